This is an optimization exercise on Yosys and OpenROAD, whose aim is small area, a short achievable clock period and few clock cycles, not a production implementation. Function was checked by simulation only, so behaviour that the tests miss may differ from the original. The runs stand in the order in which they began. Some may have run side by side, so a run need not build on the results above it, and the first need not be the original design. Some runs may be left out. An edit can pass the tests and still lose a function that they never use. Power figures rest on the tool's default switching activity, not on a simulated workload.

$ cat flow/design.v
`timescale 1ns / 1ps
package toeq_pkg;
  localparam int FIELD_TIME_W = 40;
  localparam int KIND_W       = 3;
  localparam int IDENT_W      = 16;
  localparam int LINE_W       = 8;
  localparam int OCC_W        = 7;
  localparam int STATUS_W     = 3;
  localparam int APB_ADDR_W = 4;
  localparam int APB_DATA_W = 64;
  localparam logic [APB_ADDR_W-1:0] REG_HORIZON_ADDR = 4'h0;
  typedef enum logic {
    REQ_INSERT = 1'b0,
    REQ_PULL   = 1'b1
  } req_type_t;
  typedef enum logic [STATUS_W-1:0] {
    ST_INSERTED     = 3'd0,
    ST_DROP_HORIZON = 3'd1,
    ST_DROP_FULL    = 3'd2,
    ST_PULLED       = 3'd3,
    ST_END_EVENT    = 3'd4
  } status_t;
  typedef struct packed {
    logic [KIND_W-1:0]  kind;
    logic [IDENT_W-1:0] ident;
    logic [LINE_W-1:0]  line;
  } event_tag_t;
  typedef struct packed {
    logic load_new;
    logic shift_prev;
    logic shift_next;
  } cell_ctrl_t;
endpackage
`timescale 1ns / 1ps
import toeq_pkg::*;
module toeq_gt #(
  parameter int W = 40
) (
  input  logic [W-1:0] a,
  input  logic [W-1:0] b,
  output logic         gt
);
  localparam int LV = $clog2(W) + 1;
  logic [W-1:0] g [LV];
  logic [W-1:0] p [LV];
  assign g[0] = a & ~b;
  assign p[0] = a | ~b;
  for (genvar l = 1; l < LV; l++) begin : g_lvl
    for (genvar k = 0; k < W; k++) begin : g_node
      localparam int SPAN = 1 << l;
      localparam int LO   = (k / SPAN) * SPAN;
      localparam int MI   = LO + SPAN / 2;
      if (k == LO && MI < W) begin : g_pair
        assign g[l][k] = g[l-1][MI] | (p[l-1][MI] & g[l-1][LO]);
        assign p[l][k] = p[l-1][MI] & p[l-1][LO];
      end else if (k == LO) begin : g_pass
        assign g[l][k] = g[l-1][LO];
        assign p[l][k] = p[l-1][LO];
      end else begin : g_unused
        assign g[l][k] = 1'b0;
        assign p[l][k] = 1'b0;
      end
    end
  end
  assign gt = g[LV-1][0];
endmodule
module toeq_cell #(
  parameter int TIME_BITS = 40,
  parameter int TAG_W     = 27
) (
  input  logic                 clk,
  input  logic                 sel_hold,
  input  logic                 sel_prev,
  input  logic                 sel_next,
  input  logic                 sel_new,
  input  logic [TIME_BITS-1:0] new_time,
  input  logic [TAG_W-1:0]     new_tag,
  input  logic [TIME_BITS-1:0] prev_time,
  input  logic [TAG_W-1:0]     prev_tag,
  input  logic [TIME_BITS-1:0] next_time,
  input  logic [TAG_W-1:0]     next_tag,
  output logic [TIME_BITS-1:0] cell_time,
  output logic [TAG_W-1:0]     cell_tag
);
  always_ff @(posedge clk) begin
    cell_time <= ({TIME_BITS{sel_hold}} & cell_time) | ({TIME_BITS{sel_prev}} & prev_time)
               | ({TIME_BITS{sel_next}} & next_time) | ({TIME_BITS{sel_new}}  & new_time);
    cell_tag  <= ({TAG_W{sel_hold}} & cell_tag) | ({TAG_W{sel_prev}} & prev_tag)
               | ({TAG_W{sel_next}} & next_tag) | ({TAG_W{sel_new}}  & new_tag);
  end
endmodule
`timescale 1ns / 1ps
import toeq_pkg::*;
module time_ordered_event_queue #(
  parameter int QUEUE_DEPTH = 64,
  parameter int TIME_BITS   = 40
) (
  input  logic                  clk,
  input  logic                  rst,
  input  logic                    req_valid,
  output logic                    req_ready,
  input  logic                    req_type,
  input  logic [FIELD_TIME_W-1:0] req_event_time,
  input  logic [KIND_W-1:0]       req_event_kind,
  input  logic [IDENT_W-1:0]      req_event_ident,
  input  logic [LINE_W-1:0]       req_line_number,
  output logic                    rsp_valid,
  input  logic                    rsp_ready,
  output logic [STATUS_W-1:0]     rsp_status,
  output logic [FIELD_TIME_W-1:0] rsp_out_time,
  output logic [KIND_W-1:0]       rsp_out_kind,
  output logic [IDENT_W-1:0]      rsp_out_ident,
  output logic [LINE_W-1:0]       rsp_out_line,
  output logic [OCC_W-1:0]        rsp_occupancy,
  input  logic                  psel,
  input  logic                  penable,
  input  logic                  pwrite,
  input  logic [APB_ADDR_W-1:0] paddr,
  input  logic [APB_DATA_W-1:0] pwdata,
  output logic [APB_DATA_W-1:0] prdata,
  output logic                  pready
);
  localparam int N     = QUEUE_DEPTH;
  localparam int CNT_W = $clog2(QUEUE_DEPTH + 1);
  localparam int TAG_W = KIND_W + IDENT_W + LINE_W;
  localparam int RES_W = STATUS_W + FIELD_TIME_W + TAG_W + OCC_W;
  logic [TIME_BITS-1:0] horizon;
  assign pready = 1'b1;
  always_ff @(posedge clk) begin
    if (rst) begin
      horizon <= '0;
    end else if (psel && penable && pwrite && (paddr == REG_HORIZON_ADDR)) begin
      horizon <= TIME_BITS'(pwdata[FIELD_TIME_W-1:0]);
    end
  end
  always_comb begin
    prdata = '0;
    if (paddr == REG_HORIZON_ADDR) begin
      prdata = APB_DATA_W'(FIELD_TIME_W'(horizon));
    end
  end
  logic a_valid, b_valid, skid_valid;
  logic exec_b, adv_a, accept;
  assign exec_b    = b_valid && !skid_valid;
  assign adv_a     = a_valid && (!b_valid || !skid_valid);
  assign req_ready = !a_valid || !b_valid || !skid_valid;
  assign accept    = req_valid && req_ready;
  always_ff @(posedge clk) begin
    if (rst) begin
      a_valid <= 1'b0;
      b_valid <= 1'b0;
    end else begin
      a_valid <= accept || (a_valid && !adv_a);
      b_valid <= adv_a || (b_valid && !exec_b);
    end
  end
  logic                 a_pull;
  logic [TIME_BITS-1:0] a_time;
  logic [TAG_W-1:0]     a_tag;
  always_ff @(posedge clk) begin
    if (accept) begin
      a_pull <= req_type;
      a_time <= TIME_BITS'(req_event_time);
      a_tag  <= {req_event_kind, req_event_ident, req_line_number};
    end
  end
  logic                 b_pull;
  logic [TIME_BITS-1:0] b_time;
  logic [TAG_W-1:0]     b_tag;
  logic                 b_past;
  logic [N-1:0]         b_after;
  logic                 a_past;
  logic [N-1:0]         a_after;
  assign a_past = (a_time >= horizon);
  always_ff @(posedge clk) begin
    if (adv_a) begin
      b_pull  <= a_pull;
      b_time  <= a_time;
      b_tag   <= a_tag;
      b_past  <= a_past;
      b_after <= a_after;
    end
  end
  logic [CNT_W-1:0] count;
  logic [N-1:0]     occ;
  logic             is_full, is_empty, do_insert, do_pull;
  logic [CNT_W-1:0] count_next;
  assign is_full   = occ[N-1];
  assign is_empty  = !occ[0];
  assign do_insert = exec_b && !b_pull && !b_past && !is_full;
  assign do_pull   = exec_b && b_pull && !is_empty;
  always_comb begin
    count_next = count;
    if (do_insert) begin
      count_next = count + CNT_W'(1);
    end else if (do_pull) begin
      count_next = count - CNT_W'(1);
    end
  end
  always_ff @(posedge clk) begin
    if (rst) begin
      count <= '0;
      occ   <= '0;
    end else if (do_insert) begin
      count <= count_next;
      occ   <= {occ[N-2:0], 1'b1};
    end else if (do_pull) begin
      count <= count_next;
      occ   <= {1'b0, occ[N-1:1]};
    end
  end
  logic [N-1:0] sel_hold, sel_prev, sel_next, sel_new;
  for (genvar i = 0; i < N; i++) begin : g_sel
    logic ap;
    if (i == 0) begin : g_head
      assign ap = 1'b0;
    end else begin : g_body
      assign ap = b_after[i-1];
    end
    assign sel_prev[i] = do_insert && ap;
    assign sel_new[i]  = do_insert && b_after[i] && !ap;
    assign sel_next[i] = do_pull;
    assign sel_hold[i] = !do_pull && !(do_insert && b_after[i]);
  end
  logic [TIME_BITS-1:0] cell_time [N];
  logic [TAG_W-1:0]     cell_tag  [N];
  for (genvar i = 0; i < N; i++) begin : g_cell
    logic [TIME_BITS-1:0] prev_time, next_time;
    logic [TAG_W-1:0]     prev_tag,  next_tag;
    if (i == 0) begin : g_head
      assign prev_time = b_time;
      assign prev_tag  = b_tag;
    end else begin : g_body
      assign prev_time = cell_time[i-1];
      assign prev_tag  = cell_tag[i-1];
    end
    if (i == N - 1) begin : g_tail
      assign next_time = cell_time[i];
      assign next_tag  = cell_tag[i];
    end else begin : g_inner
      assign next_time = cell_time[i+1];
      assign next_tag  = cell_tag[i+1];
    end
    toeq_cell #(
      .TIME_BITS(TIME_BITS),
      .TAG_W    (TAG_W)
    ) u_cell (
      .clk      (clk),
      .sel_hold (sel_hold[i]),
      .sel_prev (sel_prev[i]),
      .sel_next (sel_next[i]),
      .sel_new  (sel_new[i]),
      .new_time (b_time),
      .new_tag  (b_tag),
      .prev_time(prev_time),
      .prev_tag (prev_tag),
      .next_time(next_time),
      .next_tag (next_tag),
      .cell_time(cell_time[i]),
      .cell_tag (cell_tag[i])
    );
  end
  logic [N-1:0] raw;
  logic         new_gt;
  for (genvar i = 0; i < N; i++) begin : g_cmp
    logic gt;
    toeq_gt #(.W(TIME_BITS)) u_gt (.a(cell_time[i]), .b(a_time), .gt(gt));
    assign raw[i] = !occ[i] || gt;
  end
  toeq_gt #(.W(TIME_BITS)) u_gt_new (.a(b_time), .b(a_time), .gt(new_gt));
  for (genvar i = 0; i < N; i++) begin : g_adj
    logic rp, rn;
    if (i == 0) begin : g_head
      assign rp = 1'b0;
    end else begin : g_body
      assign rp = raw[i-1];
    end
    if (i == N - 1) begin : g_tail
      assign rn = 1'b1;
    end else begin : g_inner
      assign rn = raw[i+1];
    end
    assign a_after[i] = (sel_hold[i] && raw[i]) || (sel_prev[i] && rp)
                     || (sel_next[i] && rn) || (sel_new[i] && new_gt);
  end
  logic [STATUS_W-1:0]     ex_status;
  logic [FIELD_TIME_W-1:0] ex_time;
  logic [TAG_W-1:0]        ex_tag;
  always_comb begin
    ex_status = ST_INSERTED;
    ex_time   = '0;
    ex_tag    = '0;
    if (b_pull) begin
      if (is_empty) begin
        ex_status = ST_END_EVENT;
        ex_time   = FIELD_TIME_W'(horizon);
      end else begin
        ex_status = ST_PULLED;
        ex_time   = FIELD_TIME_W'(cell_time[0]);
        ex_tag    = cell_tag[0];
      end
    end else if (b_past) begin
      ex_status = ST_DROP_HORIZON;
    end else if (is_full) begin
      ex_status = ST_DROP_FULL;
    end
  end
  logic [RES_W-1:0] ex_res;
  logic [RES_W-1:0] skid_res;
  logic [RES_W-1:0] out_res;
  logic             out_free;
  assign ex_res   = {ex_status, ex_time, ex_tag, OCC_W'(count_next)};
  assign out_free = !rsp_valid || rsp_ready;
  always_ff @(posedge clk) begin
    if (rst) begin
      rsp_valid  <= 1'b0;
      skid_valid <= 1'b0;
    end else if (out_free) begin
      rsp_valid  <= skid_valid || exec_b;
      skid_valid <= 1'b0;
    end else if (exec_b) begin
      skid_valid <= 1'b1;
    end
  end
  always_ff @(posedge clk) begin
    if (out_free) begin
      out_res <= skid_valid ? skid_res : ex_res;
    end
    if (!out_free && exec_b) begin
      skid_res <= ex_res;
    end
  end
  assign {rsp_status, rsp_out_time, rsp_out_kind, rsp_out_ident, rsp_out_line, rsp_occupancy} = out_res;
endmodule
$ cat flow/run.sh
#!/bin/bash
# synth_recipe.tcl (not shown) runs the flow's synth.tcl, then flattens the netlist and writes it again
# the make line also repeats each setting of config.mk as NAME=value (left out here)
make -C /OpenROAD-flow-scripts/flow DESIGN_CONFIG=/design/flow/config.mk WORK_HOME=/design/flow/orfs CLKGATE_MAP_FILE= SYNTH_SCRIPT=/design/flow/synth_recipe.tcl finish
$ cat flow/config.mk
export PLATFORM = sky130hd
export DESIGN_NAME = time_ordered_event_queue
export DESIGN_NICKNAME = time_ordered_event_queue
export VERILOG_FILES = /design/flow/design.v
export SDC_FILE = /design/flow/constraint.sdc
export NUM_CORES = 8
export LEC_CHECK = 0
export ABC_CLOCK_PERIOD_IN_PS = 3300
export CAP_MARGIN = 20
export CORE_MARGIN = 2
export CORE_UTILIZATION = 35
export PLACE_DENSITY = 0.42
export SETUP_SLACK_MARGIN = 3.0
export SLEW_MARGIN = 20
export TNS_END_PERCENT = 100
$ cat flow/constraint.sdc
create_clock -name core_clock -period 6.5 [get_ports {clk}]
set_input_delay 1.3000 -clock core_clock [delete_from_list [all_inputs] [get_ports {clk}]]
set_output_delay 1.3000 -clock core_clock [all_outputs]
set_load 0.01 [all_outputs]
==> notes.md, run 1 <==
max cap viols=0; post-synth top area cell=dfxtp_1; cell area after layout=287000 um^2; Crit Path Max Fanout=8; slowest stage cell, crit path=edfxtp_1; synth unique cells=93; largest net degree at the start of global routing=190; core area=695000 um^2; Post-Synthesis Cell Area=244000 um^2; RSZ-0062 raised after global routing=true; Warnings, synthesis=7; DP HPWL=961000 um; Row Count=306; Buffers on Ports=roughly 240; H-tree Lvls=6; Mapped Cells=a little over 30000; clk buf depth=4; hold slack=approximately 420 ps; Layout Nets=29800; final cell count without fillers=slightly below 40000; WS Path Type=flip-flop to flip-flop; count leader, synth=nand3_1; Via density=about 7; GPL Wtd Cong=approximately 0.97; CP peak stage delay=between 400 and 500 ps; initial antenna violation count=154; crit path DAT=4760 ps; Initial Util=a little over a third; Die Ht=840 um; first-pass GRT wire length=2040000 um; crit-path leading delay family=compound AO/OA/AOI/OAI gates; ys flop type=dfxtp_1; gr usage total=39.7%; register bit total from synthesis=4758; drt pass-1 iters=14; buffers and inverters on the worst path=6; share of cells above drive strength 1=approximately a tenth; outcome=finished clean; overall via count from detail_route=272000; top cells by instance count after synthesis=nand3_1, nand2_1, dfxtp_1; chip width=840 um; fin crit share=59.6%; Num CTS Buffers=605; Setup crit end kind=flip-flop; Area Growth Syn to Fin=17.2%; Worst Setup EP=b_after[44]; clock sink total=~4800; TNS Setup=0 ps; CP Depth=15; Total Wirelength=1510000 um; VDD IR max=0.301 mV; Hold Path Class=flip-flop to flip-flop; # IOs=between 200 and 300; total power after layout=92400 uW; Tmin final=about 3900 ps; GRT overflow=0; Slew Limit Fails=0; Critical Path Most Common Cell=buf_12; Critical path origin=a_time[7]; top cells by area, synth=dfxtp_1, a22oi_1, nand3_1; Final setup viols=0; worst reg2reg endpoint=b_after[44]; Seq/Total Area, Yosys=40.4%; Slew @ Worst Pin=1300 ps; CTS root buf=clkbuf_16; Inst Count DP=37800; die footprint=between 700000 and 800000 um^2; CTS tree=done; # DRC=0; placed cell areas=255000 um^2; Crit path required time=approximately 7400 ps; vias in the first global route=256000; Leak Pwr=0.103 uW; drt first-iter violations=41600; Syn Area/Cell=7.93 um^2; Post-synth EDFFs=355; Fmax=0.258 GHz; crit path cell chain=buf_12 > buf_12 > buf_12 > clkbuf_16 > o21ai_0 > a22oi_1 > maj3_2 > a31oi_4 > o21ai_4 > and2_4 > nor2_4 > buf_12 > buf_16 > a222oi_1 > o31ai_1; reg2reg setup slack=approximately 2600 ps; Reg-to-Reg Start=a_time[7]; Slew Limit Headroom=a little over an eighth; clock skew=37.7 ps; clk slew on worst S/H paths=60 ps; clock latency on the worst-skew pair=approximately 1200 ps; Worst R2R Path Depth=15; Pwr Density=323 nW/um^2; remaining antenna violation count=0; final hold vios=0; share of the synthesized area in the top cell type=36.1%; crit start category=flip-flop; asr flop ratio synth=0%; WL/cell=38.1 um
==> flip-flops by register name, summed over array words and instances (netlist names) <==
signal,flops
rsp_valid,1
b_pull,1
count,7
skid_res,77
b_tag,27
a_time,40
b_past,1
skid_valid,1
b_time,40
horizon,40
out_res,77
b_valid,1
a_pull,1
a_valid,1
g_cell.u_cell.cell_tag,1728
occ,64
b_after,64
g_cell.u_cell.cell_time,2560
a_tag,27
==> worst register-to-register path, cell delays in order, from the launching register on <==
cell and delay [ps]:
edfxtp_1 430, buf_12 230, buf_12 170, buf_12 140
clkbuf_16 220, o21ai_0 140, a22oi_1 180, maj3_2 280
a31oi_4 140, o21ai_4 350, and2_4 260, nor2_4 60
buf_12 200, buf_16 210, a222oi_1 480, o31ai_1 130
==> cells in the final DEF, fill, tap and decap left out, types with 94 or more instances in the layout <==
cell	n
nor2_4	94
buf_4	861
buf_12	276
clkbuf_1	191
nor2b_1	163
o211ai_1	1018
nand3_1	5451
a222oi_1	874
o22ai_1	438
nand2_1	4518
a21oi_1	889
clkdlybuf4s50_1	189
dfxtp_1	4399
nor3_1	96
clkbuf_16	660
edfxtp_1	355
diode_2	123
buf_6	148
o21ai_0	479
clkbuf_8	137
inv_1	1152
nor2_1	524
a22oi_1	3936
o311ai_0	469
a22o_1	118
o221ai_1	135
nand2b_1	220
maj3_1	308
==> stage by stage <==
step / setup slack, ps / util [%]
5_1_grt: 2730 / 41.2
4_1_cts: 2780 / 40.6
3_3_place_gp: 551 / 36.7
3_5_place_dp: 1580 / 36.7
6_report: 2620 / 41.2
2_1_floorplan: 2940 / -
==> layer usage <==
layer	share of wire (%)	vias up	track usage, %
met5	0.072	-	0.366
met4	6.8	68	22.5
met3	11	3726	11.3
met2	43	16400	60.0
met1	39	138000	50.7
li1	-	114000	-
==> power breakdown <==
part           switching (uW)  leakage, uW  internal, uW  total, uW
logic                    9630       0.0533          6420      16000
clock network           14600      0.00969         20100      34700
registers                7160       0.0397         34600      41700
==> worst min-delay path by stage <==
stage	slack, ps	to	from	cells past startpoint
final	420	b_tag[24]	a_tag[24]	0
after floorplan	400	b_pull	a_pull	0
after global routing	420	b_tag[24]	a_tag[24]	0
after CTS	420	b_tag[24]	a_tag[24]	0
after detailed placement	410	b_pull	a_pull	0
after global placement	400	b_pull	a_pull	0
==> layout make-up <==
class	instances	area [um^2]
repair inverters	6	57.6
multi-input cells	21500	132000
fillers	71000	408000
repair buffers	1635	19300
clock inverters	128	1260
clock buffers	959	18400
flip-flops and latches	4758	98800
diodes	123	308
inverters	1192	4980
well taps	9240	11600
==> cells by family (layout without fill, tap and decap cells) <==
kind of cell    after synthesis  in the layout  share of synthesized area [%]
compound gates             9364           9365                           28.7
xor+xnor                      6              6                         0.0215
fa+ha+maj                   398            398                           1.68
buf+inv                    4645           3920                           7.26
flops                      4758           4758                           40.4
mux                         113            113                          0.500
other cells                   2            148                        0.00307
simple gates              11500          11500                           21.4
==> repair_timing <==
action / 4_1_cts / 5_1_grt
gates resized for setup: 863 / 424
endpoints found under the setup margin: 2230 / 1573
setup buffers: 269 / 142
hold buffers: 0 / 0
pin swaps: 187 / 267
cloned: 71 / 37
Testbench counts, summed over its fixed seeds: cycles 32,024.
==> inputs of run 2 (changes only) <==
--- a/flow/design.v
+++ b/flow/design.v
@@ -40,29 +40,38 @@
   input  logic [W-1:0] b,
   output logic         gt
 );
-  localparam int LV = $clog2(W) + 1;
-  logic [W-1:0] g [LV];
-  logic [W-1:0] p [LV];
-  assign g[0] = a & ~b;
-  assign p[0] = a | ~b;
-  for (genvar l = 1; l < LV; l++) begin : g_lvl
-    for (genvar k = 0; k < W; k++) begin : g_node
-      localparam int SPAN = 1 << l;
-      localparam int LO   = (k / SPAN) * SPAN;
-      localparam int MI   = LO + SPAN / 2;
-      if (k == LO && MI < W) begin : g_pair
-        assign g[l][k] = g[l-1][MI] | (p[l-1][MI] & g[l-1][LO]);
-        assign p[l][k] = p[l-1][MI] & p[l-1][LO];
-      end else if (k == LO) begin : g_pass
-        assign g[l][k] = g[l-1][LO];
-        assign p[l][k] = p[l-1][LO];
-      end else begin : g_unused
-        assign g[l][k] = 1'b0;
-        assign p[l][k] = 1'b0;
-      end
+  localparam int N1 = (W + 3) / 4;
+  localparam int N2 = (N1 + 3) / 4;
+  logic [4*N1-1:0] g0, p0;
+  logic [4*N2-1:0] g1, p1;
+  logic [3:0]      g2, p2;
+  assign g0 = (4*N1)'(a & ~b);
+  assign p0 = {{(4*N1-W){1'b1}}, a | ~b};
+  for (genvar k = 0; k < 4 * N2; k++) begin : g_l1
+    if (k < N1) begin : g_grp
+      logic [3:0] g, p;
+      assign g = g0[4*k +: 4];
+      assign p = p0[4*k +: 4];
+      assign g1[k] = g[3] | (p[3] & g[2]) | (p[3] & p[2] & g[1]) | (p[3] & p[2] & p[1] & g[0]);
+      assign p1[k] = &p;
+    end else begin : g_pad
+      assign g1[k] = 1'b0;
+      assign p1[k] = 1'b1;
+    end
+  end
+  for (genvar k = 0; k < 4; k++) begin : g_l2
+    if (k < N2) begin : g_grp
+      logic [3:0] g, p;
+      assign g = g1[4*k +: 4];
+      assign p = p1[4*k +: 4];
+      assign g2[k] = g[3] | (p[3] & g[2]) | (p[3] & p[2] & g[1]) | (p[3] & p[2] & p[1] & g[0]);
+      assign p2[k] = &p;
+    end else begin : g_pad
+      assign g2[k] = 1'b0;
+      assign p2[k] = 1'b1;
     end
   end
-  assign gt = g[LV-1][0];
+  assign gt = g2[3] | (p2[3] & g2[2]) | (p2[3] & p2[2] & g2[1]) | (p2[3] & p2[2] & p2[1] & g2[0]);
 endmodule
 module toeq_cell #(
   parameter int TIME_BITS = 40,
@@ -139,31 +148,19 @@
       prdata = APB_DATA_W'(FIELD_TIME_W'(horizon));
     end
   end
-  logic a_valid, b_valid, skid_valid;
-  logic exec_b, adv_a, accept;
+  logic b_valid, skid_valid;
+  logic exec_b, accept;
   assign exec_b    = b_valid && !skid_valid;
-  assign adv_a     = a_valid && (!b_valid || !skid_valid);
-  assign req_ready = !a_valid || !b_valid || !skid_valid;
+  assign req_ready = !b_valid || !skid_valid;
   assign accept    = req_valid && req_ready;
   always_ff @(posedge clk) begin
     if (rst) begin
-      a_valid <= 1'b0;
       b_valid <= 1'b0;
     end else begin
-      a_valid <= accept || (a_valid && !adv_a);
-      b_valid <= adv_a || (b_valid && !exec_b);
+      b_valid <= accept || (b_valid && !exec_b);
     end
   end
-  logic                 a_pull;
   logic [TIME_BITS-1:0] a_time;
-  logic [TAG_W-1:0]     a_tag;
-  always_ff @(posedge clk) begin
-    if (accept) begin
-      a_pull <= req_type;
-      a_time <= TIME_BITS'(req_event_time);
-      a_tag  <= {req_event_kind, req_event_ident, req_line_number};
-    end
-  end
   logic                 b_pull;
   logic [TIME_BITS-1:0] b_time;
   logic [TAG_W-1:0]     b_tag;
@@ -171,12 +168,13 @@
   logic [N-1:0]         b_after;
   logic                 a_past;
   logic [N-1:0]         a_after;
+  assign a_time = TIME_BITS'(req_event_time);
   assign a_past = (a_time >= horizon);
   always_ff @(posedge clk) begin
-    if (adv_a) begin
-      b_pull  <= a_pull;
+    if (accept) begin
+      b_pull  <= req_type;
       b_time  <= a_time;
-      b_tag   <= a_tag;
+      b_tag   <= {req_event_kind, req_event_ident, req_line_number};
       b_past  <= a_past;
       b_after <= a_after;
     end
@@ -185,10 +183,27 @@
   logic [N-1:0]     occ;
   logic             is_full, is_empty, do_insert, do_pull;
   logic [CNT_W-1:0] count_next;
-  assign is_full   = occ[N-1];
-  assign is_empty  = !occ[0];
-  assign do_insert = exec_b && !b_pull && !b_past && !is_full;
-  assign do_pull   = exec_b && b_pull && !is_empty;
+  assign is_full  = occ[N-1];
+  assign is_empty = !occ[0];
+  logic             out_free;
+  logic             skid_next, b_valid_next, pull_next, past_next, exec_next;
+  logic [N-1:0]     occ_next;
+  assign out_free     = !rsp_valid || rsp_ready;
+  assign skid_next    = !rst && !out_free && (skid_valid || exec_b);
+  assign b_valid_next = !rst && (accept || (b_valid && !exec_b));
+  assign pull_next    = accept ? req_type : b_pull;
+  assign past_next    = accept ? a_past : b_past;
+  assign exec_next    = b_valid_next && !skid_next;
+  assign occ_next = rst       ? '0
+                  : do_insert ? {occ[N-2:0], 1'b1}
+                  : do_pull   ? {1'b0, occ[N-1:1]}
+                  : occ;
+  assign ins_next = exec_next && !pull_next && !past_next && !occ_next[N-1];
+  assign pul_next = exec_next && pull_next && occ_next[0];
+  always_ff @(posedge clk) begin
+    do_insert <= ins_next;
+    do_pull   <= pul_next;
+  end
   always_comb begin
     count_next = count;
     if (do_insert) begin
@@ -200,27 +215,28 @@
   always_ff @(posedge clk) begin
     if (rst) begin
       count <= '0;
-      occ   <= '0;
-    end else if (do_insert) begin
-      count <= count_next;
-      occ   <= {occ[N-2:0], 1'b1};
-    end else if (do_pull) begin
+    end else begin
       count <= count_next;
-      occ   <= {1'b0, occ[N-1:1]};
     end
+    occ <= occ_next;
   end
   logic [N-1:0] sel_hold, sel_prev, sel_next, sel_new;
+  logic [N-1:0] after_next;
+  logic         ins_next, pul_next;
+  assign after_next = accept ? a_after : b_after;
+  assign sel_next   = {N{do_pull}};
   for (genvar i = 0; i < N; i++) begin : g_sel
     logic ap;
     if (i == 0) begin : g_head
       assign ap = 1'b0;
     end else begin : g_body
-      assign ap = b_after[i-1];
+      assign ap = after_next[i-1];
+    end
+    always_ff @(posedge clk) begin
+      sel_prev[i] <= ins_next && ap;
+      sel_new[i]  <= ins_next && after_next[i] && !ap;
+      sel_hold[i] <= !pul_next && !(ins_next && after_next[i]);
     end
-    assign sel_prev[i] = do_insert && ap;
-    assign sel_new[i]  = do_insert && b_after[i] && !ap;
-    assign sel_next[i] = do_pull;
-    assign sel_hold[i] = !do_pull && !(do_insert && b_after[i]);
   end
   logic [TIME_BITS-1:0] cell_time [N];
   logic [TAG_W-1:0]     cell_tag  [N];
@@ -308,9 +324,7 @@
   logic [RES_W-1:0] ex_res;
   logic [RES_W-1:0] skid_res;
   logic [RES_W-1:0] out_res;
-  logic             out_free;
   assign ex_res   = {ex_status, ex_time, ex_tag, OCC_W'(count_next)};
-  assign out_free = !rsp_valid || rsp_ready;
   always_ff @(posedge clk) begin
     if (rst) begin
       rsp_valid  <= 1'b0;
==> flow/flow/run.sh (new file) <==
#!/bin/bash
# The standard layout (standard.sh, with config.mk's settings) plus two
# changes: the APB address and read-data pins sit together on the die's edge
# (io.tcl, read where the floorplan step reads IO_CONSTRAINTS), and the port
# buffers are buf_4 cells instead of the delay buffers buffer_ports would pick.
set -euo pipefail
work=$(pwd)
bash standard.sh \
  "IO_CONSTRAINTS=$work/flow/io.tcl" \
  "BUFFER_PORTS_ARGS=-buffer_cell sky130_fd_sc_hd__buf_4" \
  finish > "$work/standard.log" 2>&1
==> flow/flow/io.tcl (new file) <==
set_io_pin_constraint -group -order -pin_names {paddr[0] paddr[1] paddr[2] paddr[3] prdata[0] prdata[1] prdata[2] prdata[3] prdata[4] prdata[5] prdata[6] prdata[7] prdata[8] prdata[9] prdata[10] prdata[11] prdata[12] prdata[13] prdata[14] prdata[15] prdata[16] prdata[17] prdata[18] prdata[19] prdata[20] prdata[21] prdata[22] prdata[23] prdata[24] prdata[25] prdata[26] prdata[27] prdata[28] prdata[29] prdata[30] prdata[31] prdata[32] prdata[33] prdata[34] prdata[35] prdata[36] prdata[37] prdata[38] prdata[39]}
==> flow/standard.sh (new file) <==
#!/bin/bash
# synth_recipe.tcl (not shown) runs the flow's synth.tcl, then flattens the netlist and writes it again
# the make line also repeats each setting of config.mk as NAME=value (left out here)
make -C /OpenROAD-flow-scripts/flow DESIGN_CONFIG=/design/flow/config.mk WORK_HOME=/design/flow/orfs CLKGATE_MAP_FILE= SYNTH_SCRIPT=/design/flow/synth_recipe.tcl "${@:-finish}"
==> flow/config.mk (replaced) <==
export PLATFORM = sky130hd
export DESIGN_NAME = time_ordered_event_queue
export DESIGN_NICKNAME = time_ordered_event_queue
export VERILOG_FILES = /design/flow/design.v
export SDC_FILE = /design/flow/constraint.sdc
export NUM_CORES = 8
export LEC_CHECK = 0
export CAP_MARGIN = 20
export CORE_MARGIN = 2
export CORE_UTILIZATION = 50
export CTS_CLUSTER_DIAMETER = 100
export CTS_CLUSTER_SIZE = 20
export PLACE_DENSITY = 0.6
export SETUP_SLACK_MARGIN = 3.0
export SLEW_MARGIN = 20
export TNS_END_PERCENT = 100
removed: flow/run.sh
==> notes.md, run 2 <==
outcome=finished clean; Largest Register=g_cell.u_cell.cell_time; top cells by area, synth=dfxtp_1, a22oi_1, nand2_1; max reg flops=2560 (unchanged); clock skew=58.5 ps (+20.8 ps); total power after layout=80700 uW (-13%); RSZ-0062 raised after global routing=true; complex-gate fraction of the synthesized area=37.1% (+8.4 points); Final setup viols=0 (unchanged); Worst R2R Path Depth=16 (+1); initial antenna violation count=105 (-32%); mux cell area share after synthesis=0.744% (+0.24 points); # fillers=45500 (-36%); WL/cell=36.5 um (-4.4%); TNS Setup=0 ps (unchanged); CTS tree=done; max cap viols=0 (unchanged); Crit Path Max Fanout=18 (+10); Critical path origin=req_event_time[39]; commonest cells after routing, fill and taps aside=a22oi_1, nand2_1, dfxtp_1; # DRC=0 (unchanged); CTS Hold Bufs=0 (unchanged); M1 WL=451000 um (-24%); die footprint=490000 um^2 (-30%); Row Count=255 (-17%); fin crit share=57.9% (-1.7 points); VDD IR max=0.247 mV (-18%); commonest non-fill, non-tap cell in the layout=a22oi_1; largest net degree at the start of global routing=198 (+4.2%); Warnings, synthesis=4 (-3); slowest stage cell, crit path=a31oi_4; chip width=700 um (-17%); Fmax=0.266 GHz (+2.9%); Slew @ Worst Pin=1300 ps (-4.21 ps); ys flop type=dfxtp_1; Area Growth Syn to Fin=9.43%; core area=483000 um^2 (-31%); # IOs=287 (unchanged); Seq/Total Area, Yosys=41.2% (+0.79 points); CTS root buf=clkbuf_16; Buffers on Ports=237 (unchanged); asr flop ratio synth=0% (unchanged); Pwr Density=304 nW/um^2 (-5.8%); Post-synth EDFFs=221 (-38%); Setup crit end kind=flip-flop; buffers and inverters on the worst path=3 (-3); main combinational cell family by area after synthesis=compound AO/OA/AOI/OAI gates; top cells by instance count after synthesis=a22oi_1, dfxtp_1, nand2_1; worst reg2reg endpoint=sel_new[4]; H-tree Lvls=5 (-1); remaining antenna violation count=0 (unchanged); synth unique cells=120 (+29%); WS Path Type=input port to flip-flop; clk buf depth=4 (unchanged); post-synthesis adder-cell area fraction=1.56% (-0.12 points); Via density=7.55 (+9.4%); Num CTS Buffers=286 (-53%); Syn Area/Cell=8.44 um^2 (+6.4%); crit path DAT=4770 ps (about the same); Crit path required time=7510 ps (+130 ps); register bit total from synthesis=4881 (+2.6%); GPL Wtd Cong=1.04 (+8.0%); vias in the first global route=236000 (-7.7%); metal2 WL=514000 um (-20%); Worst Hold End=b_tag[26]; Cells on Worst Hold Path=1 (+1); Reg-to-Reg Start=b_time[2]; Die Ht=700 um (-17%); reg2reg setup slack=2750 ps (+130 ps); Post-Synthesis Cell Area=242000 um^2 (-0.81%); post-synth top area cell=dfxtp_1; simple-gate share of the synthesized area=13.0% (-8.4 points); XOR/XNOR share of the synthesized area=0.0217% (+0.00018 points); Layout Nets=27400 (-8.1%); Initial Util=50.2% (+15 points); share of cells above drive strength 1=9.81% (-0.80 points); overall via count from detail_route=255000 (-6.3%); gr usage total=47.0% (+7.3 points); Hold Crit Start=req_event_kind[2]; clock latency on the worst-skew pair=1070 ps (-100 ps); final hold vios=0 (unchanged); share of the synthesized area in the top cell type=38.5% (+2.4 points); Slew Limit Headroom=13.2% (-0.10 points); first-pass GRT wire length=1720000 um (-16%); Tmin final=3770 ps (-110 ps); clock sink total=4881 (+2.6%); Hold Path Class=input port to flip-flop; Slew Limit Fails=0 (unchanged); Total Wirelength=1230000 um (-18%); fin util=55.0% (+14 points); registers with the most flip-flops=g_cell.u_cell.cell_time (2560), g_cell.u_cell.cell_tag (1728); CP peak stage delay=730 ps (+300 ps); drt first-iter violations=41400 (-0.31%); count leader, synth=a22oi_1; crit start category=input port; DP HPWL=814000 um (-15%); drt pass-1 iters=16 (+2); Leak Pwr=0.104 uW (+1.4%); Mapped Cells=28700 (-6.8%); crit-path leading delay family=simple AND/OR/NAND/NOR gates; GRT overflow=0 (unchanged); crit path cell chain=buf_16 > nor2b_1 > nor4_4 > and3_4 > and3_4 > o31ai_4 > buf_4 > buf_6 > a31oi_4 > nor3b_2 > a31oi_2 > and2_4 > nor2b_1; clk slew on worst S/H paths=90 ps (+30 ps); wire length on met3=156000 um (-7.0%); highest metal used=met5
==> run 2: cell count changes after synthesis, sizes merged, moves of 455 or more <==
cell / delta
a22oi: +4458
nand3: -5356
clkbuf: -507
a222oi: -595
o211ai: -912
o311ai: -455
==> run 2: repair_timing <==
| item | CTS | global route |
|---|---|---|
| resized for setup | 554 | 430 |
| pin swaps | 79 | 117 |
| setup buffers | 115 | 130 |
| setup endpoints to repair | 296 | 274 |
| gates cloned | 28 | 29 |
==> run 2: kinds of logic (layout without fill, tap and decap cells) <==
group	Yosys count	after routing
other	2	102
adders and majority gates	366	366
buffers and inverters	3986	2563
and+or+nand+nor	7134	7136
muxes	171	171
DFF	4881	4881
xor gates and xnor gates	6	6
AOI/OAI and AO/OA	12200	12200
==> run 2: worst register-to-register path: stages, from the launching register on <==
cell and delay [ps]:
edfxtp_1 430, buf_12 170, buf_8 120, buf_6 110, or3b_2 210, o2111ai_4 100, a21oi_4 240, o31ai_4 90
o31ai_4 600, nand3_4 150, buf_6 170, buf_16 180, buf_12 170, a221o_1 360, a221o_1 300, o21ai_4 100
and3_1 170
==> run 2: area by class of cell <==
type | instances | area, um^2 | area share [%]
inverter | 807 | 3600 | 1.36
clock buffer | 345 | 7490 | 2.82
antenna | 77 | 193 | 0.0726
timing repair buffer | 1365 | 14500 | 5.48
clock inverter | 43 | 733 | 0.276
sequential | 4881 | 100000 | 37.8
timing repair inverter | 3 | 28.8 | 0.0108
tap | 6425 | 8040 | 3.03
multi-input combinational | 19900 | 130000 | 49.2
==> run 2: per-layer routing <==
metal,global-route usage [%],vias up
li1,-,106000
met1,58.7,126000
met2,68.7,18300
met3,13.9,4791
met4,34.4,54
met5,0.216,-
==> run 2: power breakdown <==
group / internal [uW] / switching [uW] / total [uW]
clock network: 8510 / 11500 / 20000
logic: 6830 / 9200 / 16000
registers: 36000 / 8600 / 44600
==> run 2: through the flow <==
step | area (um^2) | setup slack (ps) | hold slack [ps] | instances
finish | 265000 | 2730 | 421 | 33800
global route | 265000 | 2750 | 413 | 33800
CTS | 261000 | 2900 | 373 | 33600
global placement | 249000 | 862 | 465 | 33100
detailed placement | 249000 | 899 | 472 | 33100
floorplan | 244000 | 2110 | 443 | 28800
==> run 2: worst max-delay path by stage <==
stage | slack, ps | endpoint | depth (start not counted)
final | 2730 | sel_new[36] | 13
after global routing | 2750 | sel_new[4] | 16
after CTS | 2900 | sel_new[4] | 16
after detailed placement | 900 | sel_new[10] | 13
after global placement | 860 | sel_new[6] | 15
after floorplan | 2110 | skid_res[0] | 2
Testbench counts for the RTL of run 2, summed over its fixed seeds: cycles 32,016.
==> inputs of run 3 (changes only) <==
==> flow/run.sh (new file) <==
#!/bin/bash
# synth_recipe.tcl (not shown) runs the flow's synth.tcl, then flattens the netlist and writes it again
# the make line also repeats each setting of config.mk as NAME=value (left out here)
make -C /OpenROAD-flow-scripts/flow DESIGN_CONFIG=/design/flow/config.mk WORK_HOME=/design/flow/orfs CLKGATE_MAP_FILE= SYNTH_SCRIPT=/design/flow/synth_recipe.tcl finish
removed: flow/flow/run.sh
removed: flow/flow/io.tcl
removed: flow/standard.sh
==> notes.md, run 3 <==
crit path DAT=2560 ps (-2210 ps); clk slew on worst S/H paths=80 ps (about the same); largest net degree at the start of global routing=249 (+26%); highest metal used=met5; Slew Limit Fails=0 (unchanged); synth unique cells=120 (unchanged); WS Path Type=input port to primary output; crit start category=input port; sequential power share=55.6% (+0.3 points); Layout Nets=27400 (-0.20%); registers with the most flip-flops=g_cell.u_cell.cell_time (2560), g_cell.u_cell.cell_tag (1728); fin util=55.0% (+0.094 points); Cells on Worst Hold Path=2 (+1); share of cells above drive strength 1=9.00% (-0.81 points); Pwr Density=306 nW/um^2 (+0.69%); Slew Limit Headroom=12.7% (-0.46 points); top cells by area, synth=dfxtp_1, a22oi_1, nand2_1; M1 WL=451000 um (about the same); clock latency on the worst-skew pair=1080 ps (about the same); remaining antenna violation count=0 (unchanged); Via density=7.63 (+1.1%); Post-Synthesis Cell Area=242000 um^2 (unchanged); first-pass GRT wire length=1730000 um (+0.46%); top cells by instance count after synthesis=a22oi_1, dfxtp_1, nand2_1; Leak Pwr=0.104 uW (-0.41%); CTS root buf=clkbuf_16; Setup crit end kind=primary output; total power after layout=81400 uW (+0.86%); asr flop ratio synth=0% (unchanged); # DRC=0 (unchanged); clock skew=73.1 ps (+14.6 ps); clock sink total=4881 (unchanged); wire length on met3=174000 um (+12%); Fmax=0.259 GHz (-2.6%); VDD IR max=0.264 mV (+6.9%); ys flop type=dfxtp_1; core area=483000 um^2 (unchanged); overall via count from detail_route=258000 (+1.2%); Gate power share=20.1% (+0.2 points); drt pass-1 iters=14 (-2); P_sw=30100 uW (+2.6%); worst slack, placed=569 ps (-330 ps); initial antenna violation count=138 (+31%); share of the synthesized area in the top cell type=38.5% (unchanged); Final setup viols=0 (unchanged); TNS Setup=0 ps (unchanged); Slew @ Worst Pin=1310 ps (+12.6 ps); H-tree Lvls=5 (unchanged); Largest Register=g_cell.u_cell.cell_time; Post-synth EDFFs=221 (unchanged); CTS Hold Bufs=0 (unchanged); Crit Path Max Fanout=6 (-12); outcome=finished clean; Total Wirelength=1270000 um (+2.6%); Area Growth Syn to Fin=9.62%; die footprint=490000 um^2 (unchanged); Buffers on Ports=237 (unchanged); vias in the first global route=235000 (-0.58%); worst setup margin=2640 ps (-99.4 ps); Row Count=255 (unchanged); Syn Area/Cell=8.44 um^2 (unchanged); Initial Util=50.2% (unchanged); GPL Wtd Cong=1.08 (+3.5%); GRT overflow=0 (unchanged); switch share=37.0% (+0.64 points); Worst R2R Path Depth=5 (-11); WL/cell=37.4 um (+2.4%); clk buf depth=4 (unchanged); DP HPWL=824000 um (+1.2%); Seq/Total Area, Yosys=41.2% (unchanged); max reg flops=2560 (unchanged); Mapped Cells=28700 (unchanged); Hold Path Class=flip-flop to flip-flop; Die Ht=700 um (unchanged); # IOs=287 (unchanged); # fillers=45400 (-0.24%); clock share of power=24.3% (-0.5 points); drt first-iter violations=45000 (+8.5%); Num CTS Buffers=283 (-1.0%); max cap viols=0 (unchanged); metal2 WL=513000 um (-0.18%); fin crit share=59.5% (+1.5 points); final hold vios=0 (unchanged); Tmin final=3860 ps (+99.4 ps); register bit total from synthesis=4881 (unchanged); RSZ-0062 raised after global routing=true; count leader, synth=a22oi_1; commonest cells after routing, fill and taps aside=a22oi_1, nand2_1, dfxtp_1; gr usage total=47.2% (+0.25 points); Warnings, synthesis=4 (unchanged); post-synth top area cell=dfxtp_1; Crit path required time=5200 ps (-2310 ps); CTS tree=done; commonest non-fill, non-tap cell in the layout=a22oi_1; Int Pwr=51300 uW (-0.15%); chip width=700 um (unchanged)
-- run 3: cell counts after synthesis --
No cell type changed its count.
-- run 3: final cells by class --
type	instances	area [um^2]	area share, %
multi-input cells	19900	131000	49.1
flip-flops and latches	4881	100000	37.7
repair buffers	1310	14800	5.59
well taps	6425	8040	3.03
clock buffers	358	7540	2.84
inverters	807	3560	1.34
clock inverters	27	454	0.171
diodes	170	425	0.160
repair inverters	6	65.1	0.0245
-- run 3: logic make-up after synthesis --
group | Yosys count | synth area share (%)
DFF | 4881 | 41.2
and+or+nand+nor | 7134 | 13.0
other | 2 | 0.00310
adders and majority gates | 366 | 1.56
AOI/OAI and AO/OA | 12200 | 37.1
xor gates and xnor gates | 6 | 0.0217
muxes | 171 | 0.744
buffers and inverters | 3986 | 6.37
-- run 3: worst paths after layout --
| path | startpoint | endpoint | slack [ps] |
|---|---|---|---|
| worst max register to register | do_pull | g_cell[44].u_cell.cell_tag[25] | 2900 |
| worst min-delay path | g_cell[58].u_cell.cell_tag[18] | g_cell[59].u_cell.cell_tag[18] | 480 |
| worst min register to register | g_cell[58].u_cell.cell_tag[18] | g_cell[59].u_cell.cell_tag[18] | 480 |
| worst max-delay path | paddr[1] | prdata[6] | 2640 |
-- run 3: metrics by stage --
step	hold slack [ps]	cells	cell area, um^2
3_3_place_gp	457	33000	249000
4_1_cts	489	33500	260000
6_report	482	33900	266000
3_5_place_dp	469	33000	249000
5_1_grt	506	33700	265000
2_1_floorplan	443	28800	244000
-- run 3: power groups by stage --
stage	logic [uW]	registers (uW)	clock network (uW)
4_1_cts	15100	44500	19700
6_report	16400	45200	19800
3_3_place_gp	14400	45200	0
2_1_floorplan	10800	41200	0
3_5_place_dp	14700	45200	0
5_1_grt	17500	45600	20700
-- run 3: layer usage --
layer	vias up	global-route usage [%]
li1	106000	-
met1	127000	58.1
met2	20000	67.8
met3	5399	15.9
met4	56	36.5
met5	-	0
-- run 3: timing repair --
item | 4_1_cts | 5_1_grt
pin swaps | 54 | 143
setup buffers | 95 | 149
resized for setup | 640 | 563
setup endpoints to repair | 496 | 985
gates cloned | 20 | 50
-- run 3: worst max-delay path: stages --
cell and delay, ps:
buf_6 100, nor4_4 290, buf_4 170, buf_6 100, buf_6 90, buf_12 110, buf_12 160, and2_4 160
buf_6 90
==> inputs of run 4 (changes only) <==
==> flow/flow/run.sh (new file) <==
#!/bin/bash
# The standard layout (standard.sh, with config.mk's settings) plus two
# changes: the APB address and read-data pins sit together on the die's edge
# (io.tcl, read where the floorplan step reads IO_CONSTRAINTS), and the port
# buffers are buf_4 cells instead of the delay buffers buffer_ports would pick.
set -euo pipefail
work=$(pwd)
bash standard.sh \
  "IO_CONSTRAINTS=$work/flow/io.tcl" \
  "BUFFER_PORTS_ARGS=-buffer_cell sky130_fd_sc_hd__buf_4" \
  finish > "$work/standard.log" 2>&1
==> flow/flow/io.tcl (new file) <==
set_io_pin_constraint -group -order -pin_names {paddr[0] paddr[1] paddr[2] paddr[3] prdata[0] prdata[1] prdata[2] prdata[3] prdata[4] prdata[5] prdata[6] prdata[7] prdata[8] prdata[9] prdata[10] prdata[11] prdata[12] prdata[13] prdata[14] prdata[15] prdata[16] prdata[17] prdata[18] prdata[19] prdata[20] prdata[21] prdata[22] prdata[23] prdata[24] prdata[25] prdata[26] prdata[27] prdata[28] prdata[29] prdata[30] prdata[31] prdata[32] prdata[33] prdata[34] prdata[35] prdata[36] prdata[37] prdata[38] prdata[39]}
==> flow/standard.sh (new file) <==
#!/bin/bash
# synth_recipe.tcl (not shown) runs the flow's synth.tcl, then flattens the netlist and writes it again
# the make line also repeats each setting of config.mk as NAME=value (left out here)
make -C /OpenROAD-flow-scripts/flow DESIGN_CONFIG=/design/flow/config.mk WORK_HOME=/design/flow/orfs CLKGATE_MAP_FILE= SYNTH_SCRIPT=/design/flow/synth_recipe.tcl "${@:-finish}"
--- a/flow/config.mk
+++ b/flow/config.mk
@@ -11,6 +11,6 @@
 export CTS_CLUSTER_DIAMETER = 100
 export CTS_CLUSTER_SIZE = 20
 export PLACE_DENSITY = 0.6
-export SETUP_SLACK_MARGIN = 3.0
+export SETUP_SLACK_MARGIN = 3.3
 export SLEW_MARGIN = 20
 export TNS_END_PERCENT = 100
removed: flow/run.sh
==> notes.md, run 4 <==
outcome=finished clean; DP HPWL=726000 um (-12%); remaining antenna violation count=0 (unchanged); drt pass-1 iters=19 (+5); CTS tree=done; share of cells above drive strength 1=12.0% (+3.0 points); Leak Pwr=0.107 uW (+3.2%); WL/cell=32.6 um (-13%); clk slew on worst S/H paths=80 ps (about the same); clock sink total=4881 (unchanged); Pwr Density=294 nW/um^2 (-4.1%); largest net degree at the start of global routing=217 (-13%); gr usage total=42.2% (-5.0 points); Mapped Cells=28700 (unchanged); Gate power share=20.5% (+0.4 points); chip width=700 um (unchanged); vias in the first global route=235000 (+0.22%); clock latency on the worst-skew pair=1030 ps (-50 ps); TNS Setup=0 ps (unchanged); # fillers=45200 (-0.36%); Slew @ Worst Pin=1250 ps (-56.1 ps); placed cell areas=248000 um^2 (-0.32%); Slew Limit Fails=0 (unchanged); Area Growth Syn to Fin=12.4%; max reg flops=2560 (unchanged); Inst Count DP=33000 (-0.036%); die footprint=490000 um^2 (unchanged); final hold vios=0 (unchanged); Post-Synthesis Cell Area=242000 um^2 (unchanged); count leader, synth=a22oi_1; share of the synthesized area in the top cell type=38.5% (unchanged); Int Pwr=51700 uW (+0.83%); first-pass GRT wire length=1590000 um (-8.2%); clock skew=44.2 ps (-28.9 ps); Num CTS Buffers=284 (+0.35%); synth unique cells=120 (unchanged); WS Path Type=input port to primary output; registers with the most flip-flops=g_cell.u_cell.cell_time (2560), g_cell.u_cell.cell_tag (1728); asr flop ratio synth=0% (unchanged); top cells by instance count after synthesis=a22oi_1, dfxtp_1, nand2_1; Crit Path Max Fanout=5 (-1); clk buf depth=4 (unchanged); Syn Area/Cell=8.44 um^2 (unchanged); crit start category=input port; H-tree Lvls=5 (unchanged); Row Count=255 (unchanged); Via density=7.26 (-4.8%); GPL Wtd Cong=0.975 (-9.8%); cell area after layout=272000 um^2 (+2.5%); overall via count from detail_route=247000 (-4.3%); Buffers on Ports=237 (unchanged); Layout Nets=27700 (+1.2%); final cell count without fillers=34100 (+0.55%); drt first-iter violations=34500 (-23%); post-synth top area cell=dfxtp_1; Tmin final=3710 ps (-153 ps); crit path DAT=2410 ps (-150 ps); ys flop type=dfxtp_1; Crit path required time=5200 ps (about the same); Initial Util=50.2% (unchanged); max cap viols=0 (unchanged); CTS root buf=clkbuf_16; GRT overflow=0 (unchanged); Warnings, synthesis=4 (unchanged); Seq/Total Area, Yosys=41.2% (unchanged); Post-synth EDFFs=221 (unchanged); Total Wirelength=1110000 um (-12%); Fmax=0.269 GHz (+4.1%); top cells by area, synth=dfxtp_1, a22oi_1, nand2_1; # IOs=287 (unchanged); # DRC=0 (unchanged); Slew Limit Headroom=16.4% (+3.7 points); initial antenna violation count=42 (-70%); register bit total from synthesis=4881 (unchanged); Die Ht=700 um (unchanged); CTS Hold Bufs=0 (unchanged); RSZ-0062 raised after global routing=true; P_sw=28300 uW (-6.0%); switch share=35.3% (-1.6 points); Setup crit end kind=primary output; commonest non-fill, non-tap cell in the layout=a22oi_1; commonest cells after routing, fill and taps aside=a22oi_1, nand2_1, dfxtp_1; fin crit share=57.1% (-2.4 points); core area=483000 um^2 (unchanged); sequential power share=55.0% (-0.6 points); Largest Register=g_cell.u_cell.cell_time; Hold Path Class=input port to flip-flop; clock share of power=24.5% (+0.2 points); Final setup viols=0 (unchanged); VDD IR max=0.256 mV (-2.9%)
==> run 4: cell count changes in the layout (fill, tap and decap cells not counted), moves of 31 or more <==
cell             change
diode_2            -142
nor2b_1             -31
a21oi_1             -66
buf_4              +358
a21oi_2             +52
buf_8               +31
clkdlybuf4s50_1    -151
bufbuf_16           +36
buf_6               +52
==> run 4: kinds of logic (layout without fill, tap and decap cells) <==
logic type | after synthesis | count (layout) | synth area share, %
and+or+nand+nor | 7134 | 7134 | 13.0
other | 2 | 53 | 0.00310
muxes | 171 | 171 | 0.744
buffers and inverters | 3986 | 2839 | 6.37
AOI/OAI and AO/OA | 12200 | 12200 | 37.1
DFF | 4881 | 4881 | 41.2
xor gates and xnor gates | 6 | 6 | 0.0217
adders and majority gates | 366 | 366 | 1.56
==> run 4: path summary, 6_finish.rpt <==
kind | depth (start not counted) | start | end | slack (ps)
max reg2reg | 14 | b_time[20] | sel_hold[26] | 3010
min reg2reg | 2 | g_cell[0].u_cell.cell_tag[21] | g_cell[1].u_cell.cell_tag[21] | 480
min | 1 | req_event_ident[6] | b_tag[14] | 470
max | 6 | paddr[1] | prdata[2] | 2790
==> run 4: per-stage QoR <==
stage	total power (uW)	utilization [%]	setup slack, ps	hold slack (ps)
finish	80000	56.4	2790	472
global route	83100	56.4	2760	436
CTS	78800	55.3	2870	406
detailed placement	58500	51.4	844	470
global placement	58200	51.4	817	459
floorplan	52000	-	2110	443
==> run 4: power by group through the flow <==
stage | Sequential, uW | Clock [uW] | Combinational (uW)
after detailed placement | 44300 | 0 | 14200
after CTS | 43700 | 19700 | 15500
after floorplan | 41200 | 0 | 10800
final | 44000 | 19600 | 16400
after global placement | 44300 | 0 | 13900
after global routing | 44700 | 20700 | 17800
==> run 4: cell type report <==
type	instances	area (um^2)	share of cell area, %
antenna	28	70.1	0.0257
clock buffer	353	7610	2.79
clock inverter	23	347	0.127
inverter	807	3740	1.37
multi-input combinational	19900	134000	49.0
sequential	4881	100000	36.8
tap	6425	8040	2.95
timing repair buffer	1636	18600	6.81
timing repair inverter	20	231	0.0850
==> run 4: metal layers <==
metal / GRT usage, % / share of wire [%] / up-vias
li1: - / - / 106000
met1: 53.7 / 38 / 124000
met2: 66.2 / 44 / 13500
met3: 7.79 / 9.5 / 3192
met4: 26.7 / 7.9 / 20
met5: 0 / 0.013 / -
==> run 4: what timing repair did <==
action	4_1_cts	5_1_grt
resized for setup	1207	605
pin swaps	337	344
setup endpoints to repair	796	835
setup buffers	384	179
gates cloned	78	29
==> run 4: worst max-delay path, stage by stage <==
cell	delay, ps
buf_6	100
nor4_4	330
buf_6	220
buf_12	160
and2_4	150
buf_6	130
==> inputs of run 5 (changes only) <==
--- a/flow/design.v
+++ b/flow/design.v
@@ -98,6 +98,33 @@
                | ({TAG_W{sel_next}} & next_tag) | ({TAG_W{sel_new}}  & new_tag);
   end
 endmodule
+module toeq_adjust #(
+  parameter int N = 64
+) (
+  input  logic [N-1:0] sel_hold,
+  input  logic [N-1:0] sel_prev,
+  input  logic [N-1:0] sel_next,
+  input  logic [N-1:0] sel_new,
+  input  logic [N-1:0] vec,
+  input  logic         new_gt,
+  output logic [N-1:0] moved
+);
+  for (genvar i = 0; i < N; i++) begin : g_bit
+    logic rp, rn;
+    if (i == 0) begin : g_head
+      assign rp = 1'b0;
+    end else begin : g_body
+      assign rp = vec[i-1];
+    end
+    if (i == N - 1) begin : g_tail
+      assign rn = 1'b1;
+    end else begin : g_inner
+      assign rn = vec[i+1];
+    end
+    assign moved[i] = (sel_hold[i] && vec[i]) || (sel_prev[i] && rp)
+                   || (sel_next[i] && rn) || (sel_new[i] && new_gt);
+  end
+endmodule
 `timescale 1ns / 1ps
 import toeq_pkg::*;
 module time_ordered_event_queue #(
@@ -148,33 +175,48 @@
       prdata = APB_DATA_W'(FIELD_TIME_W'(horizon));
     end
   end
-  logic b_valid, skid_valid;
-  logic exec_b, accept;
+  logic a_valid, b_valid, skid_valid;
+  logic exec_b, adv_a, accept;
+  logic b_valid_next, skid_next, out_free;
   assign exec_b    = b_valid && !skid_valid;
-  assign req_ready = !b_valid || !skid_valid;
+  assign adv_a     = a_valid;
+  assign req_ready = !b_valid_next || !skid_next;
   assign accept    = req_valid && req_ready;
   always_ff @(posedge clk) begin
-    if (rst) begin
-      b_valid <= 1'b0;
-    end else begin
-      b_valid <= accept || (b_valid && !exec_b);
-    end
+    a_valid <= !rst && accept;
+    b_valid <= b_valid_next;
   end
+  logic [TIME_BITS-1:0] in_time;
+  logic                 in_past;
+  logic [N-1:0]         in_vec;
+  logic                 in_ngt;
+  assign in_time = TIME_BITS'(req_event_time);
+  assign in_past = (in_time >= horizon);
+  logic                 a_pull;
   logic [TIME_BITS-1:0] a_time;
+  logic [TAG_W-1:0]     a_tag;
+  logic                 a_past;
+  logic [N-1:0]         a_vec;
+  logic                 a_ngt;
+  always_ff @(posedge clk) begin
+    a_pull <= req_type;
+    a_time <= in_time;
+    a_tag  <= {req_event_kind, req_event_ident, req_line_number};
+    a_past <= in_past;
+    a_vec  <= in_vec;
+    a_ngt  <= in_ngt;
+  end
   logic                 b_pull;
   logic [TIME_BITS-1:0] b_time;
   logic [TAG_W-1:0]     b_tag;
   logic                 b_past;
   logic [N-1:0]         b_after;
-  logic                 a_past;
   logic [N-1:0]         a_after;
-  assign a_time = TIME_BITS'(req_event_time);
-  assign a_past = (a_time >= horizon);
   always_ff @(posedge clk) begin
-    if (accept) begin
-      b_pull  <= req_type;
+    if (adv_a) begin
+      b_pull  <= a_pull;
       b_time  <= a_time;
-      b_tag   <= {req_event_kind, req_event_ident, req_line_number};
+      b_tag   <= a_tag;
       b_past  <= a_past;
       b_after <= a_after;
     end
@@ -185,14 +227,13 @@
   logic [CNT_W-1:0] count_next;
   assign is_full  = occ[N-1];
   assign is_empty = !occ[0];
-  logic             out_free;
-  logic             skid_next, b_valid_next, pull_next, past_next, exec_next;
+  logic             pull_next, past_next, exec_next;
   logic [N-1:0]     occ_next;
   assign out_free     = !rsp_valid || rsp_ready;
   assign skid_next    = !rst && !out_free && (skid_valid || exec_b);
-  assign b_valid_next = !rst && (accept || (b_valid && !exec_b));
-  assign pull_next    = accept ? req_type : b_pull;
-  assign past_next    = accept ? a_past : b_past;
+  assign b_valid_next = !rst && (adv_a || (b_valid && !exec_b));
+  assign pull_next    = adv_a ? a_pull : b_pull;
+  assign past_next    = adv_a ? a_past : b_past;
   assign exec_next    = b_valid_next && !skid_next;
   assign occ_next = rst       ? '0
                   : do_insert ? {occ[N-2:0], 1'b1}
@@ -223,7 +264,7 @@
   logic [N-1:0] sel_hold, sel_prev, sel_next, sel_new;
   logic [N-1:0] after_next;
   logic         ins_next, pul_next;
-  assign after_next = accept ? a_after : b_after;
+  assign after_next = adv_a ? a_after : b_after;
   assign sel_next   = {N{do_pull}};
   for (genvar i = 0; i < N; i++) begin : g_sel
     logic ap;
@@ -277,28 +318,23 @@
     );
   end
   logic [N-1:0] raw;
-  logic         new_gt;
+  logic         bn_gt, an_gt;
   for (genvar i = 0; i < N; i++) begin : g_cmp
     logic gt;
-    toeq_gt #(.W(TIME_BITS)) u_gt (.a(cell_time[i]), .b(a_time), .gt(gt));
+    toeq_gt #(.W(TIME_BITS)) u_gt (.a(cell_time[i]), .b(in_time), .gt(gt));
     assign raw[i] = !occ[i] || gt;
   end
-  toeq_gt #(.W(TIME_BITS)) u_gt_new (.a(b_time), .b(a_time), .gt(new_gt));
-  for (genvar i = 0; i < N; i++) begin : g_adj
-    logic rp, rn;
-    if (i == 0) begin : g_head
-      assign rp = 1'b0;
-    end else begin : g_body
-      assign rp = raw[i-1];
-    end
-    if (i == N - 1) begin : g_tail
-      assign rn = 1'b1;
-    end else begin : g_inner
-      assign rn = raw[i+1];
-    end
-    assign a_after[i] = (sel_hold[i] && raw[i]) || (sel_prev[i] && rp)
-                     || (sel_next[i] && rn) || (sel_new[i] && new_gt);
-  end
+  toeq_gt #(.W(TIME_BITS)) u_gt_b (.a(b_time), .b(in_time), .gt(bn_gt));
+  toeq_gt #(.W(TIME_BITS)) u_gt_a (.a(a_time), .b(in_time), .gt(an_gt));
+  assign in_ngt = a_valid ? an_gt : bn_gt;
+  toeq_adjust #(.N(N)) u_adj_in (
+    .sel_hold(sel_hold), .sel_prev(sel_prev), .sel_next(sel_next), .sel_new(sel_new),
+    .vec(raw), .new_gt(bn_gt), .moved(in_vec)
+  );
+  toeq_adjust #(.N(N)) u_adj_a (
+    .sel_hold(sel_hold), .sel_prev(sel_prev), .sel_next(sel_next), .sel_new(sel_new),
+    .vec(a_vec), .new_gt(a_ngt), .moved(a_after)
+  );
   logic [STATUS_W-1:0]     ex_status;
   logic [FIELD_TIME_W-1:0] ex_time;
   logic [TAG_W-1:0]        ex_tag;
--- a/flow/config.mk
+++ b/flow/config.mk
@@ -11,6 +11,6 @@
 export CTS_CLUSTER_DIAMETER = 100
 export CTS_CLUSTER_SIZE = 20
 export PLACE_DENSITY = 0.6
-export SETUP_SLACK_MARGIN = 3.3
+export SETUP_SLACK_MARGIN = 3.0
 export SLEW_MARGIN = 20
 export TNS_END_PERCENT = 100
==> notes.md, run 5 <==
Crit Path Max Fanout=30 (+25); RSZ-0062 raised after global routing=true; total power after layout=82300 uW (+2.9%); # DRC=0 (unchanged); Layout Nets=27400 (-1.1%); DP HPWL=829000 um (+14%); GPL Wtd Cong=1.00 (+2.9%); top cells by instance count after synthesis=a22oi_1, dfxtp_1, nand2_1; hold slack=348 ps (-124 ps); Mapped Cells=29100 (+1.2%); ys flop type=dfxtp_1; crit start category=input port; Warnings, synthesis=4 (unchanged); drt pass-1 iters=12 (-7); CTS root buf=clkbuf_16; VDD IR max=0.284 mV (+11%); vias in the first global route=234000 (-0.37%); Setup crit end kind=flip-flop; WS Path Type=input port to flip-flop; # fillers=47000 (+3.9%); max reg flops=2560 (unchanged); Largest Register=g_cell.u_cell.cell_time; registers with the most flip-flops=g_cell.u_cell.cell_time (2560), g_cell.u_cell.cell_tag (1728); CTS tree=done; fin crit share=58.1% (+1.0 points); Slew Limit Headroom=15.5% (-0.97 points); Seq/Total Area, Yosys=41.8% (+0.54 points); first-pass GRT wire length=1720000 um (+8.0%); Post-Synthesis Cell Area=246000 um^2 (+1.4%); initial antenna violation count=107 (+150%); final hold vios=0 (unchanged); clock sink total=5016 (+2.8%); Via density=7.49 (+3.2%); Num CTS Buffers=292 (+2.8%); Syn Area/Cell=8.45 um^2 (+0.16%); outcome=finished clean; Leak Pwr=0.102 uW (-4.4%); Post-synth EDFFs=221 (unchanged); commonest non-fill, non-tap cell in the layout=a22oi_1; Final setup viols=0 (unchanged); commonest cells after routing, fill and taps aside=a22oi_1, nand2_1, dfxtp_1; overall via count from detail_route=254000 (+2.6%); Row Count=257 (+0.78%); CTS Hold Bufs=0 (unchanged); largest net degree at the start of global routing=212 (-2.3%); Area Growth Syn to Fin=6.27%; Fmax=0.265 GHz (-1.8%); drt first-iter violations=41500 (+20%); clk buf depth=4 (unchanged); clock skew=55.9 ps (+11.7 ps); gr usage total=45.8% (+3.6 points); count leader, synth=a22oi_1; GRT overflow=0 (unchanged); H-tree Lvls=5 (unchanged); Reg-to-Reg Start=b_time[35]; TNS Setup=0 ps (unchanged); Critical path origin=req_event_time[17]; Hold Crit Start=req_event_ident[7]; WL/cell=35.7 um (+9.3%); synth unique cells=101 (-16%); clk slew on worst S/H paths=90 ps (about the same); share of the synthesized area in the top cell type=39.1% (+0.57 points); top cells by area, synth=dfxtp_1, a22oi_1, nand2_1; Crit path required time=7460 ps (+2260 ps); remaining antenna violation count=0 (unchanged); chip width=705 um (+0.69%); Die Ht=705 um (+0.69%); Slew Limit Fails=0 (unchanged); Hold Path Class=input port to flip-flop; post-synth top area cell=dfxtp_1; Total Wirelength=1210000 um (+8.7%); register bit total from synthesis=5016 (+2.8%); Pwr Density=315 nW/um^2 (+7.3%); Initial Util=50.2% (about the same); # IOs=287 (unchanged); clock latency on the worst-skew pair=1060 ps (+30 ps); max cap viols=0 (unchanged); Tmin final=3780 ps (+66.3 ps); share of cells above drive strength 1=7.09% (-4.9 points); Buffers on Ports=237 (unchanged); Slew @ Worst Pin=1260 ps (+8.61 ps); core area=490000 um^2 (+1.5%); crit path DAT=4740 ps (+2330 ps); asr flop ratio synth=0% (unchanged); die footprint=497000 um^2 (+1.4%)
==> run 5: power breakdown <==
group	leakage [uW]	internal (uW)	switching, uW
Sequential	0.0415	37200	9510
Clock	0.00403	8750	11600
Combinational	0.0568	6760	8450
==> run 5: cell families (layout without fill, tap and decap cells) <==
family / count (synthesis) / in the layout / share of synthesized area, %
flip-flops: 5016 / 5016 / 41.8
adder cells (fa/ha/maj): 411 / 411 / 1.73
multiplexers: 169 / 169 / 0.726
AND/OR/NAND/NOR: 7225 / 7227 / 12.9
AO/OA/AOI/OAI: 12300 / 12300 / 36.6
other: 2 / 80 / 0.00306
buffers and inverters: 3998 / 2223 / 6.27
XOR/XNOR: 6 / 6 / 0.0214
==> run 5: repair_timing <==
| action | in CTS | in global routing |
|---|---|---|
| cloned | 1 | 6 |
| resized for setup | 186 | 177 |
| endpoints found under the setup margin | 106 | 204 |
| setup buffers | 28 | 17 |
| pin swaps | 9 | 21 |
==> run 5: stage by stage <==
stage	utilization [%]	cells	area [um^2]	worst slack [ps]
2_1_floorplan	-	29100	246000	2110
3_3_place_gp	51.2	33300	251000	1010
3_5_place_dp	51.2	33300	251000	987
4_1_cts	53.1	33800	260000	2940
5_1_grt	53.3	33800	261000	2920
6_report	53.3	33900	261000	2720
==> run 5: final cells by class <==
class	instances	area, um^2	area share [%]
diodes	55	138	0.0527
clock buffers	389	7880	3.02
clock inverters	30	445	0.171
inverters	762	3170	1.21
multi-input cells	20100	129000	49.3
flip-flops and latches	5016	103000	39.5
well taps	6475	8100	3.10
repair buffers	1042	9660	3.70
==> run 5: critical path: stages <==
cell and delay, ps:
clkbuf_8 210, inv_4 460, o221ai_1 280, or4_1 630, nor3_1 810, a32oi_1 210
nand3_1 140, a41o_1 240, a222oi_1 140, nand2_1 140
==> run 5: final timing paths <==
| check | depth (start not counted) | slack, ps | to |
|---|---|---|---|
| min reg2reg | 0 | 410 | b_tag[7] |
| max reg2reg | 12 | 2970 | a_vec[33] |
| min | 1 | 350 | a_tag[15] |
| max | 10 | 2720 | a_vec[33] |
==> run 5: per-layer routing <==
layer  part of all wire, %  GRT usage [%]  up-vias
met2                    41           66.1    17500
met1                    38           59.8   126000
met5                 0.085          0.433        -
met3                    13           12.9     3879
met4                   7.8           29.4       66
li1                      -              -   106000
Testbench counts for the RTL of run 5, summed over its fixed seeds: cycles 32,024.
==> inputs of run 6 (changes only) <==
--- a/flow/config.mk
+++ b/flow/config.mk
@@ -7,10 +7,10 @@
 export LEC_CHECK = 0
 export CAP_MARGIN = 20
 export CORE_MARGIN = 2
-export CORE_UTILIZATION = 50
+export CORE_UTILIZATION = 55
 export CTS_CLUSTER_DIAMETER = 100
-export CTS_CLUSTER_SIZE = 20
-export PLACE_DENSITY = 0.6
+export CTS_CLUSTER_SIZE = 24
+export PLACE_DENSITY = 0.65
 export SETUP_SLACK_MARGIN = 3.0
 export SLEW_MARGIN = 20
 export TNS_END_PERCENT = 100
==> notes.md, run 6 <==
outcome=finished clean; commonest non-fill, non-tap cell in the layout=a22oi_1; top cells by area, synth=dfxtp_1, a22oi_1, nand2_1; Syn Area/Cell=8.45 um^2 (unchanged); top cells by instance count after synthesis=a22oi_1, dfxtp_1, nand2_1; Post-Synthesis Cell Area=246000 um^2 (unchanged); Crit path required time=7490 ps (+30 ps); clk buf depth=4 (unchanged); crit start category=input port; M1 WL=422000 um (-8.9%); clock sink total=5016 (unchanged); Mapped Cells=29100 (unchanged); max cap viols=0 (unchanged); share of cells above drive strength 1=6.82% (-0.27 points); CTS tree=done; Largest Register=g_cell.u_cell.cell_time; VDD IR max=0.259 mV (-8.9%); synth unique cells=101 (unchanged); final hold vios=0 (unchanged); wire length on met3=150000 um (-2.1%); Via density=7.51 (+0.36%); simple-gate share of the synthesized area=12.9% (unchanged); largest net degree at the start of global routing=239 (+13%); Seq/Total Area, Yosys=41.8% (unchanged); Buffers on Ports=237 (unchanged); chip width=672 um (-4.6%); post-synthesis adder-cell area fraction=1.73% (unchanged); Total Wirelength=1090000 um (-9.5%); ys flop type=dfxtp_1; Warnings, synthesis=4 (unchanged); H-tree Lvls=4 (-1); Final setup viols=0 (unchanged); Slew Limit Headroom=9.64% (-5.8 points); registers with the most flip-flops=g_cell.u_cell.cell_time (2560), g_cell.u_cell.cell_tag (1728); first-pass GRT wire length=1580000 um (-7.6%); Crit Path Max Fanout=19 (-37%); Layout Nets=27300 (-0.33%); DP HPWL=757000 um (-8.7%); Post-synth EDFFs=221 (unchanged); clock latency on the worst-skew pair=1090 ps (+30 ps); WL/cell=32.9 um (-7.7%); Slew Limit Fails=0 (unchanged); Initial Util=55.2% (+5.0 points); core area=445000 um^2 (-9.1%); Slew @ Worst Pin=1350 ps (+87.4 ps); drt first-iter violations=41100 (-1.1%); GRT overflow=0 (unchanged); Area Growth Syn to Fin=5.23%; clk slew on worst S/H paths=110 ps (+20 ps); crit path cell chain=clkbuf_8 > buf_4 > nand2b_1 > a21boi_0 > o31ai_1 > a21o_1 > nand4_1 > a211oi_2 > o211a_1 > o22ai_1 > a221o_1; crit path DAT=4810 ps (+70 ps); gr usage total=45.7% (-0.049 points); clock skew=89.6 ps (+33.7 ps); max reg flops=2560 (unchanged); initial antenna violation count=70 (-35%); Row Count=245 (-4.7%); Setup crit end kind=flip-flop; Pwr Density=306 nW/um^2 (-2.7%); slowest stage cell, crit path=buf_4; GPL Wtd Cong=1.01 (+0.75%); Die Ht=672 um (-4.6%); remaining antenna violation count=0 (unchanged); Leak Pwr=0.101 uW (-0.88%); # DRC=0 (unchanged); highest metal used=met5; WS Path Type=input port to flip-flop; RSZ-0062 raised after global routing=true; Num CTS Buffers=238 (-18%); metal2 WL=452000 um (-9.1%); overall via count from detail_route=250000 (-1.6%); Hold Path Class=input port to flip-flop; # fillers=41000 (-13%); CP peak stage delay=600 ps (-210 ps); # IOs=287 (unchanged); die footprint=452000 um^2 (-9.0%); fin util=58.1% (+4.8 points); Fmax=0.261 GHz (-1.2%); asr flop ratio synth=0% (unchanged); count leader, synth=a22oi_1; complex-gate fraction of the synthesized area=36.6% (unchanged); main combinational cell family by area after synthesis=compound AO/OA/AOI/OAI gates; vias in the first global route=230000 (-1.7%); TNS Setup=0 ps (unchanged); post-synth top area cell=dfxtp_1; register bit total from synthesis=5016 (unchanged); total power after layout=79200 uW (-3.7%); Tmin final=3830 ps (+47.8 ps); fin crit share=58.9% (+0.74 points); share of the synthesized area in the top cell type=39.1% (unchanged); drt pass-1 iters=17 (+5); mux cell area share after synthesis=0.726% (unchanged); commonest cells after routing, fill and taps aside=a22oi_1, nand2_1, dfxtp_1; XOR/XNOR share of the synthesized area=0.0214% (unchanged); CTS root buf=clkbuf_16
[run 6: cell types whose count changed in the layout (fill, tap and decap cells not counted), moves of 6 or more]
cell | before | now
dfxtp_4 | 86 | 44
buf_8 | 12 | 20
a2111oi_1 | 15 | 9
buf_4 | 862 | 831
clkbuf_16 | 305 | 240
dfxtp_2 | 112 | 154
clkbuf_1 | 85 | 66
[run 6: layer usage]
| layer | global-route usage [%] | up-vias |
|---|---|---|
| li1 | - | 106000 |
| met3 | 14.8 | 3240 |
| met1 | 60.5 | 123000 |
| met2 | 65.8 | 17300 |
| met5 | 0.638 | - |
| met4 | 24.9 | 40 |
[run 6: what timing repair did]
item	4_1_cts	5_1_grt
cloned	2	1
hold buffers	0	0
pin swaps	9	19
setup buffers	23	13
endpoints found under the setup margin	242	295
gates resized for setup	170	199
[run 6: worst max-delay path: cells and delay by family]
family                 cells  cell delay (ps)
AND/OR/NAND/NOR            2              480
AO/OA/AOI/OAI              7             1930
buffers and inverters      2              950
[run 6: area by class of cell]
type	instances	area, um^2	share of cell area [%]
multi-input combinational	20100	129000	49.8
inverter	762	3120	1.21
antenna	58	145	0.0561
clock inverter	37	527	0.204
timing repair buffer	1005	9260	3.58
sequential	5016	103000	39.8
clock buffer	311	6320	2.44
tap	5928	7420	2.87
[run 6: cell families after synthesis]
family,count (synthesis)
muxes,169
DFF,5016
adders and majority gates,411
buffers and inverters,3998
xor gates and xnor gates,6
AOI/OAI and AO/OA,12300
and+or+nand+nor,7225
other,2
[run 6: where the power goes]
part	switching (uW)	leakage, uW	internal (uW)	total (uW)
clock network	11000	0.00332	7180	18200
logic	8300	0.0567	6740	15000
registers	8770	0.0415	37200	46000
total	28100	0.101	51200	79200
[run 6: through the flow]
step                cell area, um^2  std cells  setup WS (ps)  hold slack [ps]
finish                       259000      33200           2670              309
global route                 259000      33200           2850              313
CTS                          257000      33100           2870              269
detailed placement           250000      32800           1060              389
global placement             250000      32800            773              385
floorplan                    246000      29100           2110              386
[run 6: path summary, 6_finish.rpt]
check | to | slack, ps | depth (start not counted) | from
worst min-delay path | a_tag[17] | 310 | 1 | req_event_ident[9]
worst max-delay path | a_vec[12] | 2670 | 11 | req_event_time[36]
worst max register to register | a_vec[9] | 2810 | 9 | g_cell[9].u_cell.cell_time[13]
worst min register to register | b_tag[7] | 400 | 0 | a_tag[7]
==> inputs of run 7 (changes only) <==
==> flow/flow/run.sh (replaced) <==
#!/bin/bash
# The standard layout (standard.sh, with config.mk's settings) plus three
# changes: the APB address and read-data pins sit together on the die's edge
# (io.tcl, read where the floorplan step reads IO_CONSTRAINTS), the port
# buffers are buf_4 cells instead of the delay buffers buffer_ports would pick,
# and the steps estimate wire parasitics with pessimistic layer RC
# (layer_rc.tcl, read in place of the platform's setRC.tcl).
set -euo pipefail
work=$(pwd)
bash standard.sh \
  "IO_CONSTRAINTS=$work/flow/io.tcl" \
  "BUFFER_PORTS_ARGS=-buffer_cell sky130_fd_sc_hd__buf_4" \
  "LAYER_PARASITICS_FILE=$work/flow/layer_rc.tcl" \
  finish > "$work/standard.log" 2>&1
==> flow/flow/layer_rc.tcl (new file) <==
set_layer_rc -layer li1 -capacitance 1.873750e-04 -resistance 8.970000e-02
set_layer_rc -layer met1 -capacitance 2.154688e-04 -resistance 1.116125e-03
set_layer_rc -layer met2 -capacitance 1.702913e-04 -resistance 1.116125e-03
set_layer_rc -layer met3 -capacitance 2.687025e-04 -resistance 1.958750e-04
set_layer_rc -layer met4 -capacitance 1.851600e-04 -resistance 1.958750e-04
set_layer_rc -layer met5 -capacitance 1.926087e-04 -resistance 2.226250e-05

set_layer_rc -via mcon -resistance 9.249146E-3
set_layer_rc -via via -resistance 4.5E-3
set_layer_rc -via via2 -resistance 3.368786E-3
set_layer_rc -via via3 -resistance 0.376635E-3
set_layer_rc -via via4 -resistance 0.00580E-3

set_wire_rc -signal -layer met1
set_wire_rc -clock -layer met3
==> notes.md, run 7 <==
Syn Area/Cell=8.45 um^2 (unchanged); final hold vios=0 (unchanged); hold slack=308 ps (-0.709 ps); Pwr Density=303 nW/um^2 (-1.0%); Slew Limit Headroom=26.7% (+17 points); top cells by area, synth=dfxtp_1, a22oi_1, nand2_1; RSZ-0062 raised after global routing=true; Hold Path Class=input port to flip-flop; post-synth top area cell=dfxtp_1; total power after layout=79200 uW (about the same); commonest cells after routing, fill and taps aside=a22oi_1, nand2_1, dfxtp_1; GRT overflow=0 (unchanged); max reg flops=2560 (unchanged); clk slew on worst S/H paths=100 ps (about the same); VDD IR max=0.364 mV (+41%); CTS root buf=clkbuf_16; overall via count from detail_route=250000 (+0.23%); Reg area=103000 um^2 (about the same); final cell count without fillers=33300 (+0.40%); # fillers=41100 (+0.12%); Slew Limit Fails=0 (unchanged); largest net degree at the start of global routing=179 (-25%); WS Path Type=input port to primary output; drt first-iter violations=39500 (-3.9%); registers with the most flip-flops=g_cell.u_cell.cell_time (2560), g_cell.u_cell.cell_tag (1728); share of cells above drive strength 1=7.73% (+0.91 points); Warnings, synthesis=4 (unchanged); Crit Path Max Fanout=5 (-14); clock skew=91.8 ps (+2.25 ps); gr usage total=45.7% (about the same); Buffers on Ports=237 (unchanged); worst setup margin=2820 ps (+146 ps); Mapped Cells=29100 (unchanged); Largest Register=g_cell.u_cell.cell_time; clk buf depth=4 (unchanged); # IOs=287 (unchanged); Inst Count DP=32900 (+0.48%); crit start category=input port; synth unique cells=101 (unchanged); Post-Synthesis Cell Area=246000 um^2 (unchanged); first-pass GRT wire length=1590000 um (about the same); count leader, synth=a22oi_1; Post-synth EDFFs=221 (unchanged); CTS Hold Bufs=0 (unchanged); Num CTS Buffers=236 (-0.84%); Leak Pwr=0.103 uW (+1.2%); crit path DAT=2380 ps (-2430 ps); Via density=7.50 (-0.16%); Layout Nets=27500 (+0.62%); TNS Setup=0 ps (unchanged); Crit path required time=5200 ps (-2290 ps); Fmax=0.272 GHz (+4.0%); CTS tree=done; Final setup viols=0 (unchanged); Total Wirelength=1100000 um (+0.82%); Slew @ Worst Pin=1090 ps (-262 ps); H-tree Lvls=4 (unchanged); Row Count=245 (unchanged); register bit total from synthesis=5016 (unchanged); DP HPWL=768000 um (+1.5%); Initial Util=55.2% (unchanged); vias in the first global route=231000 (+0.13%); clock latency on the worst-skew pair=1090 ps (about the same); WL/cell=33.1 um (+0.42%); max cap viols=0 (unchanged); die footprint=452000 um^2 (unchanged); commonest non-fill, non-tap cell in the layout=a22oi_1; multi-input logic area=129000 um^2 (+0.46%); worst slack, placed=1270 ps (+213 ps); top cells by instance count after synthesis=a22oi_1, dfxtp_1, nand2_1; core area=445000 um^2 (unchanged); asr flop ratio synth=0% (unchanged); outcome=finished clean; clock sink total=5016 (unchanged); GPL Wtd Cong=1.03 (+2.2%); chip width=672 um (unchanged); Setup crit end kind=primary output; Seq/Total Area, Yosys=41.8% (unchanged); drt pass-1 iters=17 (unchanged); Die Ht=672 um (unchanged); Area Growth Syn to Fin=6.26%; remaining antenna violation count=0 (unchanged); ys flop type=dfxtp_1; initial antenna violation count=48 (-31%); Tmin final=3680 ps (-146 ps); # DRC=0 (unchanged); fin crit share=56.6% (-2.2 points); share of the synthesized area in the top cell type=39.1% (unchanged)
[run 7: final cells by class]
type,count,share of cell area [%]
multi-input combinational,20100,49.6
antenna,47,0.0450
tap,5928,2.84
timing repair buffer,1177,4.42
clock inverter,33,0.166
clock buffer,288,2.36
inverter,762,1.20
sequential,5016,39.4
[run 7: cell families (layout without fill, tap and decap cells)]
family / after synthesis / after routing / synth area share (%)
other cells: 2 / 72 / 0.00306
buf+inv: 3998 / 2260 / 6.27
flops: 5016 / 5016 / 41.8
xor+xnor: 6 / 6 / 0.0214
fa+ha+maj: 411 / 411 / 1.73
simple gates: 7225 / 7226 / 12.9
compound gates: 12300 / 12300 / 36.6
mux: 169 / 169 / 0.726
[run 7: power by group]
group	total [uW]	switching (uW)	leakage (uW)	internal, uW
clock network	17800	11000	0.00319	6850
logic	15300	8450	0.0580	6850
registers	46100	8840	0.0414	37300
total	79200	28300	0.103	51000
[run 7: stage by stage]
step                      utilization (%)  instance area (um^2)
after global routing                 58.6                261000
after global placement               56.4                251000
after detailed placement             56.4                251000
after CTS                            58.3                259000
final                                58.7                261000
after floorplan                         -                246000
[run 7: layer usage]
metal	share of wire, %	global-route usage [%]
met1	39	60.2
met3	14	15.4
met2	41	65.1
met5	0.14	1.17
met4	6.7	26.1
[run 7: what timing repair did]
action	4_1_cts	5_1_grt
endpoints found under the setup margin	177	255
pin swaps	14	24
setup buffers	20	17
resized for setup	278	300
gates cloned	8	10
[run 7: path summary, 6_finish.rpt]
path                           start         to  slack, ps  cells past startpoint
hold / removal    req_line_number[1]   a_tag[1]        310                      1
setup reg to reg          b_time[33]  a_vec[49]       3210                     12
setup / recovery            paddr[1]  prdata[9]       2820                      7
hold reg to reg            a_tag[20]  b_tag[20]        410                      0
[run 7: critical path, cell delays in order]
cell and delay, ps:
buf_6 100, nor4_4 330, buf_6 180, buf_12 120, buf_16 110, and2_4 140, buf_6 100
==> inputs of run 8 (changes only) <==
==> flow/flow/layer_rc.tcl (replaced) <==
set_layer_rc -layer li1 -capacitance 2.248500e-04 -resistance 1.076400e-01
set_layer_rc -layer met1 -capacitance 2.585625e-04 -resistance 1.339350e-03
set_layer_rc -layer met2 -capacitance 2.043495e-04 -resistance 1.339350e-03
set_layer_rc -layer met3 -capacitance 3.224430e-04 -resistance 2.350500e-04
set_layer_rc -layer met4 -capacitance 2.221920e-04 -resistance 2.350500e-04
set_layer_rc -layer met5 -capacitance 2.311305e-04 -resistance 2.671500e-05

set_layer_rc -via mcon -resistance 9.249146E-3
set_layer_rc -via via -resistance 4.5E-3
set_layer_rc -via via2 -resistance 3.368786E-3
set_layer_rc -via via3 -resistance 0.376635E-3
set_layer_rc -via via4 -resistance 0.00580E-3

set_wire_rc -signal -layer met1
set_wire_rc -clock -layer met3
==> notes.md, run 8 <==
outcome=finished clean; crit start category=input port; # fillers=40800 (-0.79%); first-pass GRT wire length=1580000 um (-0.20%); Cells on Worst Hold Path=1 (unchanged); worst slack, placed=1240 ps (-36.2 ps); H-tree Lvls=4 (unchanged); switch share=35.3% (-0.34 points); RSZ-0062 raised after global routing=true; CTS root buf=clkbuf_16; Worst R2R Path Depth=12 (unchanged); Gate power share=19.5% (+0.2 points); Crit Path Max Fanout=5 (unchanged); clk buf depth=4 (unchanged); drt pass-1 iters=13 (-4); # IOs=287 (unchanged); Tmin final=3730 ps (+53.3 ps); max reg flops=2560 (unchanged); Leak Pwr=0.104 uW (+1.6%); Area Growth Syn to Fin=7.58%; top cells by instance count after synthesis=a22oi_1, dfxtp_1, nand2_1; share of the synthesized area in the top cell type=39.1% (unchanged); max cap viols=0 (unchanged); remaining antenna violation count=0 (unchanged); slowest stage cell, crit path=nor4_4; Slew Limit Headroom=34.8% (+8.1 points); Via density=7.45 (-0.71%); Layout Nets=27700 (+0.88%); sequential power share=57.8% (-0.4 points); post-synth top area cell=dfxtp_1; synth unique cells=101 (unchanged); asr flop ratio synth=0% (unchanged); Num CTS Buffers=237 (+0.42%); Slew Limit Fails=0 (unchanged); largest net degree at the start of global routing=166 (-7.3%); Largest Register=g_cell.u_cell.cell_time; gr usage total=45.5% (-0.23 points); Buffers on Ports=237 (unchanged); Setup crit end kind=primary output; Int Pwr=51300 uW (+0.76%); die footprint=452000 um^2 (unchanged); share of cells above drive strength 1=8.88% (+1.2 points); top cells by area, synth=dfxtp_1, a22oi_1, nand2_1; core area=445000 um^2 (unchanged); WS Path Type=input port to primary output; commonest non-fill, non-tap cell in the layout=a22oi_1; register bit total from synthesis=5016 (unchanged); registers with the most flip-flops=g_cell.u_cell.cell_time (2560), g_cell.u_cell.cell_tag (1728); Hold Path Class=input port to flip-flop; commonest cells after routing, fill and taps aside=a22oi_1, nand2_1, dfxtp_1; CTS tree=done; clock latency on the worst-skew pair=1090 ps (about the same); fin crit share=57.4% (+0.82 points); Row Count=245 (unchanged); CTS Hold Bufs=0 (unchanged); P_sw=28100 uW (-0.71%); Reg area=103000 um^2 (about the same); reg2reg setup slack=3360 ps (+150 ps); Post-synth EDFFs=221 (unchanged); Syn Area/Cell=8.45 um^2 (unchanged); Final setup viols=0 (unchanged); count leader, synth=a22oi_1; CP peak stage delay=330 ps (about the same); # DRC=0 (unchanged); drt first-iter violations=40200 (+1.9%); Pwr Density=300 nW/um^2 (-0.99%); Total Wirelength=1090000 um (-0.68%); crit path cell chain=buf_8 > nor4_4 > buf_4 > buf_6 > clkbuf_16 > and2_4 > buf_6; Initial Util=55.2% (unchanged); GRT overflow=0 (unchanged); overall via count from detail_route=250000 (-0.010%); VDD IR max=0.372 mV (+2.3%); Warnings, synthesis=4 (unchanged); crit path DAT=2430 ps (+50 ps); Crit path required time=5200 ps (about the same); clk slew on worst S/H paths=100 ps (about the same); clock skew=82.9 ps (-8.94 ps); DP HPWL=765000 um (-0.45%); Mapped Cells=29100 (unchanged); initial antenna violation count=55 (+15%); clock sink total=5016 (unchanged); Critical Path Most Common Cell=buf_6; multi-input logic area=130000 um^2 (+0.41%); Die Ht=672 um (unchanged); chip width=672 um (unchanged); GPL Wtd Cong=1.02 (-1.5%); WL/cell=32.6 um (-1.4%); vias in the first global route=233000 (+0.78%); Slew @ Worst Pin=978 ps (-110 ps); TNS Setup=0 ps (unchanged); worst setup margin=2770 ps (-53.3 ps); clock share of power=22.7% (+0.2 points); Post-Synthesis Cell Area=246000 um^2 (unchanged); final hold vios=0 (unchanged); ys flop type=dfxtp_1; Seq/Total Area, Yosys=41.8% (unchanged); Fmax=0.268 GHz (-1.4%)
run 8: cell types whose count changed in the layout (fill, tap and decap cells not counted), moves of 7 or more:
| cell | delta |
|---|---|
| a2111oi_1 | -7 |
| inv_6 | +7 |
| dfxtp_1 | -8 |
| inv_4 | -9 |
| diode_2 | -8 |
| buf_6 | +24 |
| buf_4 | +172 |
| o31ai_1 | -8 |
| a221oi_2 | +7 |
| a2111oi_2 | +8 |
| buf_12 | +43 |
| inv_12 | +8 |
run 8: area by class of cell:
| type | instances | area share, % |
|---|---|---|
| inverter | 762 | 1.24 |
| multi-input combinational | 20100 | 49.2 |
| clock inverter | 32 | 0.165 |
| antenna | 39 | 0.0369 |
| tap | 5928 | 2.81 |
| timing repair inverter | 1 | 0.00426 |
| sequential | 5016 | 38.9 |
| timing repair buffer | 1415 | 5.29 |
| clock buffer | 291 | 2.38 |
run 8: what timing repair did:
item	CTS	global route
setup buffers	33	51
pin swaps	24	65
setup endpoints to repair	548	398
gates resized for setup	274	453
gates cloned	9	14
run 8: layer usage:
layer	GRT usage [%]	routed length, um
met3	14.5	148000
met4	26.9	76500
met5	0.330	424
met2	65.0	448000
met1	59.9	421000
run 8: cell families after synthesis:
family,after synthesis,share of synthesized area (%)
simple gates,7225,12.9
fa+ha+maj,411,1.73
compound gates,12300,36.6
xor+xnor,6,0.0214
other cells,2,0.00306
mux,169,0.726
buf+inv,3998,6.27
flops,5016,41.8
run 8: worst paths after layout:
check / from / endpoint
worst min register to register: a_tag[15] / b_tag[15]
worst max register to register: b_time[27] / a_vec[24]
worst max-delay path: paddr[2] / prdata[27]
worst min-delay path: req_type / a_pull
run 8: stage by stage:
stage	power (uW)	cells	hold WS, ps	utilization [%]	cell area, um^2
2_1_floorplan	53700	29100	386	-	246000
3_3_place_gp	63300	33100	385	56.8	253000
3_5_place_dp	60600	33100	389	56.9	253000
4_1_cts	84200	33500	42.4	58.7	261000
5_1_grt	90400	33600	105	59.4	264000
6_report	79400	33600	307	59.4	264000
run 8: critical path, delay by kind of cell:
family	cells	cell delay (ps)
buffers and inverters	5	660
AND/OR/NAND/NOR	2	470
run 8: power by group through the flow:
stage / Sequential (uW) / Clock, uW / Combinational, uW
floorplan: 42800 / 0 / 10900
CTS: 47000 / 20600 / 16500
detailed placement: 46100 / 0 / 14600
global placement: 47600 / 0 / 15700
global route: 48800 / 22000 / 19600
finish: 45900 / 18000 / 15500
==> inputs of run 9 (changes only) <==
==> flow/flow/layer_rc.tcl (replaced) <==
set_layer_rc -layer li1 -capacitance 1.873750e-04 -resistance 8.970000e-02
set_layer_rc -layer met1 -capacitance 2.154688e-04 -resistance 1.116125e-03
set_layer_rc -layer met2 -capacitance 1.702913e-04 -resistance 1.116125e-03
set_layer_rc -layer met3 -capacitance 2.687025e-04 -resistance 1.958750e-04
set_layer_rc -layer met4 -capacitance 1.851600e-04 -resistance 1.958750e-04
set_layer_rc -layer met5 -capacitance 1.926087e-04 -resistance 2.226250e-05

set_layer_rc -via mcon -resistance 9.249146E-3
set_layer_rc -via via -resistance 4.5E-3
set_layer_rc -via via2 -resistance 3.368786E-3
set_layer_rc -via via3 -resistance 0.376635E-3
set_layer_rc -via via4 -resistance 0.00580E-3

set_wire_rc -signal -layer met1
set_wire_rc -clock -layer met3
--- a/flow/config.mk
+++ b/flow/config.mk
@@ -7,10 +7,10 @@
 export LEC_CHECK = 0
 export CAP_MARGIN = 20
 export CORE_MARGIN = 2
-export CORE_UTILIZATION = 55
+export CORE_UTILIZATION = 50
 export CTS_CLUSTER_DIAMETER = 100
-export CTS_CLUSTER_SIZE = 24
-export PLACE_DENSITY = 0.65
+export CTS_CLUSTER_SIZE = 20
+export PLACE_DENSITY = 0.6
 export SETUP_SLACK_MARGIN = 3.0
 export SLEW_MARGIN = 20
 export TNS_END_PERCENT = 100
==> notes.md, run 9 <==
outcome=finished clean; clock skew=55.2 ps (-27.7 ps); overall via count from detail_route=253000 (+1.0%); remaining antenna violation count=0 (unchanged); Largest Register=g_cell.u_cell.cell_time; share of the synthesized area in the top cell type=39.1% (unchanged); Pwr Density=310 nW/um^2 (+3.1%); Fmax=0.275 GHz (+2.6%); Initial Util=50.2% (-5.0 points); # IOs=287 (unchanged); slowest stage cell, crit path=nor4_4; Slew Limit Headroom=25.6% (-9.2 points); Slew Limit Fails=0 (unchanged); Via density=7.41 (-0.58%); drt pass-1 iters=13 (unchanged); Slew @ Worst Pin=1110 ps (+133 ps); Post-Synthesis Cell Area=246000 um^2 (unchanged); crit path DAT=2340 ps (-90 ps); WS Path Type=input port to primary output; initial antenna violation count=88 (+60%); CTS Hold Bufs=0 (unchanged); Warnings, synthesis=4 (unchanged); fin crit share=56.0% (-1.5 points); Hold Path Class=input port to flip-flop; crit start category=input port; GRT overflow=0 (unchanged); fin util=54.0% (-5.4 points); Tmin final=3640 ps (-94.5 ps); registers with the most flip-flops=g_cell.u_cell.cell_time (2560), g_cell.u_cell.cell_tag (1728); max cap viols=0 (unchanged); Final setup viols=0 (unchanged); H-tree Lvls=5 (+1); chip width=705 um (+4.9%); Post-synth EDFFs=221 (unchanged); largest net degree at the start of global routing=196 (+18%); vias in the first global route=234000 (+0.48%); final hold vios=0 (unchanged); TNS Setup=0 ps (unchanged); drt first-iter violations=40300 (+0.14%); WL/cell=34.8 um (+6.7%); synth unique cells=101 (unchanged); commonest cells after routing, fill and taps aside=a22oi_1, nand2_1, dfxtp_1; share of cells above drive strength 1=8.28% (-0.61 points); Mapped Cells=29100 (unchanged); VDD IR max=0.328 mV (-12%); CP peak stage delay=280 ps (-50 ps); clock sink total=5016 (unchanged); max reg flops=2560 (unchanged); worst setup margin=2860 ps (+94.5 ps); Area Growth Syn to Fin=7.66% (about the same); commonest non-fill, non-tap cell in the layout=a22oi_1; GPL Wtd Cong=1.02 (+0.12%); Setup crit end kind=primary output; Buffers on Ports=237 (unchanged); Total Wirelength=1190000 um (+8.4%); DP HPWL=820000 um (+7.2%); Layout Nets=27700 (-0.18%); Row Count=257 (+4.9%); Crit path required time=5200 ps (about the same); Die Ht=705 um (+4.9%); CTS tree=done; Seq/Total Area, Yosys=41.8% (unchanged); asr flop ratio synth=0% (unchanged); clk buf depth=4 (unchanged); CTS root buf=clkbuf_16; core area=490000 um^2 (+10%); clk slew on worst S/H paths=90 ps (about the same); RSZ-0062 raised after global routing=true; gr usage total=44.6% (-0.86 points); top cells by area, synth=dfxtp_1, a22oi_1, nand2_1; ys flop type=dfxtp_1; die footprint=497000 um^2 (+9.9%); crit path cell chain=buf_6 > nor4_4 > buf_4 > buf_12 > buf_16 > and2_4 > buf_6; Critical Path Most Common Cell=buf_6; register bit total from synthesis=5016 (unchanged); Leak Pwr=0.104 uW (-0.13%); Num CTS Buffers=291 (+23%); Syn Area/Cell=8.45 um^2 (unchanged); clock latency on the worst-skew pair=1050 ps (-40 ps); first-pass GRT wire length=1680000 um (+6.1%); Crit Path Max Fanout=6 (+1); post-synth top area cell=dfxtp_1; worst slack, placed=1090 ps (-144 ps); count leader, synth=a22oi_1; # DRC=0 (unchanged); top cells by instance count after synthesis=a22oi_1, dfxtp_1, nand2_1
## run 9: cell counts after synthesis
No cell type changed its count.
## run 9: what timing repair did
action | in CTS | in global routing
endpoints found under the setup margin | 193 | 300
gates resized for setup | 248 | 292
pin swaps | 25 | 30
gates cloned | 8 | 14
setup buffers | 64 | 31
hold endpoints to repair | 0 | 0
## run 9: logic make-up (layout without fill, tap and decap cells)
logic type,count (synthesis),after routing,share of synthesized area (%)
simple gates,7225,7228,12.9
flops,5016,5016,41.8
mux,169,169,0.726
other cells,2,88,0.00306
buf+inv,3998,2470,6.27
xor+xnor,6,6,0.0214
compound gates,12300,12300,36.6
fa+ha+maj,411,411,1.73
## run 9: worst paths after layout
check	slack, ps	startpoint	to	depth (start not counted)
max	2860	paddr[1]	prdata[33]	7
max reg2reg	3230	b_time[29]	a_vec[52]	11
min	340	req_event_kind[0]	a_tag[24]	1
min reg2reg	410	a_tag[20]	b_tag[20]	0
## run 9: layout make-up
class,count,area [um^2]
multi-input cells,20100,129000
inverters,762,3300
clock buffers,364,7770
diodes,63,158
well taps,6475,8100
fillers,46800,225000
clock inverters,32,452
repair buffers,1312,12700
flip-flops and latches,5016,103000
## run 9: stage by stage
step / hold slack (ps) / total power, uW / area [um^2] / cells
floorplan: 386 / 53700 / 246000 / 29100
global placement: 387 / 62500 / 253000 / 33500
detailed placement: 389 / 61100 / 253000 / 33500
CTS: 180 / 84100 / 263000 / 34000
global route: 214 / 89200 / 264000 / 34100
finish: 339 / 82000 / 265000 / 34100
## run 9: critical path, delay by kind of cell
family | cells | cell delay [ps]
buffers and inverters | 5 | 610
AND/OR/NAND/NOR | 2 | 430
## run 9: metal layers
metal  global-route usage (%)  up-vias  wire length (um)
met5                    0.173        -               642
met4                     27.8       36             90100
met3                     12.1     3707            146000
met2                     65.2    16500            494000
met1                     58.3   125000            456000
li1                         -   107000                 -
## run 9: power breakdown
part	leakage (uW)	switching [uW]	internal (uW)
clock	0.00398	11600	8570
sequential	0.0414	9100	37300
combinational	0.0587	8530	6890
total	0.104	29200	52700
==> inputs of run 10 (changes only) <==
==> flow/config.mk (replaced) <==
export PLATFORM = sky130hd
export DESIGN_NAME = time_ordered_event_queue
export DESIGN_NICKNAME = time_ordered_event_queue
export VERILOG_FILES = /design/flow/design.v
export SDC_FILE = /design/flow/constraint.sdc
export NUM_CORES = 8
export LEC_CHECK = 0
export CAP_MARGIN = 5
export CORE_MARGIN = 2
export CORE_UTILIZATION = 55
export CTS_CLUSTER_DIAMETER = 100
export CTS_CLUSTER_SIZE = 24
export PLACE_DENSITY = 0.65
export SETUP_SLACK_MARGIN = 3.0
export SLEW_MARGIN = 5
export TNS_END_PERCENT = 100
==> notes.md, run 10 <==
Crit Path Max Fanout=5 (-1); Seq/Total Area, Yosys=41.8% (unchanged); Hold Path Class=input port to flip-flop; initial antenna violation count=64 (-27%); Via density=7.50 (+1.3%); clock latency on the worst-skew pair=1080 ps (+30 ps); XOR/XNOR share of the synthesized area=0.0214% (unchanged); post-synth top area cell=dfxtp_1; crit start category=input port; fin crit share=57.3% (+1.3 points); simple-gate share of the synthesized area=12.9% (unchanged); post-synthesis adder-cell area fraction=1.73% (unchanged); Reg-to-Reg Start=b_time[29]; gr usage total=45.7% (+1.0 points); registers with the most flip-flops=g_cell.u_cell.cell_time (2560), g_cell.u_cell.cell_tag (1728); overall via count from detail_route=250000 (-0.99%); Final setup viols=0 (unchanged); main combinational cell family by area after synthesis=compound AO/OA/AOI/OAI gates; Slew Limit Headroom=23.5% (-2.1 points); # IOs=287 (unchanged); max reg flops=2560 (unchanged); drt first-iter violations=39900 (-0.88%); Post-Synthesis Cell Area=246000 um^2 (unchanged); first-pass GRT wire length=1580000 um (-5.7%); Slew @ Worst Pin=1140 ps (+25.0 ps); WL/cell=32.9 um (-5.3%); outcome=finished clean; TNS Setup=0 ps (unchanged); clk buf depth=4 (unchanged); asr flop ratio synth=0% (unchanged); Critical path origin=paddr[1]; Crit path required time=5200 ps (about the same); Row Count=245 (-4.7%); fin util=58.7% (+4.7 points); DP HPWL=768000 um (-6.4%); commonest cells after routing, fill and taps aside=a22oi_1, nand2_1, dfxtp_1; Leak Pwr=0.103 uW (-1.3%); synth unique cells=101 (unchanged); Num CTS Buffers=237 (-19%); Fmax=0.268 GHz (-2.3%); commonest non-fill, non-tap cell in the layout=a22oi_1; largest net degree at the start of global routing=179 (-8.7%); mux cell area share after synthesis=0.726% (unchanged); H-tree Lvls=4 (-1); # DRC=0 (unchanged); chip width=672 um (-4.6%); top cells by instance count after synthesis=a22oi_1, dfxtp_1, nand2_1; Syn Area/Cell=8.45 um^2 (unchanged); clock skew=75.8 ps (+20.6 ps); max cap viols=0 (unchanged); Hold Crit Start=req_line_number[2]; die footprint=452000 um^2 (-9.0%); vias in the first global route=230000 (-1.5%); Tmin final=3730 ps (+86.9 ps); clock sink total=5016 (unchanged); final hold vios=0 (unchanged); VDD IR max=0.325 mV (-0.88%); share of cells above drive strength 1=7.82% (-0.46 points); Total Wirelength=1100000 um (-7.4%); Setup crit end kind=primary output; RSZ-0062 raised after global routing=true; GRT overflow=0 (unchanged); GPL Wtd Cong=1.03 (+1.4%); Slew Limit Fails=0 (unchanged); CTS root buf=clkbuf_16; Layout Nets=27500 (-0.69%); core area=445000 um^2 (-9.1%); Mapped Cells=29100 (unchanged); remaining antenna violation count=0 (unchanged); CTS Hold Bufs=0 (unchanged); WS Path Type=input port to primary output; CTS tree=done; share of the synthesized area in the top cell type=39.1% (unchanged); complex-gate fraction of the synthesized area=36.6% (unchanged); # fillers=41000 (-12%); count leader, synth=a22oi_1; Die Ht=672 um (-4.6%); drt pass-1 iters=22 (+9); register bit total from synthesis=5016 (unchanged); Initial Util=55.2% (+5.0 points); Pwr Density=304 nW/um^2 (-1.9%); Buffers on Ports=237 (unchanged); ys flop type=dfxtp_1; crit path DAT=2430 ps (+90 ps); Post-synth EDFFs=221 (unchanged); clk slew on worst S/H paths=90 ps (about the same); top cells by area, synth=dfxtp_1, a22oi_1, nand2_1; Area Growth Syn to Fin=6.33%; Reg area=103000 um^2 (about the same); Warnings, synthesis=4 (unchanged); multi-input logic area=129000 um^2 (+0.29%); Largest Register=g_cell.u_cell.cell_time
-- run 10: layout make-up --
| cell class | count | share of cell area (%) |
|---|---|---|
| repair buffers | 1176 | 4.40 |
| flip-flops and latches | 5016 | 39.4 |
| diodes | 54 | 0.0517 |
| inverters | 762 | 1.19 |
| multi-input cells | 20100 | 49.6 |
| clock buffers | 292 | 2.38 |
| clock inverters | 40 | 0.200 |
| well taps | 5928 | 2.84 |
-- run 10: logic make-up after synthesis --
family / count (synthesis)
AO/OA/AOI/OAI: 12300
XOR/XNOR: 6
adder cells (fa/ha/maj): 411
buffers and inverters: 3998
flip-flops: 5016
multiplexers: 169
other: 2
AND/OR/NAND/NOR: 7225
-- run 10: report_power, final --
part	leakage, uW	total, uW	switching (uW)	internal, uW
Sequential	0.0414	46100	8830	37300
Combinational	0.0580	15300	8450	6860
Clock	0.00328	18000	11000	7050
-- run 10: per-stage QoR --
stage | hold WS [ps] | setup WS (ps) | std cells | power, uW | cell area (um^2)
floorplan | 386 | 2110 | 29100 | 53700 | 246000
finish | 327 | 2770 | 33400 | 79400 | 261000
global placement | 386 | 737 | 32900 | 61800 | 251000
detailed placement | 389 | 1250 | 32900 | 60600 | 251000
global route | 191 | 2700 | 33300 | 86400 | 261000
CTS | 147 | 2810 | 33300 | 81100 | 259000
-- run 10: metal layers --
layer | global-route usage, % | up-vias | part of all wire [%]
met3 | 15.2 | 3233 | 14
met1 | 60.1 | 123000 | 38
met2 | 64.9 | 17500 | 41
li1 | - | 107000 | -
met5 | 0.595 | - | 0.072
met4 | 26.7 | 48 | 6.8
-- run 10: critical path, stage by stage --
cell	delay (ps)
buf_6	100
nor4_4	290
buf_4	190
buf_12	110
buf_12	90
buf_16	100
and2_4	150
buf_6	100
-- run 10: repair_timing --
item / CTS / global route
hold endpoints to repair: 0 / 0
gates resized for setup: 273 / 326
pin swaps: 12 / 28
setup buffers: 22 / 14
endpoints found under the setup margin: 166 / 334
gates cloned: 7 / 10
-- run 10: worst paths after layout --
| path | end | slack, ps | depth (start not counted) |
|---|---|---|---|
| min reg2reg | b_tag[10] | 410 | 0 |
| max | prdata[23] | 2770 | 8 |
| max reg2reg | a_vec[49] | 3180 | 11 |
| min | a_tag[2] | 330 | 1 |
==> inputs of run 11 (changes only) <==
==> flow/config.mk (replaced) <==
export PLATFORM = sky130hd
export DESIGN_NAME = time_ordered_event_queue
export DESIGN_NICKNAME = time_ordered_event_queue
export VERILOG_FILES = /design/flow/design.v
export SDC_FILE = /design/flow/constraint.sdc
export NUM_CORES = 8
export LEC_CHECK = 0
export CAP_MARGIN = 20
export CORE_MARGIN = 2
export CORE_UTILIZATION = 58
export CTS_CLUSTER_DIAMETER = 100
export CTS_CLUSTER_SIZE = 24
export PLACE_DENSITY = 0.68
export SETUP_SLACK_MARGIN = 3.0
export SLEW_MARGIN = 20
export TNS_END_PERCENT = 100
==> notes.md, run 11 <==
outcome=finished clean; WS Path Type=input port to primary output; ys flop type=dfxtp_1; die footprint=429000 um^2 (-5.1%); top cells by area, synth=dfxtp_1, a22oi_1, nand2_1; Num CTS Buffers=235 (-0.84%); gr usage total=46.9% (+1.3 points); max cap viols=0 (unchanged); Slew Limit Headroom=25.5% (+2.0 points); register bit total from synthesis=5016 (unchanged); largest net degree at the start of global routing=203 (+13%); Final setup viols=0 (unchanged); # IOs=287 (unchanged); clk slew on worst S/H paths=100 ps (about the same); final hold vios=0 (unchanged); commonest non-fill, non-tap cell in the layout=a22oi_1; fin util=61.3% (+2.6 points); Initial Util=58.1% (+2.9 points); H-tree Lvls=4 (unchanged); hold slack=309 ps (-18.3 ps); Mapped Cells=29100 (unchanged); crit start category=input port; # DRC=0 (unchanged); registers with the most flip-flops=g_cell.u_cell.cell_time (2560), g_cell.u_cell.cell_tag (1728); Area Growth Syn to Fin=5.54%; post-synth top area cell=dfxtp_1; core area=423000 um^2 (-5.0%); asr flop ratio synth=0% (unchanged); Pwr Density=304 nW/um^2 (about the same); GPL Wtd Cong=1.03 (about the same); clock sink total=5016 (unchanged); share of the synthesized area in the top cell type=39.1% (unchanged); commonest cells after routing, fill and taps aside=a22oi_1, nand2_1, dfxtp_1; CTS tree=done; Total Wirelength=1070000 um (-3.0%); Layout Nets=27400 (-0.12%); Buffers on Ports=237 (unchanged); Setup crit end kind=primary output; Via density=7.58 (+1.0%); chip width=655 um (-2.6%); VDD IR max=0.432 mV (+33%); GRT overflow=0 (unchanged); DP HPWL=746000 um (-2.8%); crit path DAT=2270 ps (-160 ps); Crit path required time=5200 ps (about the same); Syn Area/Cell=8.45 um^2 (unchanged); Seq/Total Area, Yosys=41.8% (unchanged); RSZ-0062 raised after global routing=true; Post-Synthesis Cell Area=246000 um^2 (unchanged); clock skew=93.8 ps (+18.0 ps); Fmax=0.280 GHz (+4.5%); vias in the first global route=229000 (-0.34%); share of cells above drive strength 1=7.38% (-0.44 points); first-pass GRT wire length=1540000 um (-2.4%); Slew @ Worst Pin=1110 ps (-30.3 ps); Leak Pwr=0.102 uW (-0.66%); remaining antenna violation count=0 (unchanged); cell area after layout=259000 um^2 (-0.75%); CTS root buf=clkbuf_16; fin crit share=54.9% (-2.5 points); placed cell areas=251000 um^2 (-0.25%); Row Count=239 (-2.4%); clk buf depth=4 (unchanged); top cells by instance count after synthesis=a22oi_1, dfxtp_1, nand2_1; Warnings, synthesis=4 (unchanged); initial antenna violation count=59 (-7.8%); synth unique cells=101 (unchanged); Post-synth EDFFs=221 (unchanged); drt first-iter violations=39700 (-0.62%); Hold Path Class=input port to flip-flop; Largest Register=g_cell.u_cell.cell_time; count leader, synth=a22oi_1; overall via count from detail_route=250000 (+0.062%); drt pass-1 iters=14 (-36%); WL/cell=32.3 um (-2.0%); Tmin final=3570 ps (-159 ps); Die Ht=655 um (-2.6%); max reg flops=2560 (unchanged); clock latency on the worst-skew pair=1100 ps (+20 ps); Slew Limit Fails=0 (unchanged); TNS Setup=0 ps (unchanged); Crit Path Max Fanout=3 (-2)
==> run 11: cell counts after synthesis <==
No cell type changed its count.
==> run 11: critical path: stages <==
cell      delay [ps]
buf_6            120
nand2b_4         140
or2_4            230
or3_4            340
buf_6            130
==> run 11: power breakdown <==
group          internal (uW)  total, uW  switching (uW)
sequential             37300      46000            8790
clock                   6890      17700           10800
combinational           6810      15200            8350
total                  51000      78900           27900
==> run 11: metrics by stage <==
| step | instances | total power (uW) | setup WS (ps) |
|---|---|---|---|
| final | 33000 | 78900 | 2930 |
| after global routing | 33000 | 85700 | 2840 |
| after CTS | 33000 | 80500 | 2900 |
| after detailed placement | 32600 | 60500 | 1330 |
| after global placement | 32600 | 61600 | 930 |
| after floorplan | 29100 | 53700 | 2110 |
==> run 11: area by class of cell <==
cell class	instances	area, um^2
diodes	47	118
clock buffers	284	6190
clock inverters	28	317
fillers	38500	163000
inverters	762	3140
multi-input cells	20100	129000
flip-flops and latches	5016	103000
well taps	5663	7090
repair buffers	1146	10700
==> run 11: layer usage <==
| layer | vias to the layer above | GRT usage [%] | wire [um] |
|---|---|---|---|
| met1 | 122000 | 61.4 | 404000 |
| li1 | 107000 | - | - |
| met5 | - | 0.419 | 1070 |
| met2 | 18200 | 65.7 | 433000 |
| met3 | 3378 | 16.9 | 154000 |
| met4 | 52 | 28.2 | 72900 |
==> run 11: timing repair <==
item,4_1_cts,5_1_grt
cloned,1,5
gates resized for setup,154,239
setup buffers,26,19
pin swaps,12,21
hold buffers,0,0
endpoints found under the setup margin,158,392
==> run 11: cell families (layout without fill, tap and decap cells) <==
| kind of cell | count (synthesis) | count (layout) | synth area share (%) |
|---|---|---|---|
| compound gates | 12300 | 12300 | 36.6 |
| simple gates | 7225 | 7226 | 12.9 |
| flops | 5016 | 5016 | 41.8 |
| buf+inv | 3998 | 2220 | 6.27 |
| fa+ha+maj | 411 | 411 | 1.73 |
| mux | 169 | 169 | 0.726 |
| xor+xnor | 6 | 6 | 0.0214 |
| other cells | 2 | 72 | 0.00306 |
==> run 11: path summary, 6_finish.rpt <==
| check | startpoint | endpoint | slack (ps) | depth (start not counted) |
|---|---|---|---|---|
| min reg2reg | a_tag[24] | b_tag[24] | 410 | 0 |
| max | rsp_ready | req_ready | 2930 | 5 |
| max reg2reg | g_cell[48].u_cell.cell_time[33] | a_vec[48] | 3210 | 9 |
| min | req_line_number[2] | a_tag[2] | 310 | 1 |
==> inputs of run 12 (changes only) <==
--- a/flow/config.mk
+++ b/flow/config.mk
@@ -7,10 +7,10 @@
 export LEC_CHECK = 0
 export CAP_MARGIN = 20
 export CORE_MARGIN = 2
-export CORE_UTILIZATION = 58
+export CORE_UTILIZATION = 62
 export CTS_CLUSTER_DIAMETER = 100
 export CTS_CLUSTER_SIZE = 24
-export PLACE_DENSITY = 0.68
+export PLACE_DENSITY = 0.72
 export SETUP_SLACK_MARGIN = 3.0
 export SLEW_MARGIN = 20
 export TNS_END_PERCENT = 100
==> notes.md, run 12 <==
outcome=finished clean; Critical Path Most Common Cell=buf_6; count leader, synth=a22oi_1; CTS tree=done; GR peak layer=met2; crit path DAT=2290 ps (+20 ps); crit start category=input port; M3 GR Usage=19.9% (+3.1 points); H-tree Lvls=4 (unchanged); worst setup margin=2910 ps (-28.1 ps); Die Ht=634 um (-3.3%); core area=395000 um^2 (-6.5%); ys flop type=dfxtp_1; WS Path Type=input port to primary output; Seq/Total Area, Yosys=41.8% (unchanged); first-pass GRT wire length=1540000 um (about the same); DP HPWL=726000 um (-2.7%); share of the synthesized area in the top cell type=39.1% (unchanged); Crit Path Max Fanout=7 (+4); share of cells above drive strength 1=7.75% (+0.38 points); remaining antenna violation count=0 (unchanged); gr usage total=50.1% (+3.2 points); drt pass-1 iters=14 (unchanged); Total Wirelength=1070000 um (about the same); Initial Util=62.2% (+4.0 points); # IOs=287 (unchanged); Reg-to-Reg Start=g_cell[59].u_cell.cell_time[8]; Hold Path Class=input port to flip-flop; Layout Nets=27500 (+0.15%); reg2reg setup slack=3270 ps (+60 ps); registers with the most flip-flops=g_cell.u_cell.cell_time (2560), g_cell.u_cell.cell_tag (1728); VDD IR max=0.338 mV (-22%); vias in the first global route=232000 (+1.1%); Mapped Cells=29100 (unchanged); worst reg2reg endpoint=a_vec[60]; grt met2 use=68.6% (+2.9 points); post-synth top area cell=dfxtp_1; Worst Setup EP=prdata[33]; largest net degree at the start of global routing=213 (+4.9%); Warnings, synthesis=4 (unchanged); CP peak stage delay=270 ps (-70 ps); slowest stage cell, crit path=nor4_4; Post-Synthesis Cell Area=246000 um^2 (unchanged); top cells by area, synth=dfxtp_1, a22oi_1, nand2_1; crit path cell chain=buf_6 > nor4_4 > buf_6 > clkbuf_16 > and2_4 > buf_6; worst slack, placed=1400 ps (+68.9 ps); overall via count from detail_route=253000 (+0.97%); Worst R2R Path Depth=11 (+2); Cells on Worst Hold Path=1 (unchanged); GPL Wtd Cong=1.05 (+1.6%); clock sink total=5016 (unchanged); Row Count=231 (-3.3%); clk buf depth=4 (unchanged); met1 Use GR=64.4% (+3.1 points); Slew @ Worst Pin=1150 ps (+41.2 ps); clk slew on worst S/H paths=100 ps (about the same); RSZ-0062 raised after global routing=true; fin crit share=55.3% (+0.43 points); Buffers on Ports=237 (unchanged); Final setup viols=0 (unchanged); commonest non-fill, non-tap cell in the layout=a22oi_1; Leak Pwr=0.103 uW (+0.55%); top cells by instance count after synthesis=a22oi_1, dfxtp_1, nand2_1; Slew Limit Headroom=22.9% (-2.6 points); register bit total from synthesis=5016 (unchanged); Post-synth EDFFs=221 (unchanged); synth unique cells=101 (unchanged); clock skew=90.3 ps (-3.52 ps); GRT overflow=0 (unchanged); clock latency on the worst-skew pair=1100 ps (about the same); max reg flops=2560 (unchanged); Via density=7.74 (+2.1%); Area Growth Syn to Fin=5.82%; Syn Area/Cell=8.45 um^2 (unchanged); Critical path origin=paddr[2]; Pwr Density=303 nW/um^2 (-0.23%); Slew Limit Fails=0 (unchanged); Tmin final=3590 ps (+28.1 ps); final cell count without fillers=32700 (-1.1%); drt first-iter violations=43700 (+10%); max cap viols=0 (unchanged); # DRC=0 (unchanged); Num CTS Buffers=234 (-0.43%); buffers and inverters on the worst path=4 (+2); final hold vios=0 (unchanged); Largest Register=g_cell.u_cell.cell_time; die footprint=401000 um^2 (-6.4%); Crit path required time=5200 ps (about the same); chip width=634 um (-3.3%); crit-path leading delay family=buffers and inverters; CTS root buf=clkbuf_16; asr flop ratio synth=0% (unchanged); commonest cells after routing, fill and taps aside=a22oi_1, nand2_1, dfxtp_1; TNS Setup=0 ps (unchanged); Fmax=0.278 GHz (-0.78%); CTS Hold Bufs=0 (unchanged); Setup crit end kind=primary output; Inst Count DP=32200 (-1.3%); # fillers=33900 (-12%); CP Depth=6 (+1); WL/cell=32.6 um (+1.1%); initial antenna violation count=74 (+25%)
run 12: area by class of cell:
type / instances / area [um^2] / share of cell area (%)
clock inverter: 25 / 324 / 0.125
timing repair buffer: 1182 / 11100 / 4.28
clock buffer: 290 / 6200 / 2.38
tap: 5242 / 6560 / 2.52
sequential: 5016 / 103000 / 39.6
inverter: 762 / 3310 / 1.27
timing repair inverter: 3 / 33.8 / 0.0130
antenna: 56 / 140 / 0.0539
multi-input combinational: 20100 / 129000 / 49.8
run 12: report_power, final:
part | leakage, uW | total, uW | switching, uW | internal (uW)
Clock | 0.00318 | 17600 | 10700 | 6890
Combinational | 0.0580 | 15400 | 8520 | 6840
Sequential | 0.0414 | 45900 | 8680 | 37300
run 12: worst register-to-register path: stages (launching register included):
cell      delay [ps]
dfxtp_1          380
nor2b_1          150
maj3_1           360
maj3_2           310
maj3_2           310
maj3_2           380
a211oi_2         280
buf_4            200
o21ai_1          100
buf_6            190
a222oi_1         380
nand2_1           90
run 12: what timing repair did:
action	CTS	global route
gates resized for setup	206	331
setup buffers	28	30
gates cloned	3	17
endpoints found under the setup margin	236	106
hold endpoints to repair	0	0
pin swaps	17	28
run 12: cell families after synthesis:
kind of cell | after synthesis | synth area share [%]
AO/OA/AOI/OAI | 12300 | 36.6
XOR/XNOR | 6 | 0.0214
adder cells (fa/ha/maj) | 411 | 1.73
buffers and inverters | 3998 | 6.27
flip-flops | 5016 | 41.8
multiplexers | 169 | 0.726
other | 2 | 0.00306
AND/OR/NAND/NOR | 7225 | 12.9
run 12: layer usage:
layer	part of all wire (%)	routed length [um]
met1	36	388000
met2	40	422000
met3	16	167000
met4	8.1	86500
met5	0.13	1390
run 12: metrics by stage:
step	area [um^2]	total power [uW]	utilization, %	hold WS, ps
2_1_floorplan	246000	53700	-	386
3_3_place_gp	250000	61300	63.2	387
3_5_place_dp	250000	60300	63.2	389
4_1_cts	258000	80200	65.2	154
5_1_grt	260000	85600	65.7	193
6_report	260000	78900	65.8	298
run 12: worst min-delay path by stage:
| stage | slack, ps | to | start |
|---|---|---|---|
| finish | 300 | a_tag[0] | req_line_number[0] |
| global placement | 390 | b_tag[9] | a_tag[9] |
| floorplan | 390 | b_tag[0] | a_tag[0] |
| global route | 190 | a_tag[0] | req_line_number[0] |
| CTS | 150 | a_tag[0] | req_line_number[0] |
| detailed placement | 390 | b_tag[8] | a_tag[8] |

static timing again, ports no longer ideal:
The flow's constraints put no driver on any port. The routed layouts listed below were extracted and timed again, unchanged, in two steps.
Step 1 sets driving cells, clkbuf_16 on the clock port and buf_2 on the other inputs (assumed; they add their load-dependent delay and slew).
Step 2 also shifts input and output timing later by t, the mid clock arrival at the registers, as if the neighbouring blocks saw the same clock.
Three values: no drivers, after step 1, after step 2; two values: the first two.
| run | shift t [ns] | setup slack, ns | worst register clock-pin slew, ns |
|---|---|---|---|
| run 1 | 1.281 | 2.625 / 2.625 / 2.625 | 0.07 / 0.07 |
| run 2 | 1.188 | 2.735 / 2.643 / 1.454 | 0.10 / 0.10 |
| run 3 | 1.189 | 2.635 / 2.600 / 1.543 | 0.10 / 0.10 |
| run 4 | 1.148 | 2.788 / 2.757 / 1.628 | 0.11 / 0.11 |
| run 5 | 1.164 | 2.722 / 2.831 / 1.667 | 0.10 / 0.10 |
| run 6 | 1.180 | 2.674 / 2.766 / 1.585 | 0.11 / 0.11 |
| run 7 | 1.176 | 2.820 / 2.781 / 1.862 | 0.11 / 0.11 |
| run 8 | 1.181 | 2.766 / 2.718 / 1.805 | 0.11 / 0.11 |
| run 9 | 1.165 | 2.861 / 2.826 / 1.668 | 0.10 / 0.10 |
| run 10 | 1.172 | 2.774 / 2.732 / 1.812 | 0.11 / 0.11 |
| run 11 | 1.179 | 2.933 / 2.891 / 1.929 | 0.12 / 0.12 |
| run 12 | 1.192 | 2.905 / 2.843 / 1.650 | 0.11 / 0.11 |
After both steps setup and hold are still met in every run listed. The setup slack of run 2, which loses most, moves by -0.092 ns with the drivers and by -1.281 ns with both steps.
